From an optimization exercise on the open Yosys and OpenROAD flow, aimed at small area and few clock cycles per item; shortcuts taken in it are not production practice. At most, simulation tests tie the RTL to the original design; equivalence was not proved. Order is by start time. A run may have started before the one above it ended, and the first run may already hold edits. The series may have gaps, and a smaller design here may also do less where the tests do not look. No functional check of the RTL was part of run 9.

### config.mk
export PLATFORM = sky130hd
export DESIGN_NAME = asp_top
export DESIGN_NICKNAME = asp_top
export VERILOG_FILES = /design/flow/design.v
export SDC_FILE = /design/flow/constraint.sdc
export NUM_CORES = 4
export LEC_CHECK = 0
export CAP_MARGIN = 20
export CORE_MARGIN = 2
export CORE_UTILIZATION = 40
export SLEW_MARGIN = 20
### constraint.sdc
create_clock -name core_clock -period 5.0 [get_ports {pclk}]
set_input_delay 1.0000 -clock core_clock [delete_from_list [all_inputs] [get_ports {pclk}]]
set_output_delay 1.0000 -clock core_clock [all_outputs]
set_load 0.01 [all_outputs]
### design.v
package mmio_csr_pkg;
    typedef logic [16-1:0] csr_len_t;
    typedef logic [15:0] done_cnt_t;
    typedef struct packed {
        logic [24-1:0] src;
        logic [24-1:0] dst;
        csr_len_t                    len;
    } desc_view_t;
    typedef struct packed {
        logic [64-3:0] rsvd;
        logic                   clr;
        logic                   start;
    } ctrl_view_t;
    typedef union packed {
        desc_view_t desc;
        ctrl_view_t ctrl;
    } csr_word_u;
endpackage
package mem_chan_pkg;
    typedef logic [64-1:0] mem_word_t;
    typedef logic [24-1:0] host_addr_t;
    typedef logic [24-1:0] lmem_addr_t;
    typedef logic [$clog2(3):0] slot_cnt_t;
endpackage
`timescale 1ns/100ps
module asp_top (
    input  logic                          pclk,
    input  logic                          rst,
    input  logic [8-1:0]    paddr,
    input  logic                          psel,
    input  logic                          penable,
    input  logic                          pwrite,
    input  logic [64-1:0]        pwdata,
    output logic [64-1:0]        prdata,
    output logic                          pready,
    output logic                          pslverr,
    output mem_chan_pkg::host_addr_t      host_address,
    output logic                          host_read,
    input  logic                          host_waitrequest,
    input  mem_chan_pkg::mem_word_t       host_readdata,
    input  logic                          host_readdatavalid,
    output mem_chan_pkg::lmem_addr_t      lmem_address,
    output logic                          lmem_write,
    output mem_chan_pkg::mem_word_t       lmem_writedata,
    input  logic                          lmem_waitrequest,
    output logic                          job_done
);
    localparam int D   = 3;    
    localparam int CW  = $clog2(D + 1);
    logic [23:0] desc_src;
    logic [23:0] desc_dst;
    logic [15:0] desc_len;
    logic        desc_ok;      
    logic        busy;
    logic        error;
    logic [15:0] done_cnt;
    logic [23:0] rd_addr;
    logic [15:0] rd_left;
    logic [23:0] wr_addr;
    logic [CW-1:0] pend;       
    logic [CW-1:0] held;       
    logic [D-1:0]  wp;         
    logic [D-1:0]  rp;         
    logic [63:0] buf_q [D];
    logic access, hit_desc, hit_ctrl, hit_status;
    logic wr_desc, wr_ctrl, start, clr;
    assign access     = psel && penable;
    assign hit_desc   = (paddr == 8'h00);
    assign hit_ctrl   = (paddr == 8'h08);
    assign hit_status = (paddr == 8'h10);
    assign wr_desc    = access && pwrite && hit_desc;
    assign wr_ctrl    = access && pwrite && hit_ctrl;
    assign clr        = wr_ctrl && pwdata[1];
    assign start      = wr_ctrl && pwdata[0] && !busy && desc_ok && (desc_len != 16'd0);
    assign pready  = access;
    assign pslverr = access && (!(hit_desc || hit_ctrl || hit_status) || (pwrite && hit_status));
    always_comb begin
        prdata = '0;
        if (hit_desc && desc_ok) prdata = {desc_src, desc_dst, desc_len};
        else if (hit_status)     prdata = {32'b0, done_cnt, 14'b0, error, busy};
    end
    logic held_any, wr_acc, rd_acc, push, pop, last;
    assign held_any       = (held != '0);
    assign lmem_write     = busy && (held_any || host_readdatavalid);
    always_comb begin
        lmem_writedata = held_any ? 64'd0 : host_readdata;
        for (int i = 0; i < D; i++)
            if (held_any && rp[i]) lmem_writedata = lmem_writedata | buf_q[i];
    end
    assign lmem_address   = wr_addr;
    assign wr_acc         = lmem_write && !lmem_waitrequest;
    assign push           = busy && host_readdatavalid && (held_any || lmem_waitrequest);
    assign pop            = held_any && !lmem_waitrequest;
    assign last           = wr_acc && (rd_left == 16'd0) && (pend == CW'(1));
    assign host_read    = busy && (rd_left != 16'd0) && ((pend != CW'(D)) || wr_acc);
    assign host_address = rd_addr;
    assign rd_acc       = host_read && !host_waitrequest;
    always_ff @(posedge pclk) begin
        for (int i = 0; i < D; i++)
            if (push && wp[i]) buf_q[i] <= host_readdata;
    end
    always_ff @(posedge pclk) begin
        if (wr_desc) begin
            desc_src <= pwdata[63:40];
            desc_dst <= pwdata[39:16];
            desc_len <= pwdata[15:0];
        end
    end
    always_ff @(posedge pclk) begin
        if (start) begin
            rd_addr <= desc_src;
            rd_left <= desc_len;
            wr_addr <= desc_dst;
        end else begin
            if (rd_acc) begin
                rd_addr <= rd_addr + 1'b1;
                rd_left <= rd_left - 1'b1;
            end
            if (wr_acc) wr_addr <= wr_addr + 1'b1;
        end
    end
    always_ff @(posedge pclk) begin
        if (rst) begin
            desc_ok  <= 1'b0;
            busy     <= 1'b0;
            error    <= 1'b0;
            done_cnt <= '0;
            job_done <= 1'b0;
            pend     <= '0;
            held     <= '0;
            wp       <= D'(1);
            rp       <= D'(1);
        end else begin
            job_done <= last;
            if (wr_desc) desc_ok <= 1'b1;
            if (last) begin
                busy     <= 1'b0;
                done_cnt <= done_cnt + 1'b1;
            end
            if (clr) begin
                error    <= 1'b0;
                done_cnt <= '0;
            end
            if (start)                     busy  <= 1'b1;
            else if (wr_ctrl && pwdata[0]) error <= 1'b1;
            pend <= pend + CW'(rd_acc) - CW'(wr_acc);
            held <= held + CW'(push) - CW'(pop);
            if (push) wp <= {wp[D-2:0], wp[D-1]};
            if (pop)  rp <= {rp[D-2:0], rp[D-1]};
        end
    end
endmodule
### run.sh
#!/bin/bash
# synth_recipe.tcl (not shown) runs the flow's synth.tcl, then flattens the netlist and writes it again
# the make line also repeats each setting of config.mk as NAME=value (left out here)
make -C /OpenROAD-flow-scripts/flow DESIGN_CONFIG=/design/flow/config.mk WORK_HOME=/design/flow/orfs CLKGATE_MAP_FILE= SYNTH_SCRIPT=/design/flow/synth_recipe.tcl finish
==> flow_summary.yaml, run 1 <==
placed_design:
  portBuffers: 324
  placed_area_um2: 18440
  post-dp-hpwl_um: 25060
  gp_congestion: 0.8109
  place_ws_ns: 0.4611
timing:
  clock-skew-final_ns: 0.009080
  rsz0062_at_grt: "no"
  drv_slew: 0
  fmax_ghz: 0.2185
  finalSetupViolCount: 0
  tightest_slew_ns: 0.9776
  final.setup.worst_slack_ns: 0.4235
  hold_violations: 0
  tns_ns: 0
  period_share_pct: 91.53
  relSlewSlack_pct: 34.82
  period_needed_ns: 4.576
route:
  vias: 10219
  vias_per_cell: 5.336
  drt_iter0_drc: 778
  ant_nets: 0
  wl_per_cell_um: 20.02
  routed_wl_um: 38340
  firstDrtPassIters: 6
  drc: 0
synth:
  synth-edff-count: 320
  ys.flop_type: "edfxtp_1"
  ys_types: 47
  syn_nets: 1255
  ys_ff_latch: 350
  syn_inst: 1103
  syn-cell-area_um2: 14650
  ys_warn_count: 2
  async_reset_ff_share_pct: 0
  syn_area_per_cell_um2: 13.29
  seq_area_frac_synth_pct: 69.67
floorplanning:
  coreArea_um2: 36350
  die_w_um: 195.4
  start_util_pct: 40.32
  rows: 70
  die_area_um2: 38180
  chipHeight_um: 195.4
  ios: 325
clock_network:
  numCtsBuffers: 39
  post_cts_buffers: 0
  cts_resized: 0
  htree_levels: 2
  cts.clk_slew.worst_paths_ns: 0.05
  tritoncts: "done"
  clkSinkCount: 350
  ctsRootBufferMaster: "clkbuf_16"
  hold_buffers: 0
  clk_latency_ns: 0.53
  clk_path_buf_depth: 3
grt:
  grt_use_total_pct: 19.68
  grt_pass1_vias: 10102
  overflow: 0
  grt_pass1_wl_um: 58540
  antenna_found_initial: 4
  grt_max_degree: 80
finish:
  fillers: 3099
  final_area_um2: 19700
  nNetsFinal: 1572
  drive_gt1_share_pct: 6.228
  area_growth_syn_to_layout_pct: 34.41
run:
  cap_viol_max_count: 0
worst_setup_path:
  start_kind: "input pin"
  cp_max_fo: 64
  crit_required_ns: 4.00
  cp.arrival_ns: 3.58
  worst_setup_path_end_kind: "output pin"
  worstSetupPathType: "in -> out"
min_path:
  hold_class: "reg -> reg"
outcome:
  status: "no timing/DRC/antenna violations"
-- state kept, by name (all words and copies together) (netlist names), 16 cells and up --
signal and flops:
desc_dst 24, rd_left 16, rd_addr 24, desc_src 24, desc_len 16, done_cnt 16
wr_addr 24, buf_q 192
-- metrics by stage --
stage | hold slack, ns | util [%] | instances
CTS | 0.4555 | 54.18 | 1913
global route | 0.4761 | 54.18 | 1913
finish | 0.4550 | 54.19 | 1915
detailed placement | 0.4425 | 50.73 | 1847
global placement | 0.4350 | 50.73 | 1847
floorplan | 0.4267 | - | 1103
-- worst max-delay path: stages --
cell	delay (ns)
clkdlybuf4s50_1	0.40
nor4_1	0.54
nand3_1	0.34
nor3b_4	0.29
buf_12	0.27
a22o_1	0.19
clkdlybuf4s50_1	0.54
-- layer usage --
layer / track usage [%] / share of wire, %
met5: 0 / 0.076
met4: 4.495 / 1.5
met3: 5.820 / 8.5
met2: 30.63 / 45
met1: 27.30 / 45
-- logic make-up after synthesis --
family | after synthesis | share of synthesized area, %
simple gates | 352 | 12.12
flops | 350 | 69.67
compound gates | 242 | 11.14
buf+inv | 80 | 2.066
xor+xnor | 65 | 3.885
fa+ha+maj | 8 | 0.6831
mux | 6 | 0.4354
-- worst paths after layout --
| kind | startpoint | end | slack [ns] | depth (start not counted) |
|---|---|---|---|---|
| worst max-delay path | paddr[1] | prdata[18] | 0.42 | 7 |
| worst min-delay path | wp[0] | wp[0] | 0.45 | 1 |
| worst max register to register | desc_len[12] | rd_addr[17] | 1.96 | 5 |
| worst min register to register | wp[0] | wp[0] | 0.45 | 1 |
-- cell type report --
type                       instances  area (um2)  area share [%]
clock inverter                    20       196.4          0.9973
sequential                       350       10220           51.89
inverter                          17       63.81          0.3240
multi-input combinational        673        4177           21.20
clock buffer                      46        1055           5.355
timing repair buffer             339        3393           17.23
tap                              468       585.6           2.973
antenna                            2       5.005         0.02541
-- cell usage in the layout (no fill, tap or decap), types with 6 or more instances in the layout --
master / count
buf_4: 12
clkbuf_16: 41
edfxtp_1: 320
ha_1: 8
a22o_1: 18
nand3_1: 34
a222oi_1: 64
o21ai_0: 10
a21oi_1: 138
or3_1: 8
nand4_1: 18
nor2_1: 154
and2_1: 48
and4_1: 8
xnor2_1: 26
clkdlybuf4s50_1: 324
nor4_1: 12
nor2b_1: 7
nand2_1: 24
and3_1: 6
inv_1: 17
nor3_1: 8
xor2_1: 39
dfxtp_1: 27
clkinv_1: 6
-- cell usage after synthesis (4+ instances only) --
cell,n,share of area (%)
a21oi_1,138,4.7
nor3_1,9,0.31
or4_1,4,0.20
edfxtp_1,320,66
nand2_1,25,0.64
o21ai_0,10,0.34
nand3_1,34,1.2
and4_1,8,0.48
and3_1,6,0.26
inv_1,17,0.44
clkbuf_1,60,1.5
dfxtp_1,30,4.1
nor4_1,13,0.55
nor2_1,154,3.9
xnor2_1,26,1.6
a222oi_1,64,4.4
a22o_1,18,1.1
xor2_1,39,2.3
nor2b_1,7,0.30
or3_1,8,0.34
nand4_1,18,0.77
ha_1,8,0.68
and2_1,51,2.2
Testbench counts, summed over its fixed seeds: cycles 21,085, words 10,274.
Power of run 1 is not shown: the default activity estimate is doubtful for this run.
==> run 2, diff against run 1 <==
--- a/design.v
+++ b/design.v
@@ -22,3 +22,3 @@
     typedef logic [24-1:0] lmem_addr_t;
-    typedef logic [$clog2(3):0] slot_cnt_t;
+    typedef logic [$clog2(4):0] slot_cnt_t;
 endpackage
@@ -47,3 +47,3 @@
 );
-    localparam int D   = 3;    
+    localparam int D   = 4;    
     localparam int CW  = $clog2(D + 1);
==> flow_summary.yaml, run 2 <==
route:
  drt_iter0_drc: 803
  drc: 0
  vias_per_cell: 5.359
  routed_wl_um: 44280
  vias: 11560
  ant_nets: 0
  firstDrtPassIters: 5
  wl_per_cell_um: 20.53
finish:
  nNetsFinal: 1730
  fillers: 3551
  final_common_cell: "edfxtp_1"
  most-common-layout-cells: "edfxtp_1 (384), clkdlybuf4s50_1 (324), a22oi_1 (128)"
  regMostFlops: "buf_q"
  area_growth_syn_to_layout_pct: 31.39
  largest_reg_flops: 256
  drive_gt1_share_pct: 6.444
synth:
  seq_area_frac_synth_pct: 71.19
  yosysMostFrequentCell: "edfxtp_1"
  synth_comb_area_leader: "simple AND/OR/NAND/NOR gates"
  synth_largest_area_cell: "edfxtp_1"
  synth-edff-count: 384
  synthSimpleGateAreaFrac_pct: 12.97
  async_reset_ff_share_pct: 0
  syn_nets: 1409
  synth_commonest_cells: "edfxtp_1 (384), a22oi_1 (128), nor2_1 (104)"
  ys_warn_count: 2
  ys_types: 47
  netlist.area_leader.share_pct: 67.22
  synthMuxAreaShare_pct: 0.1313
  syn_inst: 1254
  synth-xor-area-share_pct: 3.880
  synthTopCellsByArea: "edfxtp_1 (67%), a22oi_1 (5.6%), dfxtp_1 (4.0%), nand3_1 (2.7%), xnor2_1 (2.4%)"
  ys_ff_latch: 418
  synth_compound_area_share_pct: 9.139
  syn_area_per_cell_um2: 13.68
  ys.flop_type: "edfxtp_1"
  synth-adder-area-share_pct: 0.8899
  syn-cell-area_um2: 17150
clock_network:
  numCtsBuffers: 47
  post_cts_buffers: 0
  cts_resized: 0
  cts.clk_slew.worst_paths_ns: 0.06
  ctsRootBufferMaster: "clkbuf_16"
  htree_levels: 2
  hold_buffers: 0
  tritoncts: "done"
  clkSinkCount: 418
  clk_path_buf_depth: 3
  clk_latency_ns: 0.58
grt:
  grt_pass1_vias: 11365
  busiest_layer: "met2"
  use_met1_pct: 25.75
  antenna_found_initial: 6
  grt_use_total_pct: 19.62
  globalRouteMet2Util_pct: 31.26
  grt_pass1_wl_um: 67090
  grtUsageMet3_pct: 6.140
  overflow: 0
  grt_max_degree: 126
timing:
  hold_violations: 0
  relSlewSlack_pct: 33.47
  rsz0062_at_grt: "no"
  drv_slew: 0
  period_share_pct: 88.63
  tns_ns: 0
  period_needed_ns: 4.431
  final.setup.worst_slack_ns: 0.5686
  fmax_ghz: 0.2257
  clock-skew-final_ns: 0.02510
  tightest_slew_ns: 0.9980
  finalSetupViolCount: 0
worst_setup_path:
  cp_max_fo: 64
  worst_setup_path_end_kind: "output pin"
  crit_required_ns: 4.00
  worstSetupPathType: "in -> out"
  start_kind: "input pin"
  cp.arrival_ns: 3.43
min_path:
  hold_class: "reg -> reg"
placed_design:
  gp_congestion: 0.7958
  portBuffers: 324
  post-dp-hpwl_um: 27540
  place_ws_ns: 0.5708
floorplanning:
  start_util_pct: 40.71
  coreArea_um2: 42130
  rows: 75
  ios: 325
  die_w_um: 211.1
  chipHeight_um: 211.1
  die_area_um2: 44560
run:
  cap_viol_max_count: 0
outcome:
  status: "no timing/DRC/antenna violations"
-- run 2: final timing paths --
check | endpoint | slack, ns | start | depth (start not counted)
worst min register to register | wp[0] | 0.47 | wp[0] | 1
worst max register to register | pend[2] | 1.60 | rd_left[0] | 14
worst max-delay path | prdata[24] | 0.57 | paddr[2] | 7
worst min-delay path | wp[0] | 0.47 | wp[0] | 1
-- run 2: routing by layer --
metal,vias to the layer above,wire [um]
li1,5426,-
met5,-,11
met3,71,4097
met1,5642,19120
met2,419,20020
met4,2,1028
-- run 2: cell families (layout without fill, tap and decap cells) --
group,count (synthesis),after routing
AO/OA/AOI/OAI,230,230
XOR/XNOR,76,76
adder cells (fa/ha/maj),11,11
buffers and inverters,78,438
flip-flops,418,418
multiplexers,2,2
other,0,4
AND/OR/NAND/NOR,439,439
-- run 2: area by class of cell --
type	instances	area (um2)	share of cell area (%)
clock buffer	61	1291	5.729
multi-input combinational	758	4671	20.72
tap	539	674.4	2.992
timing repair buffer	337	3416	15.15
inverter	13	48.80	0.2165
clock inverter	27	216.5	0.9604
sequential	418	12210	54.18
antenna	4	10.01	0.04441
-- run 2: through the flow --
step                std cells  hold WS [ns]  cell area [um2]  util, %
CTS                      2153        0.4732            22530    53.47
finish                   2157        0.4728            22540    53.49
global placement         2065        0.4356            21020    49.89
global route             2155        0.4826            22530    53.48
floorplan                1254        0.4275            17160        -
detailed placement       2065        0.4596            21020    49.89
-- run 2: critical path: stages --
cell	delay, ns
clkdlybuf4s50_1	0.40
nor4_1	0.43
nand2_1	0.26
nor4b_4	0.32
buf_12	0.28
a22o_1	0.18
clkdlybuf4s50_1	0.54
Testbench counts for the RTL of run 2, summed over its fixed seeds: cycles 18,325, words 10,274.
Power of run 2 is not shown: the default activity estimate is doubtful for this run.
==> run 3, diff against run 2 <==
--- a/design.v
+++ b/design.v
@@ -22,3 +22,3 @@
     typedef logic [24-1:0] lmem_addr_t;
-    typedef logic [$clog2(4):0] slot_cnt_t;
+    typedef logic [$clog2(3):0] slot_cnt_t;
 endpackage
@@ -47,3 +47,3 @@
 );
-    localparam int D   = 4;    
+    localparam int D   = 3;    
     localparam int CW  = $clog2(D + 1);
==> flow/run.sh (new file) <==
#!/bin/bash
# Standard ORFS layout with two changes to how it is built:
#  - each port gets a sky130 buf_1 as its port buffer instead of the
#    default delay-cell buffer
#  - the clock tree is built from small clock buffers without dummy loads
set -euo pipefail
export BUFFER_PORTS_ARGS="-buffer_cell sky130_fd_sc_hd__buf_1"
export CTS_ARGS="-sink_clustering_enable -repair_clock_nets -dont_use_dummy_load -buf_list {sky130_fd_sc_hd__clkbuf_4 sky130_fd_sc_hd__clkbuf_8}"
bash standard.sh finish > standard_flow.log 2>&1
==> standard.sh (new file) <==
#!/bin/bash
# synth_recipe.tcl (not shown) runs the flow's synth.tcl, then flattens the netlist and writes it again
# the make line also repeats each setting of config.mk as NAME=value (left out here)
make -C /OpenROAD-flow-scripts/flow DESIGN_CONFIG=/design/flow/config.mk WORK_HOME=/design/flow/orfs CLKGATE_MAP_FILE= SYNTH_SCRIPT=/design/flow/synth_recipe.tcl "${@:-finish}"
removed: run.sh
==> flow_summary.yaml, run 3 <==
finish:
  area_growth_syn_to_layout_pct: 17.52
  most-common-layout-cells: "buf_1 (324), edfxtp_1 (320), nor2_1 (154)"
  regMostFlops: "buf_q"
  final_common_cell: "buf_1"
  stdcell_count: 1908
  largest_reg_flops: 192
  nNetsFinal: 1593
  drive_gt1_share_pct: 6.532
  final_area_um2: 17220
timing:
  period_share_pct: 79.95
  tns_ns: 0
  relSlewSlack_pct: 34.24
  final.setup.worst_slack_ns: 1.003
  fmax_ghz: 0.2502
  hold_violations: 0
  tightest_slew_ns: 0.9829
  period_needed_ns: 3.997
  drv_slew: 0
  rsz0062_at_grt: "no"
  clock-skew-final_ns: 0.03664
  finalSetupViolCount: 0
synth:
  netlist.area_leader.share_pct: 65.57
  ys_ff_latch: 350
  ys.flop_type: "edfxtp_1"
  syn-cell-area_um2: 14650
  ys_warn_count: 2
  synthTopCellsByArea: "edfxtp_1 (66%), a21oi_1 (4.7%), a222oi_1 (4.4%), dfxtp_1 (4.1%), nor2_1 (3.9%)"
  async_reset_ff_share_pct: 0
  syn_nets: 1255
  seq_area_frac_synth_pct: 69.67
  synth_largest_area_cell: "edfxtp_1"
  synth_commonest_cells: "edfxtp_1 (320), nor2_1 (154), a21oi_1 (138)"
  synth-edff-count: 320
  ys_types: 47
  yosysMostFrequentCell: "edfxtp_1"
  syn_area_per_cell_um2: 13.29
  syn_inst: 1103
route:
  drc: 0
  vias: 10199
  vias_per_cell: 5.345
  drt_iter0_drc: 674
  routed_wl_um: 36210
  firstDrtPassIters: 7
  wl_per_cell_um: 18.98
  ant_nets: 0
floorplanning:
  coreArea_um2: 36350
  chipHeight_um: 195.4
  die_w_um: 195.4
  die_area_um2: 38180
  start_util_pct: 40.32
  rows: 70
  ios: 325
grt:
  overflow: 0
  grt_pass1_vias: 10134
  antenna_found_initial: 2
  grt_max_degree: 128
  grt_pass1_wl_um: 56610
  grt_use_total_pct: 18.97
clock_network:
  clk_latency_ns: 0.62
  numCtsBuffers: 58
  post_cts_buffers: 0
  htree_levels: 2
  hold_buffers: 0
  clkSinkCount: 350
  cts.clk_slew.worst_paths_ns: 0.05
  tritoncts: "done"
  ctsRootBufferMaster: "clkbuf_8"
  cts_resized: 0
  clk_path_buf_depth: 3
placed_design:
  post-dp-hpwl_um: 23540
  portBuffers: 324
  place_inst: 1849
  gp_congestion: 0.7888
  placed_area_um2: 16420
  place_ws_ns: 0.9925
worst_setup_path:
  crit_required_ns: 4.00
  worst_setup_path_end_kind: "output pin"
  rr_startpoint: "rd_left[2]"
  cp_max_fo: 64
  start_kind: "input pin"
  cp.arrival_ns: 3.00
  worstSetupPathType: "in -> out"
  crit_start: "paddr[1]"
min_path:
  hold_class: "reg -> reg"
  hp-start: "wp[0]"
outcome:
  status: "no timing/DRC/antenna violations"
run:
  cap_viol_max_count: 0
## run 3: logic make-up after synthesis
logic type      after synthesis  share of synthesized area (%)
compound gates              242                          11.14
xor+xnor                     65                          3.885
fa+ha+maj                     8                         0.6831
buf+inv                      80                          2.066
flops                       350                          69.67
mux                           6                         0.4354
simple gates                352                          12.12
## run 3: final timing paths
check	endpoint	slack (ns)	cells past startpoint
max reg2reg	rd_addr[2]	2.27	5
min reg2reg	wp[0]	0.47	1
min	wp[0]	0.47	1
max	prdata[18]	1.00	7
## run 3: metrics by stage
step	util, %	hold slack [ns]
final	47.38	0.4679
after global routing	47.37	0.4801
after CTS	47.37	0.4680
after floorplan	-	0.4267
after detailed placement	45.18	0.4552
after global placement	45.18	0.4349
## run 3: routing by layer
layer,global-route usage [%],part of all wire (%),wire length [um],up-vias
met4,6.361,1.9,674,2
met5,0,0.044,16,-
li1,-,-,-,4893
met3,6.511,9.4,3418,49
met1,24.42,43,15690,4862
met2,30.07,45,16420,393
## run 3: area by class of cell
cell class              instances  area (um2)
multi-input cells             673        4177
repair buffers                341        1381
flip-flops and latches        350       10210
well taps                     468       585.6
inverters                      17       63.81
fillers                      3357       19130
diodes                          1       2.502
clock buffers                  58       798.3
## run 3: critical path: stages
cell     delay [ns]
buf_1          0.07
nor4_1         0.49
nand3_1        0.33
nor3b_4        0.23
buf_4          0.47
a22o_1         0.24
buf_1          0.16
Testbench counts for the RTL of run 3, summed over its fixed seeds: cycles 21,085, words 10,274.
Power of run 3 is not shown: the default activity estimate is doubtful for this run.
==> run 4, diff against run 3 <==
--- a/design.v
+++ b/design.v
@@ -22,3 +22,3 @@
     typedef logic [24-1:0] lmem_addr_t;
-    typedef logic [$clog2(3):0] slot_cnt_t;
+    typedef logic [$clog2(4):0] slot_cnt_t;
 endpackage
@@ -47,3 +47,3 @@
 );
-    localparam int D   = 3;    
+    localparam int D   = 4;    
     localparam int CW  = $clog2(D + 1);
==> flow_summary.yaml, run 4 <==
worst_setup_path:
  crit_required_ns: 4.00
  cpPeakStageDelay_ns: 0.42
  critPathMostFrequentCell: "buf_1"
  worst_setup_path_end_kind: "output pin"
  crit_start: "paddr[2]"
  cp_max_fo: 48
  cp_cell_sequence: "buf_1, nor4_1, nand2_1, nor4b_4, buf_4, a22o_1, buf_1"
  cp_top_family: "simple AND/OR/NAND/NOR gates"
  path_buf_inv: 3
  start_kind: "input pin"
  worstSetupPathType: "in -> out"
  rr_startpoint: "rd_left[0]"
  reg2reg_depth: 14
  timing.rr.end: "pend[2]"
  r2r_slack_ns: 1.62
  crit_slowest_cell: "nor4_1"
  cp.arrival_ns: 2.83
timing:
  period_needed_ns: 3.825
  finalSetupViolCount: 0
  tns_ns: 0
  clock-skew-final_ns: 0.03307
  fmax_ghz: 0.2614
  hold_violations: 0
  tightest_slew_ns: 1.034
  period_share_pct: 76.50
  drv_slew: 0
  rsz0062_at_grt: "no"
  relSlewSlack_pct: 31.06
grt:
  overflow: 0
  grt_max_degree: 129
  grt_pass1_wl_um: 65570
  antenna_found_initial: 4
  grt_pass1_vias: 11426
  grt_use_total_pct: 19.13
clock_network:
  clkSinkCount: 418
  hold_buffers: 0
  numCtsBuffers: 73
  ctsRootBufferMaster: "clkbuf_8"
  clk_path_buf_depth: 3
  post_cts_buffers: 0
  cts.clk_slew.worst_paths_ns: 0.05
  clk_latency_ns: 0.64
  htree_levels: 3
  tritoncts: "done"
  cts_resized: 0
route:
  firstDrtPassIters: 5
  routed_wl_um: 43440
  vias: 11646
  ant_nets: 0
  wl_per_cell_um: 20.31
  drc: 0
  vias_per_cell: 5.445
  drt_iter0_drc: 900
synth:
  ys_types: 47
  synthTopCellsByArea: "edfxtp_1 (67%), a22oi_1 (5.6%), dfxtp_1 (4.0%), nand3_1 (2.7%), xnor2_1 (2.4%)"
  synth_largest_area_cell: "edfxtp_1"
  yosysMostFrequentCell: "edfxtp_1"
  syn_nets: 1409
  ys_warn_count: 2
  ys_ff_latch: 418
  netlist.area_leader.share_pct: 67.22
  synth_commonest_cells: "edfxtp_1 (384), a22oi_1 (128), nor2_1 (104)"
  ys.flop_type: "edfxtp_1"
  syn-cell-area_um2: 17150
  synth-edff-count: 384
  syn_area_per_cell_um2: 13.68
  syn_inst: 1254
  async_reset_ff_share_pct: 0
  seq_area_frac_synth_pct: 71.19
min_path:
  hp-start: "wp[0]"
  holdPathStages: 1
  min_to: "wp[0]"
  hold_class: "reg -> reg"
floorplanning:
  start_util_pct: 40.71
  chipHeight_um: 211.1
  ios: 325
  coreArea_um2: 42130
  die_w_um: 211.1
  rows: 75
  die_area_um2: 44560
finish:
  nNetsFinal: 1755
  largest_reg_flops: 256
  fillers: 3846
  area_growth_syn_to_layout_pct: 16.43
  regMostFlops: "buf_q"
  final_common_cell: "edfxtp_1"
  most-common-layout-cells: "edfxtp_1 (384), buf_1 (324), a22oi_1 (128)"
  drive_gt1_share_pct: 6.696
run:
  cap_viol_max_count: 0
placed_design:
  portBuffers: 324
  gp_congestion: 0.8125
  post-dp-hpwl_um: 26070
outcome:
  status: "no timing/DRC/antenna violations"
[run 4: worst max path at each step]
| stage | endpoint | slack [ns] | cells past startpoint |
|---|---|---|---|
| 2_1_floorplan | desc_dst[0] | 0.39 | 3 |
| 3_3_place_gp | prdata[0] | 1.30 | 7 |
| 3_5_place_dp | prdata[17] | 1.17 | 7 |
| 4_1_cts | prdata[17] | 1.17 | 7 |
| 5_1_grt | host_read | 1.01 | 6 |
| 6_report | prdata[1] | 1.17 | 7 |
[run 4: cells by family (layout without fill, tap and decap cells)]
kind of cell    Yosys count  count (layout)  share of synthesized area (%)
simple gates            439             439                          12.97
mux                       2               2                         0.1313
buf+inv                  78             422                          1.802
compound gates          230             230                          9.139
fa+ha+maj                11              11                         0.8899
xor+xnor                 76              76                          3.880
flops                   418             418                          71.19
other cells               0               2                              0
[run 4: through the flow]
stage	hold slack, ns	util (%)	instances	instance area, um2	setup WS (ns)
after floorplan	0.4275	-	1254	17160	0.3932
after global routing	0.4828	47.39	2138	19970	1.011
after global placement	0.4375	45.00	2064	18960	1.301
after CTS	0.4555	47.39	2137	19970	1.172
final	0.4560	47.40	2139	19970	1.175
after detailed placement	0.4442	45.00	2064	18960	1.171
[run 4: final cells by class]
class / count / area [um2] / area share [%]
tap: 539 / 674.4 / 3.377
timing repair buffer: 336 / 1356 / 6.791
antenna: 2 / 5.005 / 0.02506
clock buffer: 73 / 1005 / 5.031
multi-input combinational: 758 / 4671 / 23.39
sequential: 418 / 12210 / 61.15
inverter: 13 / 48.80 / 0.2443
[run 4: metal layers]
layer	vias to the layer above	wire (um)	GRT usage, %
li1	5422	-	-
met1	5695	18390	24.57
met2	450	20060	30.12
met3	75	4035	7.122
met4	4	942	5.998
met5	-	24	0
Testbench counts for the RTL of run 4, summed over its fixed seeds: cycles 18,325, words 10,274.
Power of run 4 is not shown: the default activity estimate is doubtful for this run.
==> run 5, diff against run 4 <==
--- a/design.v
+++ b/design.v
@@ -22,3 +22,3 @@
     typedef logic [24-1:0] lmem_addr_t;
-    typedef logic [$clog2(4):0] slot_cnt_t;
+    typedef logic [$clog2(3):0] slot_cnt_t;
 endpackage
@@ -47,3 +47,3 @@
 );
-    localparam int D   = 4;    
+    localparam int D   = 3;    
     localparam int CW  = $clog2(D + 1);
--- a/flow/run.sh
+++ b/flow/run.sh
@@ -7,3 +7,3 @@
 export BUFFER_PORTS_ARGS="-buffer_cell sky130_fd_sc_hd__buf_1"
-export CTS_ARGS="-sink_clustering_enable -repair_clock_nets -dont_use_dummy_load -buf_list {sky130_fd_sc_hd__clkbuf_4 sky130_fd_sc_hd__clkbuf_8}"
+export CTS_ARGS="-sink_clustering_enable -repair_clock_nets -dont_use_dummy_load -buf_list {sky130_fd_sc_hd__clkbuf_8 sky130_fd_sc_hd__clkbuf_16} -sink_clustering_size 20 -sink_clustering_max_diameter 60"
 bash standard.sh finish > standard_flow.log 2>&1
==> flow_summary.yaml, run 5 <==
worst_setup_path:
  reg2reg_depth: 5
  cp_cell_sequence: "buf_1, nor4_1, nand3_1, nor3b_4, buf_4, a22o_1, buf_1"
  crit_slowest_cell: "nor4_1"
  critPathMostFrequentCell: "buf_1"
  worst-path-stages: 7
  crit_required_ns: 4.00
  cpPeakStageDelay_ns: 0.50
  cp.arrival_ns: 3.01
  worst_setup_path_end_kind: "output pin"
  worstSetupPathType: "in -> out"
  start_kind: "input pin"
  path_buf_inv: 3
  cp_top_family: "simple AND/OR/NAND/NOR gates"
  cp_max_fo: 64
grt:
  grt_pass1_vias: 9839
  grt_use_total_pct: 18.49
  antenna_found_initial: 2
  overflow: 0
  grt_pass1_wl_um: 55860
  grt_max_degree: 128
synth:
  synth_commonest_cells: "edfxtp_1 (320), nor2_1 (154), a21oi_1 (138)"
  syn-cell-area_um2: 14650
  async_reset_ff_share_pct: 0
  synthTopCellsByArea: "edfxtp_1 (66%), a21oi_1 (4.7%), a222oi_1 (4.4%), dfxtp_1 (4.1%), nor2_1 (3.9%)"
  netlist.area_leader.share_pct: 65.57
  synthSimpleGateAreaFrac_pct: 12.12
  synth-edff-count: 320
  yosysMostFrequentCell: "edfxtp_1"
  synthMuxAreaShare_pct: 0.4355
  syn_nets: 1255
  synth_comb_area_leader: "simple AND/OR/NAND/NOR gates"
  syn_inst: 1103
  synth_compound_area_share_pct: 11.14
  synth-adder-area-share_pct: 0.6831
  ys.flop_type: "edfxtp_1"
  synth_largest_area_cell: "edfxtp_1"
  syn_area_per_cell_um2: 13.29
  ys_ff_latch: 350
  ys_warn_count: 2
  ys_types: 47
  synth-xor-area-share_pct: 3.885
  seq_area_frac_synth_pct: 69.67
clock_network:
  hold_buffers: 0
  htree_levels: 1
  tritoncts: "done"
  cts.clk_slew.worst_paths_ns: 0.05
  post_cts_buffers: 0
  clk_path_buf_depth: 3
  ctsRootBufferMaster: "clkbuf_16"
  clkSinkCount: 350
  clk_latency_ns: 0.58
  numCtsBuffers: 30
  cts_resized: 0
route:
  drc: 0
  drt_iter0_drc: 686
  ant_nets: 0
  wl_per_cell_um: 18.96
  vias: 10025
  routed_wl_um: 35650
  firstDrtPassIters: 5
  vias_per_cell: 5.332
finish:
  nNetsFinal: 1565
  area_growth_syn_to_layout_pct: 17.20
  final_common_cell: "buf_1"
  most-common-layout-cells: "buf_1 (324), edfxtp_1 (320), nor2_1 (154)"
  multi_input_area_um2: 4177
  ff_latch_area_um2: 10210
  drive_gt1_share_pct: 4.678
  regMostFlops: "buf_q"
  largest_reg_flops: 192
  fillers: 3345
timing:
  drv_slew: 0
  period_needed_ns: 4.010
  tns_ns: 0
  fmax_ghz: 0.2494
  tightest_slew_ns: 0.9677
  finalSetupViolCount: 0
  relSlewSlack_pct: 35.26
  rsz0062_at_grt: "no"
  clock-skew-final_ns: 0.03583
  period_share_pct: 80.20
  hold_violations: 0
floorplanning:
  die_w_um: 195.4
  die_area_um2: 38180
  rows: 70
  ios: 325
  chipHeight_um: 195.4
  coreArea_um2: 36350
  start_util_pct: 40.32
outcome:
  status: "no timing/DRC/antenna violations"
run:
  cap_viol_max_count: 0
placed_design:
  portBuffers: 324
  post-dp-hpwl_um: 23540
  gp_congestion: 0.7888
min_path:
  holdPathStages: 1
  hold_class: "reg -> reg"
[run 5: layout make-up]
type | count | share of cell area, %
Antenna cell | 1 | 0.01457
Clock buffer | 30 | 4.371
Inverter | 17 | 0.3716
Multi-Input combinational cell | 673 | 24.32
Sequential cell | 350 | 59.47
Tap cell | 468 | 3.410
Timing Repair Buffer | 341 | 8.043
[run 5: cells by family after synthesis]
| logic type | after synthesis |
|---|---|
| simple gates | 352 |
| flops | 350 |
| compound gates | 242 |
| buf+inv | 80 |
| xor+xnor | 65 |
| fa+ha+maj | 8 |
| mux | 6 |
[run 5: layer usage]
metal  up-vias  part of all wire (%)  GRT usage (%)
met4         2                   1.9          3.986
met5         -                 0.028              0
met2       358                    45          29.81
met3        48                   9.2          5.665
met1      4775                    44          24.72
li1       4842                     -              -
[run 5: final timing paths]
check             start          to  slack (ns)
max            paddr[1]  prdata[17]        0.99
min               wp[0]       wp[0]        0.47
max reg2reg  rd_left[2]  rd_addr[4]        2.29
min reg2reg       wp[0]       wp[0]        0.47
[run 5: stage by stage]
stage	cell area (um2)	hold slack (ns)	util [%]	worst slack (ns)	cells
floorplan	14670	0.4267	-	0.7119	1103
global placement	16420	0.4349	45.18	1.104	1849
detailed placement	16420	0.4552	45.18	0.9925	1849
CTS	17170	0.4681	47.24	0.9986	1879
global route	17170	0.4812	47.24	0.7757	1879
finish	17170	0.4679	47.25	0.9899	1880
Testbench counts for the RTL of run 5, summed over its fixed seeds: cycles 21,085, words 10,274.
Power of run 5 is not shown: the default activity estimate is doubtful for this run.
==> run 6, diff against run 5 <==
--- a/flow/run.sh
+++ b/flow/run.sh
@@ -7,3 +7,3 @@
 export BUFFER_PORTS_ARGS="-buffer_cell sky130_fd_sc_hd__buf_1"
-export CTS_ARGS="-sink_clustering_enable -repair_clock_nets -dont_use_dummy_load -buf_list {sky130_fd_sc_hd__clkbuf_8 sky130_fd_sc_hd__clkbuf_16} -sink_clustering_size 20 -sink_clustering_max_diameter 60"
+export CTS_ARGS="-sink_clustering_enable -repair_clock_nets -dont_use_dummy_load -buf_list {sky130_fd_sc_hd__clkbuf_8} -sink_clustering_size 15 -sink_clustering_max_diameter 50"
 bash standard.sh finish > standard_flow.log 2>&1
==> flow_summary.yaml, run 6 <==
worst_setup_path:
  worst_setup_path_end_kind: "output pin"
  start_kind: "input pin"
  worstSetupPathType: "in -> out"
  critPathMostFrequentCell: "buf_1"
  cp_cell_sequence: "buf_1, nor4_1, nand3_1, nor3b_4, buf_4, a22o_1, buf_1"
  path_buf_inv: 3
  cp_max_fo: 64
  cp.arrival_ns: 3.00
  cpPeakStageDelay_ns: 0.50
  cp_top_family: "simple AND/OR/NAND/NOR gates"
  crit_required_ns: 4.00
  crit_slowest_cell: "nor4_1"
clock_network:
  clk_latency_ns: 0.61
  htree_levels: 2
  clkSinkCount: 350
  numCtsBuffers: 40
  cts_resized: 0
  tritoncts: "done"
  cts.clk_slew.worst_paths_ns: 0.05
  ctsRootBufferMaster: "clkbuf_8"
  clk_path_buf_depth: 3
  post_cts_buffers: 0
  hold_buffers: 0
synth:
  syn-cell-area_um2: 14650
  ys_warn_count: 2
  synth-edff-count: 320
  async_reset_ff_share_pct: 0
  yosysMostFrequentCell: "edfxtp_1"
  syn_area_per_cell_um2: 13.29
  syn_nets: 1255
  synth_commonest_cells: "edfxtp_1 (320), nor2_1 (154), a21oi_1 (138)"
  netlist.area_leader.share_pct: 65.57
  ys_ff_latch: 350
  synthTopCellsByArea: "edfxtp_1 (66%), a21oi_1 (4.7%), a222oi_1 (4.4%), dfxtp_1 (4.1%), nor2_1 (3.9%)"
  syn_inst: 1103
  ys.flop_type: "edfxtp_1"
  ys_types: 47
  seq_area_frac_synth_pct: 69.67
  synth_largest_area_cell: "edfxtp_1"
timing:
  tightest_slew_ns: 0.9874
  period_needed_ns: 4.003
  clock-skew-final_ns: 0.05317
  drv_slew: 0
  hold_violations: 0
  fmax_ghz: 0.2498
  tns_ns: 0
  relSlewSlack_pct: 33.94
  period_share_pct: 80.07
  rsz0062_at_grt: "no"
  finalSetupViolCount: 0
grt:
  antenna_found_initial: 2
  grt_pass1_vias: 9899
  grt_pass1_wl_um: 56230
  grt_use_total_pct: 18.81
  grt_max_degree: 128
  overflow: 0
route:
  drt_iter0_drc: 738
  vias: 10098
  drc: 0
  ant_nets: 0
  vias_per_cell: 5.343
  wl_per_cell_um: 18.97
  routed_wl_um: 35860
  firstDrtPassIters: 6
finish:
  fin_util_pct: 46.70
  final_common_cell: "buf_1"
  nNetsFinal: 1575
  final_area_um2: 16970
  area_growth_syn_to_layout_pct: 15.83
  fillers: 3389
  most-common-layout-cells: "buf_1 (324), edfxtp_1 (320), nor2_1 (154)"
  drive_gt1_share_pct: 5.348
  largest_reg_flops: 192
  regMostFlops: "buf_q"
min_path:
  hold_class: "reg -> reg"
floorplanning:
  ios: 325
  start_util_pct: 40.32
  rows: 70
  coreArea_um2: 36350
  die_w_um: 195.4
  chipHeight_um: 195.4
  die_area_um2: 38180
run:
  cap_viol_max_count: 0
outcome:
  status: "no timing/DRC/antenna violations"
placed_design:
  post-dp-hpwl_um: 23540
  placed_area_um2: 16420
  gp_congestion: 0.7888
  portBuffers: 324
==> run 6: path summary, 6_finish.rpt <==
| path | startpoint | slack [ns] | depth (start not counted) | end |
|---|---|---|---|---|
| worst min register to register | wp[0] | 0.47 | 1 | wp[0] |
| worst min-delay path | wp[0] | 0.47 | 1 | wp[0] |
| worst max-delay path | paddr[1] | 1.0 | 7 | prdata[18] |
| worst max register to register | rd_left[2] | 2.24 | 5 | rd_addr[14] |
==> run 6: cell families after synthesis <==
logic type      synth area share, %
fa+ha+maj                    0.6831
buf+inv                       2.066
flops                         69.67
mux                          0.4354
xor+xnor                      3.885
simple gates                  12.12
compound gates                11.14
==> run 6: per-stage QoR <==
step | worst slack (ns) | hold WS [ns] | cells
after global routing | 0.7755 | 0.4806 | 1889
final | 0.9967 | 0.4666 | 1890
after global placement | 1.104 | 0.4349 | 1849
after CTS | 1.001 | 0.4677 | 1889
after floorplan | 0.7119 | 0.4267 | 1103
after detailed placement | 0.9925 | 0.4552 | 1849
==> run 6: layout make-up <==
class                      instances  area (um2)  share of cell area, %
sequential                       350       10210                  60.17
multi-input combinational        673        4177                  24.61
timing repair buffer             341        1381                  8.138
tap                              468       585.6                  3.450
clock buffer                      40       550.5                  3.243
inverter                          17       63.81                 0.3759
antenna                            1       2.502                0.01474
==> run 6: layer usage <==
metal  vias to the layer above  GRT usage, %  part of all wire (%)
li1                       4859             -                     -
met1                      4814         24.56                    44
met2                       373         29.97                    45
met3                        50         6.788                   9.3
met4                         2         4.552                   1.7
met5                         -             0                 0.028
Power of run 6 is not shown: the default activity estimate is doubtful for this run.
==> run 7, diff against run 6 <==
--- a/design.v
+++ b/design.v
@@ -114,7 +114,5 @@
         end else begin
-            if (rd_acc) begin
-                rd_addr <= rd_addr + 1'b1;
-                rd_left <= rd_left - 1'b1;
-            end
-            if (wr_acc) wr_addr <= wr_addr + 1'b1;
+            rd_addr <= rd_addr + 24'(rd_acc);
+            rd_left <= rd_left - 16'(rd_acc);
+            wr_addr <= wr_addr + 24'(wr_acc);
         end
==> flow_summary.yaml, run 7 <==
outcome:
  status: "no timing/DRC/antenna violations"
clock_network:
  clk_path_buf_depth: 3
  post_cts_buffers: 0
  hold_buffers: 0
  clk_latency_ns: 0.55
  htree_levels: 2
  clkSinkCount: 350
  ctsRootBufferMaster: "clkbuf_8"
  cts.clk_slew.worst_paths_ns: 0.08
  numCtsBuffers: 38
  cts_resized: 0
  tritoncts: "done"
synth:
  syn_nets: 1267
  seq_area_frac_synth_pct: 67.80
  netlist.area_leader.share_pct: 54.46
  ys_types: 48
  syn_area_per_cell_um2: 12.70
  synth_compound_area_share_pct: 11.62
  synthMuxAreaShare_pct: 0.5319
  ys_ff_latch: 350
  async_reset_ff_share_pct: 0
  syn-cell-area_um2: 14110
  synthTopCellsByArea: "edfxtp_1 (54%), dfxtp_1 (13%), a21oi_1 (4.9%), a222oi_1 (4.5%), nor2_1 (4.1%)"
  synth_largest_area_cell: "edfxtp_1"
  synth-edff-count: 256
  ys_warn_count: 2
  synthSimpleGateAreaFrac_pct: 12.92
  synth-adder-area-share_pct: 1.064
  yosysMostFrequentCell: "edfxtp_1"
  synth-xor-area-share_pct: 3.971
  syn_inst: 1111
  ys.flop_type: "edfxtp_1"
  synth_commonest_cells: "edfxtp_1 (256), nor2_1 (155), a21oi_1 (139)"
  synth_comb_area_leader: "simple AND/OR/NAND/NOR gates"
floorplanning:
  start_util_pct: 40.76
  rows: 68
  die_area_um2: 36810
  ios: 325
  coreArea_um2: 34630
  die_w_um: 191.9
  chipHeight_um: 191.9
route:
  firstDrtPassIters: 5
  ant_nets: 0
  wl_per_cell_um: 17.91
  vias_per_cell: 5.313
  vias: 9961
  routed_wl_um: 33590
  drt_iter0_drc: 650
  drc: 0
timing:
  period_needed_ns: 4.228
  tns_ns: 0
  tightest_slew_ns: 0.9704
  period_share_pct: 84.57
  final.setup.worst_slack_ns: 0.7715
  relSlewSlack_pct: 35.31
  clock-skew-final_ns: 0.04491
  drv_slew: 0
  rsz0062_at_grt: "no"
  fmax_ghz: 0.2365
  hold_violations: 0
  finalSetupViolCount: 0
placed_design:
  portBuffers: 324
  gp_congestion: 0.8046
  post-dp-hpwl_um: 22010
  place_inst: 1837
  place_ws_ns: 0.5878
finish:
  final_common_cell: "buf_1"
  largest_reg_flops: 192
  regMostFlops: "buf_q"
  stdcell_count: 1875
  most-common-layout-cells: "buf_1 (324), edfxtp_1 (256), nor2_1 (155)"
  drive_gt1_share_pct: 4.859
  area_growth_syn_to_layout_pct: 15.54
  fin_util_pct: 47.10
  nNetsFinal: 1578
  num_antenna_cells: 0
worst_setup_path:
  crit_required_ns: 4.00
  cp.arrival_ns: 3.23
  cp_max_fo: 64
  start_kind: "input pin"
  worst_setup_path_end_kind: "output pin"
  worstSetupPathType: "in -> out"
grt:
  grt_pass1_wl_um: 51880
  antenna_found_initial: 0
  grt_max_degree: 112
  overflow: 0
  grt_pass1_vias: 9535
  grt_use_total_pct: 17.86
run:
  cap_viol_max_count: 0
min_path:
  hold_class: "reg -> reg"
## run 7: cells by family after synthesis
| kind of cell | Yosys count |
|---|---|
| mux | 7 |
| xor+xnor | 64 |
| simple gates | 359 |
| fa+ha+maj | 12 |
| compound gates | 243 |
| flops | 350 |
| buf+inv | 76 |
## run 7: critical path, cell delays in order
cell and delay, ns:
buf_1 0.07, or4_1 0.54, or3_1 0.45, nor4b_4 0.24
buf_4 0.47, a22o_1 0.25, buf_1 0.15
## run 7: final cells by class
cell class / count / area, um2
Sequential cell: 350 / 9580
Timing Repair Buffer: 335 / 1324
Tap cell: 455 / 569.3
Inverter: 12 / 45.04
Clock buffer: 38 / 523.0
Multi-Input combinational cell: 685 / 4267
Fill cell: 3231 / 18320
## run 7: through the flow
step           area (um2)  hold slack (ns)
2_1_floorplan       14130           0.4275
3_3_place_gp        15790           0.4390
3_5_place_dp        15790           0.4439
4_1_cts             16310           0.4630
5_1_grt             16310           0.4793
6_report            16310           0.4653
## run 7: layer usage
metal	GRT usage [%]	vias up	share of wire [%]
li1	-	4808	-
met1	23.37	4717	42
met2	28.30	387	45
met3	5.957	49	11
met4	5.089	0	1.8
met5	0	-	0
## run 7: final timing paths
check	startpoint	end	slack, ns	cells after the start
worst min-delay path	wp[0]	wp[0]	0.47	1
worst max-delay path	paddr[1]	prdata[26]	0.77	7
worst max register to register	busy	rd_left[15]	1.36	11
worst min register to register	wp[0]	wp[0]	0.47	1
Testbench counts for the RTL of run 7, summed over its fixed seeds: cycles 21,085, words 10,274.
Power of run 7 is not shown: the default activity estimate is doubtful for this run.
==> run 8, diff against run 7 <==
--- a/flow/run.sh
+++ b/flow/run.sh
@@ -7,3 +7,3 @@
 export BUFFER_PORTS_ARGS="-buffer_cell sky130_fd_sc_hd__buf_1"
-export CTS_ARGS="-sink_clustering_enable -repair_clock_nets -dont_use_dummy_load -buf_list {sky130_fd_sc_hd__clkbuf_8} -sink_clustering_size 15 -sink_clustering_max_diameter 50"
+export CTS_ARGS="-sink_clustering_enable -repair_clock_nets -dont_use_dummy_load -buf_list {sky130_fd_sc_hd__clkbuf_8} -sink_clustering_size 20 -sink_clustering_max_diameter 60"
 bash standard.sh finish > standard_flow.log 2>&1
==> flow_summary.yaml, run 8 <==
synth:
  ys_ff_latch: 350
  synth_largest_area_cell: "edfxtp_1"
  ys_types: 48
  synthTopCellsByArea: "edfxtp_1 (54%), dfxtp_1 (13%), a21oi_1 (4.9%), a222oi_1 (4.5%), nor2_1 (4.1%)"
  syn_area_per_cell_um2: 12.70
  synth-edff-count: 256
  syn-cell-area_um2: 14110
  netlist.area_leader.share_pct: 54.46
  ys_warn_count: 2
  seq_area_frac_synth_pct: 67.80
  synth_commonest_cells: "edfxtp_1 (256), nor2_1 (155), a21oi_1 (139)"
  syn_inst: 1111
  async_reset_ff_share_pct: 0
  ys.flop_type: "edfxtp_1"
  yosysMostFrequentCell: "edfxtp_1"
  syn_nets: 1267
placed_design:
  gp_congestion: 0.8046
  portBuffers: 324
  post-dp-hpwl_um: 22010
clock_network:
  numCtsBuffers: 29
  clk_path_buf_depth: 3
  ctsRootBufferMaster: "clkbuf_8"
  htree_levels: 1
  post_cts_buffers: 0
  cts.clk_slew.worst_paths_ns: 0.10
  tritoncts: "done"
  clkSinkCount: 350
  hold_buffers: 0
  clk_latency_ns: 0.60
  cts_resized: 0
timing:
  clock-skew-final_ns: 0.05520
  rsz0062_at_grt: "no"
  period_needed_ns: 4.235
  whs_ns: 0.4678
  tns_ns: 0
  period_share_pct: 84.70
  finalSetupViolCount: 0
  drv_slew: 0
  fmax_ghz: 0.2361
  relSlewSlack_pct: 35.40
  tightest_slew_ns: 0.9690
  hold_violations: 0
worst_setup_path:
  start_kind: "input pin"
  cp.arrival_ns: 3.24
  worstSetupPathType: "in -> out"
  worst_setup_path_end_kind: "output pin"
  cp_max_fo: 64
  crit_required_ns: 4.00
  cp_cell_sequence: "buf_1, or4_1, or3_1, nor4b_4, buf_4, a22o_1, buf_1"
  cpPeakStageDelay_ns: 0.54
  crit_slowest_cell: "or4_1"
  critPathMostFrequentCell: "buf_1"
  r2r_slack_ns: 1.43
grt:
  antenna_found_initial: 0
  grt_max_degree: 112
  grt_use_total_pct: 17.62
  overflow: 0
  grt_pass1_wl_um: 51580
  grt_pass1_vias: 9377
finish:
  largest_reg_flops: 192
  drive_gt1_share_pct: 4.252
  num_antenna_cells: 0
  regMostFlops: "buf_q"
  most-common-layout-cells: "buf_1 (324), edfxtp_1 (256), nor2_1 (155)"
  final_common_cell: "buf_1"
  area_growth_syn_to_layout_pct: 14.66
  nNetsFinal: 1569
floorplanning:
  die_w_um: 191.9
  coreArea_um2: 34630
  die_area_um2: 36810
  rows: 68
  chipHeight_um: 191.9
  ios: 325
  start_util_pct: 40.76
route:
  ant_nets: 0
  routed_wl_um: 33460
  drt_iter0_drc: 738
  vias_per_cell: 5.317
  firstDrtPassIters: 8
  wl_per_cell_um: 17.93
  drc: 0
  vias: 9921
outcome:
  status: "no timing/DRC/antenna violations"
run:
  cap_viol_max_count: 0
min_path:
  hold_class: "reg -> reg"
[run 8: cell counts after synthesis]
Identical to the previous run, type by type.
[run 8: worst paths after layout]
check,startpoint,to,cells after the start
min reg2reg,wp[0],wp[0],1
max reg2reg,busy,rd_left[15],11
min,wp[0],wp[0],1
max,paddr[1],prdata[26],7
[run 8: critical path: cells and delay by family]
| kind | cells | cell delay, ns |
|---|---|---|
| compound gates | 1 | 0.25 |
| buf+inv | 3 | 0.69 |
| simple gates | 3 | 1.23 |
[run 8: metrics by stage]
stage	setup WS (ns)	utilization, %	instances	area (um2)
6_report	0.7648	46.74	1866	16180
5_1_grt	0.6282	46.74	1866	16180
4_1_cts	0.7597	46.74	1866	16180
3_5_place_dp	0.5878	45.58	1837	15790
3_3_place_gp	0.6056	45.58	1837	15790
2_1_floorplan	0.9267	-	1111	14130
[run 8: kinds of logic after synthesis]
kind of cell	count (synthesis)	share of synthesized area [%]
AOI/OAI and AO/OA	243	11.62
muxes	7	0.5319
xor gates and xnor gates	64	3.971
DFF	350	67.80
and+or+nand+nor	359	12.92
adders and majority gates	12	1.064
buffers and inverters	76	2.101
[run 8: cell type report]
| cell class | count | area [um2] |
|---|---|---|
| Sequential cell | 350 | 9580 |
| Clock buffer | 29 | 399.1 |
| Fill cell | 3242 | 18440 |
| Timing Repair Buffer | 335 | 1324 |
| Multi-Input combinational cell | 685 | 4267 |
| Tap cell | 455 | 569.3 |
| Inverter | 12 | 45.04 |
[run 8: layer usage]
metal  share of wire (%)  track usage [%]  vias to the layer above
li1                    -                -                     4792
met1                  43            23.50                     4738
met2                  45            28.09                      350
met3                  10            5.792                       41
met4                 1.7            3.728                        0
met5                   0                0                        -
Power of run 8 is not shown: the default activity estimate is doubtful for this run.
==> run 9, diff against run 8 <==
--- a/design.v
+++ b/design.v
@@ -22,3 +22,3 @@
     typedef logic [24-1:0] lmem_addr_t;
-    typedef logic [$clog2(3):0] slot_cnt_t;
+    typedef logic [$clog2(4):0] slot_cnt_t;
 endpackage
@@ -47,3 +47,3 @@
 );
-    localparam int D   = 3;    
+    localparam int D   = 4;    
     localparam int CW  = $clog2(D + 1);
--- a/config.mk
+++ b/config.mk
@@ -9,3 +9,3 @@
 export CORE_MARGIN = 2
-export CORE_UTILIZATION = 40
+export CORE_UTILIZATION = 60
 export SLEW_MARGIN = 20
==> flow_summary.yaml, run 9 <==
finish:
  most-common-layout-cells: "buf_1 (324), edfxtp_1 (320), a22oi_1 (135)"
  fillers: 2167
  drive_gt1_share_pct: 6.738
  final_common_cell: "buf_1"
  regMostFlops: "buf_q"
  nNetsFinal: 1748
  largest_reg_flops: 256
  area_growth_syn_to_layout_pct: 11.96
  stdcell_count: 1977
timing:
  period_needed_ns: 3.913
  hold_violations: 0
  tns_ns: 0
  fmax_ghz: 0.2555
  tightest_slew_ns: 1.002
  drv_slew: 0
  whs_ns: 0.4558
  clock-skew-final_ns: 0.05299
  rsz0062_at_grt: "no"
  period_share_pct: 78.27
  relSlewSlack_pct: 33.18
  finalSetupViolCount: 0
synth:
  ys.flop_type: "edfxtp_1"
  synth-edff-count: 320
  ys_types: 51
  syn-cell-area_um2: 17210
  synth_commonest_cells: "edfxtp_1 (320), a22oi_1 (135), dfxtp_1 (98)"
  synth_largest_area_cell: "edfxtp_1"
  syn_nets: 1452
  synth_comb_area_leader: "compound AO/OA/AOI/OAI gates"
  ys_ff_latch: 418
  syn_area_per_cell_um2: 13.30
  ys_warn_count: 2
  synth-adder-area-share_pct: 1.105
  synth_compound_area_share_pct: 12.07
  seq_area_frac_synth_pct: 67.22
  yosysMostFrequentCell: "edfxtp_1"
  netlist.area_leader.share_pct: 55.83
  synthTopCellsByArea: "edfxtp_1 (56%), dfxtp_1 (11%), a22oi_1 (5.9%), a31oi_1 (2.5%), mux2_2 (2.2%)"
  syn_inst: 1294
  synthSimpleGateAreaFrac_pct: 11.70
  async_reset_ff_share_pct: 0
  synth-xor-area-share_pct: 2.341
  synthMuxAreaShare_pct: 3.089
grt:
  grt_pass1_wl_um: 65000
  grt_pass1_vias: 11602
  overflow: 0
  antenna_found_initial: 6
  grt_max_degree: 68
  grt_use_total_pct: 27.50
clock_network:
  cts.clk_slew.worst_paths_ns: 0.08
  ctsRootBufferMaster: "clkbuf_8"
  clk_latency_ns: 0.57
  clkSinkCount: 418
  clk_path_buf_depth: 3
  hold_buffers: 0
  tritoncts: "done"
  post_cts_buffers: 0
  numCtsBuffers: 35
  cts_resized: 0
  htree_levels: 2
floorplanning:
  rows: 62
  chipHeight_um: 173.4
  ios: 325
  coreArea_um2: 28470
  die_w_um: 173.4
  start_util_pct: 60.46
  die_area_um2: 30060
placed_design:
  post-dp-hpwl_um: 27470
  portBuffers: 324
  place_inst: 1937
  gp_congestion: 0.8704
worst_setup_path:
  path_buf_inv: 2
  reg2reg_depth: 10
  cp_cell_sequence: "or4_1, or4_1, o211ai_1, inv_1, buf_1"
  crit_required_ns: 4.00
  crit_slowest_cell: "or4_1"
  worstSetupPathType: "reg -> out"
  worst_setup_path_end_kind: "output pin"
  cpPeakStageDelay_ns: 0.78
  start_kind: "register"
  worst-path-stages: 5
  critPathMostFrequentCell: "or4_1"
  cp_max_fo: 14
  r2r_slack_ns: 1.37
  cp_top_family: "simple AND/OR/NAND/NOR gates"
  cp.arrival_ns: 2.91
route:
  firstDrtPassIters: 7
  routed_wl_um: 41960
  drc: 0
  vias_per_cell: 6.092
  ant_nets: 0
  wl_per_cell_um: 21.22
  drt_iter0_drc: 1076
  vias: 12044
run:
  cap_viol_max_count: 0
outcome:
  status: "no timing/DRC/antenna violations"
min_path:
  holdPathStages: 2
  hold_class: "reg -> reg"
==> run 9: changes by cell type after synthesis, sizes merged, moves of 29 or more <==
| cell | before | now |
|---|---|---|
| a22oi | 0 | 135 |
| a21oi | 139 | 24 |
| nor2 | 155 | 86 |
| a31oi | 1 | 69 |
| a222oi | 64 | 0 |
| edfxtp | 256 | 320 |
| mux2 | 4 | 33 |
==> run 9: cell families after synthesis <==
family,Yosys count
DFF,418
and+or+nand+nor,370
AOI/OAI and AO/OA,293
buffers and inverters,104
muxes,49
xor gates and xnor gates,46
adders and majority gates,14
==> run 9: path summary, 6_finish.rpt <==
check / to / startpoint
worst max-delay path: host_read / rd_left[4]
worst min-delay path: wp[3] / wp[3]
worst max register to register: rd_addr[14] / rd_left[4]
worst min register to register: wp[3] / wp[3]
==> run 9: per-layer routing <==
layer | share of wire, % | GRT usage [%]
met4 | 3.1 | 9.004
met1 | 42 | 36.92
met5 | 0.031 | 0
met3 | 8.1 | 5.921
met2 | 47 | 45.12
==> run 9: metrics by stage <==
stage,util [%],cell area [um2],setup WS [ns]
5_1_grt,67.68,19270,0.8861
6_report,67.69,19270,1.087
4_1_cts,67.65,19260,1.067
3_3_place_gp,65.95,18780,1.272
3_5_place_dp,65.95,18780,1.138
2_1_floorplan,-,17220,0.9140
==> run 9: final cells by class <==
class	instances	area [um2]	share of cell area, %
timing repair buffer	341	1381	7.168
multi-input combinational	772	5249	27.24
inverter	22	82.58	0.4285
clock buffer	35	481.7	2.500
antenna	5	12.51	0.06493
tap	384	480.5	2.493
sequential	418	11580	60.11
==> run 9: worst reg2reg max path, cell delays in order, from the launching register on <==
cell,delay (ns)
dfxtp_1,0.37
or4_1,0.65
or4_1,0.78
o211ai_1,0.36
nor2_1,0.16
ha_1,0.25
ha_1,0.27
nand2_1,0.16
nor4_1,0.13
xnor2_1,0.14
mux2_2,0.28
Power of run 9 is not shown: the default activity estimate is doubtful for this run.
==> run 10, diff against run 9 <==
--- a/design.v
+++ b/design.v
@@ -22,3 +22,3 @@
     typedef logic [24-1:0] lmem_addr_t;
-    typedef logic [$clog2(4):0] slot_cnt_t;
+    typedef logic [$clog2(3):0] slot_cnt_t;
 endpackage
@@ -47,3 +47,3 @@
 );
-    localparam int D   = 4;    
+    localparam int D   = 3;    
     localparam int CW  = $clog2(D + 1);
--- a/flow/run.sh
+++ b/flow/run.sh
@@ -7,3 +7,3 @@
 export BUFFER_PORTS_ARGS="-buffer_cell sky130_fd_sc_hd__buf_1"
-export CTS_ARGS="-sink_clustering_enable -repair_clock_nets -dont_use_dummy_load -buf_list {sky130_fd_sc_hd__clkbuf_8} -sink_clustering_size 20 -sink_clustering_max_diameter 60"
+export CTS_ARGS="-sink_clustering_enable -repair_clock_nets -dont_use_dummy_load -buf_list {sky130_fd_sc_hd__clkbuf_4} -sink_clustering_size 12 -sink_clustering_max_diameter 40"
 bash standard.sh finish > standard_flow.log 2>&1
==> flow_summary.yaml, run 10 <==
clock_network:
  clk_path_buf_depth: 3
  cts.clk_slew.worst_paths_ns: 0.11
  post_cts_buffers: 0
  tritoncts: "done"
  clk_latency_ns: 0.67
  ctsRootBufferMaster: "clkbuf_4"
  clkSinkCount: 350
  hold_buffers: 0
  htree_levels: 2
  cts_resized: 0
  numCtsBuffers: 43
timing:
  tightest_slew_ns: 1.042
  period_needed_ns: 4.106
  clock-skew-final_ns: 0.07538
  period_share_pct: 82.13
  tns_ns: 0
  finalSetupViolCount: 0
  rsz0062_at_grt: "no"
  relSlewSlack_pct: 30.52
  fmax_ghz: 0.2435
  hold_violations: 0
  drv_slew: 0
synth:
  ys.flop_type: "edfxtp_1"
  syn_area_per_cell_um2: 12.70
  syn-cell-area_um2: 14110
  seq_area_frac_synth_pct: 67.80
  ys_types: 48
  ys_warn_count: 2
  synth-edff-count: 256
  synth_commonest_cells: "edfxtp_1 (256), nor2_1 (155), a21oi_1 (139)"
  synth_largest_area_cell: "edfxtp_1"
  async_reset_ff_share_pct: 0
  syn_inst: 1111
  yosysMostFrequentCell: "edfxtp_1"
  ys_ff_latch: 350
  syn_nets: 1267
  synthTopCellsByArea: "edfxtp_1 (54%), dfxtp_1 (13%), a21oi_1 (4.9%), a222oi_1 (4.5%), nor2_1 (4.1%)"
  netlist.area_leader.share_pct: 54.46
placed_design:
  portBuffers: 324
  gp_congestion: 0.8509
  post-dp-hpwl_um: 21270
min_path:
  hold_class: "reg -> reg"
  holdPathStages: 1
  min_to: "wp[0]"
  hp-start: "wp[0]"
finish:
  area_growth_syn_to_layout_pct: 12.93
  largest_reg_flops: 192
  multi_input_area_um2: 4267
  regMostFlops: "buf_q"
  final_common_cell: "buf_1"
  fillers: 1841
  nNetsFinal: 1585
  fin_util_pct: 68.52
  most-common-layout-cells: "buf_1 (324), edfxtp_1 (256), nor2_1 (155)"
  ff_latch_area_um2: 9575
  drive_gt1_share_pct: 5.326
floorplanning:
  ios: 325
  chipHeight_um: 157.4
  rows: 56
  die_w_um: 157.4
  die_area_um2: 24770
  coreArea_um2: 23260
  start_util_pct: 60.68
grt:
  grt_max_degree: 96
  grt_use_total_pct: 24.73
  grt_pass1_wl_um: 47440
  grt_pass1_vias: 8876
  antenna_found_initial: 4
  overflow: 0
route:
  ant_nets: 0
  wl_per_cell_um: 18.35
  drt_iter0_drc: 835
  firstDrtPassIters: 8
  vias_per_cell: 5.678
  vias: 9926
  routed_wl_um: 32070
  drc: 0
worst_setup_path:
  cp_top_family: "simple AND/OR/NAND/NOR gates"
  rr_startpoint: "busy"
  worstSetupPathType: "in -> out"
  cp_max_fo: 64
  start_kind: "input pin"
  reg2reg_depth: 11
  r2r_slack_ns: 1.37
  cpPeakStageDelay_ns: 0.62
  path_buf_inv: 3
  timing.rr.end: "rd_left[15]"
  critPathMostFrequentCell: "buf_1"
  cp_cell_sequence: "buf_1, or4_1, or3_1, nor4b_4, buf_12, a22o_1, buf_1"
  crit_required_ns: 4.00
  cp.arrival_ns: 3.11
  worst_setup_path_end_kind: "output pin"
  crit_slowest_cell: "or4_1"
outcome:
  status: "no timing/DRC/antenna violations"
run:
  cap_viol_max_count: 0
run 10: stage by stage:
step / std cells / area (um2) / worst slack, ns / hold WS (ns)
final: 1748 / 15940 / 0.8937 / 0.4731
after global routing: 1748 / 15940 / 0.7519 / 0.4666
after CTS: 1746 / 15940 / 0.8882 / 0.4561
after detailed placement: 1703 / 15610 / 0.7453 / 0.4499
after global placement: 1703 / 15610 / 0.8383 / 0.4378
after floorplan: 1111 / 14130 / 0.9267 / 0.4275
run 10: cell type report:
class / count / area share [%]
Sequential cell: 350 / 60.07
Tap cell: 319 / 2.504
Multi-Input combinational cell: 685 / 26.77
Timing Repair Buffer: 337 / 8.320
Clock buffer: 43 / 2.025
Inverter: 12 / 0.2826
Antenna cell: 2 / 0.03140
run 10: how the worst max path moves through the flow:
stage                     slack, ns        startpoint           to  cells past startpoint
after floorplan                0.93          paddr[1]  desc_dst[0]                      4
after global placement         0.84  lmem_waitrequest  rd_left[15]                     12
after detailed placement       0.75  lmem_waitrequest  rd_left[15]                     12
after CTS                      0.89          paddr[1]    prdata[0]                      7
after global routing           0.75          paddr[1]    prdata[0]                      7
final                          0.89          paddr[1]   prdata[30]                      7
run 10: cell families after synthesis:
kind of cell | after synthesis | synth area share [%]
muxes | 7 | 0.5319
xor gates and xnor gates | 64 | 3.971
adders and majority gates | 12 | 1.064
and+or+nand+nor | 359 | 12.92
buffers and inverters | 76 | 2.101
DFF | 350 | 67.80
AOI/OAI and AO/OA | 243 | 11.62
run 10: metal layers:
metal  vias up  share of wire, %  GRT usage, %
met5         -             0.050             0
met4         2               2.8         8.225
met3        59               8.5         7.131
met2       372                48         39.26
met1      4640                41         33.00
li1       4853                 -             -
Testbench counts for the RTL of run 10, summed over its fixed seeds: cycles 21,085, words 10,274.
Power of run 10 is not shown: the default activity estimate is doubtful for this run.
==> run 11, diff against run 10 <==
--- a/flow/run.sh
+++ b/flow/run.sh
@@ -7,3 +7,3 @@
 export BUFFER_PORTS_ARGS="-buffer_cell sky130_fd_sc_hd__buf_1"
-export CTS_ARGS="-sink_clustering_enable -repair_clock_nets -dont_use_dummy_load -buf_list {sky130_fd_sc_hd__clkbuf_4} -sink_clustering_size 12 -sink_clustering_max_diameter 40"
+export CTS_ARGS="-sink_clustering_enable -repair_clock_nets -dont_use_dummy_load -buf_list {sky130_fd_sc_hd__clkbuf_8} -sink_clustering_size 20 -sink_clustering_max_diameter 60"
 bash standard.sh finish > standard_flow.log 2>&1
==> flow_summary.yaml, run 11 <==
finish:
  fin_util_pct: 68.79
  nNetsFinal: 1570
  area_growth_syn_to_layout_pct: 13.38
  regMostFlops: "buf_q"
  final_common_cell: "buf_1"
  largest_reg_flops: 192
  most-common-layout-cells: "buf_1 (324), edfxtp_1 (256), nor2_1 (155)"
  drive_gt1_share_pct: 4.320
grt:
  grt_use_total_pct: 24.48
  grt_pass1_wl_um: 47240
  grt_pass1_vias: 8763
  antenna_found_initial: 3
  grt_max_degree: 96
  overflow: 0
synth:
  syn_area_per_cell_um2: 12.70
  synth_commonest_cells: "edfxtp_1 (256), nor2_1 (155), a21oi_1 (139)"
  ys_ff_latch: 350
  synth_largest_area_cell: "edfxtp_1"
  syn_nets: 1267
  async_reset_ff_share_pct: 0
  seq_area_frac_synth_pct: 67.80
  synth-edff-count: 256
  yosysMostFrequentCell: "edfxtp_1"
  ys.flop_type: "edfxtp_1"
  synthTopCellsByArea: "edfxtp_1 (54%), dfxtp_1 (13%), a21oi_1 (4.9%), a222oi_1 (4.5%), nor2_1 (4.1%)"
  ys_types: 48
  syn_inst: 1111
  netlist.area_leader.share_pct: 54.46
  syn-cell-area_um2: 14110
  ys_warn_count: 2
floorplanning:
  ios: 325
  die_area_um2: 24770
  start_util_pct: 60.68
  chipHeight_um: 157.4
  rows: 56
  coreArea_um2: 23260
  die_w_um: 157.4
timing:
  fmax_ghz: 0.2434
  drv_slew: 0
  period_share_pct: 82.17
  period_needed_ns: 4.108
  relSlewSlack_pct: 30.38
  tns_ns: 0
  hold_violations: 0
  rsz0062_at_grt: "no"
  tightest_slew_ns: 1.044
  clock-skew-final_ns: 0.09876
  finalSetupViolCount: 0
outcome:
  status: "no timing/DRC/antenna violations"
clock_network:
  clkSinkCount: 350
  cts.clk_slew.worst_paths_ns: 0.09
  cts_resized: 0
  numCtsBuffers: 28
  clk_latency_ns: 0.61
  htree_levels: 1
  ctsRootBufferMaster: "clkbuf_8"
  clk_path_buf_depth: 3
  tritoncts: "done"
  post_cts_buffers: 0
  hold_buffers: 0
route:
  top_layer_used: "met4"
  firstDrtPassIters: 5
  ant_nets: 0
  met3_length_um: 2783
  vias_per_cell: 5.675
  vias: 9834
  drc: 0
  drt_iter0_drc: 801
  wl_per_cell_um: 18.43
  routedLengthMet1_um: 12970
  route.met2.wl_um: 15290
  routed_wl_um: 31940
placed_design:
  gp_congestion: 0.8509
  portBuffers: 324
  post-dp-hpwl_um: 21270
worst_setup_path:
  crit_required_ns: 4.00
  worst_setup_path_end_kind: "output pin"
  cp.arrival_ns: 3.11
  cp_max_fo: 64
  start_kind: "input pin"
  timing.rr.end: "rd_left[15]"
  rr_startpoint: "busy"
  worstSetupPathType: "in -> out"
  r2r_slack_ns: 1.41
  reg2reg_depth: 11
min_path:
  min_to: "wp[0]"
  holdPathStages: 1
  hp-start: "wp[0]"
  hold_class: "reg -> reg"
run:
  cap_viol_max_count: 0
[run 11: cell counts after synthesis]
Identical to the previous run, type by type.
[run 11: cell families after synthesis]
family          synth area share (%)
buf+inv                        2.101
compound gates                 11.62
fa+ha+maj                      1.064
simple gates                   12.92
xor+xnor                       3.971
flops                          67.80
mux                           0.5319
[run 11: how the worst max path moves through the flow]
| stage | from | to | slack [ns] | cells past startpoint |
|---|---|---|---|---|
| 6_report | paddr[1] | prdata[30] | 0.89 | 7 |
| 5_1_grt | paddr[1] | prdata[0] | 0.75 | 7 |
| 4_1_cts | paddr[1] | prdata[0] | 0.89 | 7 |
| 3_5_place_dp | lmem_waitrequest | rd_left[15] | 0.75 | 12 |
| 3_3_place_gp | lmem_waitrequest | rd_left[15] | 0.84 | 12 |
| 2_1_floorplan | paddr[1] | desc_dst[0] | 0.93 | 4 |
[run 11: area by class of cell]
type / instances / area [um2]
diodes: 2 / 5.005
clock buffers: 28 / 385.4
fillers: 1822 / 7259
inverters: 12 / 45.04
multi-input cells: 685 / 4267
flip-flops and latches: 350 / 9575
well taps: 319 / 399.1
repair buffers: 337 / 1326
[run 11: worst max-delay path: stages]
cell and delay, ns:
buf_1 0.07, or4_1 0.62, or3_1 0.48, nor4b_4 0.30
buf_12 0.27, a22o_1 0.19, buf_1 0.15
[run 11: routing by layer]
layer,up-vias,track usage (%)
met5,-,0
met4,0,7.013
met3,51,6.112
met2,369,39.51
met1,4611,33.22
li1,4803,-
[run 11: stage by stage]
step,worst slack (ns),instance area (um2),hold WS (ns),instances
2_1_floorplan,0.9267,14130,0.4275,1111
3_3_place_gp,0.8383,15610,0.4378,1703
3_5_place_dp,0.7453,15610,0.4499,1703
4_1_cts,0.8882,16000,0.4715,1731
5_1_grt,0.7519,16000,0.4843,1732
6_report,0.8915,16000,0.4680,1733
Power of run 11 is not shown: the default activity estimate is doubtful for this run.
==> run 12, diff against run 11 <==
--- a/config.mk
+++ b/config.mk
@@ -7,5 +7,5 @@
 export LEC_CHECK = 0
-export CAP_MARGIN = 20
+export CAP_MARGIN = 5
 export CORE_MARGIN = 2
 export CORE_UTILIZATION = 60
-export SLEW_MARGIN = 20
+export SLEW_MARGIN = 5
==> flow_summary.yaml, run 12 <==
outcome:
  status: "no timing/DRC/antenna violations"
synth:
  netlist.area_leader.share_pct: 54.46
  syn_nets: 1267
  yosysMostFrequentCell: "edfxtp_1"
  synth-edff-count: 256
  syn-cell-area_um2: 14110
  seq_area_frac_synth_pct: 67.80
  synthTopCellsByArea: "edfxtp_1 (54%), dfxtp_1 (13%), a21oi_1 (4.9%), a222oi_1 (4.5%), nor2_1 (4.1%)"
  synth_commonest_cells: "edfxtp_1 (256), nor2_1 (155), a21oi_1 (139)"
  syn_inst: 1111
  ys_ff_latch: 350
  async_reset_ff_share_pct: 0
  ys_warn_count: 2
  ys.flop_type: "edfxtp_1"
  synth_largest_area_cell: "edfxtp_1"
  syn_area_per_cell_um2: 12.70
  ys_types: 48
timing:
  tns_ns: 0
  period_share_pct: 82.17
  finalSetupViolCount: 0
  fmax_ghz: 0.2434
  clock-skew-final_ns: 0.09876
  tightest_slew_ns: 1.044
  rsz0062_at_grt: "no"
  hold_violations: 0
  drv_slew: 0
  relSlewSlack_pct: 30.38
  period_needed_ns: 4.108
worst_setup_path:
  worst_setup_path_end_kind: "output pin"
  cpPeakStageDelay_ns: 0.62
  cp_cell_sequence: "buf_1, or4_1, or3_1, nor4b_4, buf_12, a22o_1, buf_1"
  r2r_slack_ns: 1.41
  cp_max_fo: 64
  cp.arrival_ns: 3.11
  rr_startpoint: "busy"
  reg2reg_depth: 11
  timing.rr.end: "rd_left[15]"
  critPathMostFrequentCell: "buf_1"
  start_kind: "input pin"
  worstSetupPathType: "in -> out"
  crit_slowest_cell: "or4_1"
  crit_required_ns: 4.00
floorplanning:
  ios: 325
  coreArea_um2: 23260
  die_area_um2: 24770
  die_w_um: 157.4
  chipHeight_um: 157.4
  start_util_pct: 60.68
  rows: 56
finish:
  ff_latch_area_um2: 9575
  fillers: 1822
  fin_util_pct: 68.79
  regMostFlops: "buf_q"
  drive_gt1_share_pct: 4.320
  largest_reg_flops: 192
  final_common_cell: "buf_1"
  final_area_um2: 16000
  most-common-layout-cells: "buf_1 (324), edfxtp_1 (256), nor2_1 (155)"
  multi_input_area_um2: 4267
  nNetsFinal: 1570
  area_growth_syn_to_layout_pct: 13.38
min_path:
  hold_class: "reg -> reg"
  holdPathStages: 1
  min_to: "wp[0]"
  hp-start: "wp[0]"
clock_network:
  tritoncts: "done"
  htree_levels: 1
  post_cts_buffers: 0
  cts_resized: 0
  clk_path_buf_depth: 3
  clk_latency_ns: 0.61
  clkSinkCount: 350
  cts.clk_slew.worst_paths_ns: 0.09
  numCtsBuffers: 28
  hold_buffers: 0
  ctsRootBufferMaster: "clkbuf_8"
run:
  cap_viol_max_count: 0
grt:
  grt_max_degree: 96
  grt_pass1_wl_um: 47240
  antenna_found_initial: 3
  overflow: 0
  grt_pass1_vias: 8763
  grt_use_total_pct: 24.48
placed_design:
  placed_area_um2: 15610
  portBuffers: 324
  post-dp-hpwl_um: 21270
  gp_congestion: 0.8509
route:
  drt_iter0_drc: 801
  wl_per_cell_um: 18.43
  firstDrtPassIters: 5
  vias: 9834
  routed_wl_um: 31940
  ant_nets: 0
  drc: 0
  vias_per_cell: 5.675
==> run 12: cell counts in the layout (fill, tap and decap cells not counted) <==
Identical to the previous run, type by type.
==> run 12: worst max-delay path: cells and delay by family <==
family	cells	cell delay [ns]
AND/OR/NAND/NOR	3	1.40
AO/OA/AOI/OAI	1	0.19
buffers and inverters	3	0.49
==> run 12: cell families after synthesis <==
logic type	count (synthesis)	synth area share (%)
adder cells (fa/ha/maj)	12	1.064
XOR/XNOR	64	3.971
buffers and inverters	76	2.101
AND/OR/NAND/NOR	359	12.92
AO/OA/AOI/OAI	243	11.62
flip-flops	350	67.80
multiplexers	7	0.5319
==> run 12: through the flow <==
stage	setup WS (ns)	hold slack, ns	std cells
2_1_floorplan	0.9267	0.4275	1111
3_3_place_gp	0.8383	0.4378	1703
3_5_place_dp	0.7453	0.4499	1703
4_1_cts	0.8882	0.4715	1731
5_1_grt	0.7519	0.4843	1732
6_report	0.8915	0.4680	1733
==> run 12: final cells by class <==
type                    count  share of cell area, %
diodes                      2                0.03127
clock buffers              28                  2.408
inverters                  12                 0.2815
multi-input cells         685                  26.66
flip-flops and latches    350                  59.84
well taps                 319                  2.494
repair buffers            337                  8.288
==> run 12: how the worst max path moves through the flow <==
stage | startpoint | end | slack, ns | depth (start not counted)
after CTS | paddr[1] | prdata[0] | 0.89 | 7
final | paddr[1] | prdata[30] | 0.89 | 7
after floorplan | paddr[1] | desc_dst[0] | 0.93 | 4
after global routing | paddr[1] | prdata[0] | 0.75 | 7
after detailed placement | lmem_waitrequest | rd_left[15] | 0.75 | 12
after global placement | lmem_waitrequest | rd_left[15] | 0.84 | 12
==> run 12: layer usage <==
layer | vias to the layer above | GRT usage (%) | share of wire [%]
li1 | 4803 | - | -
met1 | 4611 | 33.22 | 41
met2 | 369 | 39.51 | 48
met3 | 51 | 6.112 | 8.7
met4 | 0 | 7.013 | 2.8
met5 | - | 0 | 0
Power of run 12 is not shown: the default activity estimate is doubtful for this run.

-- afterwards: timing with drivers on the ports --
The results above use ideal ports. As a check the final layouts listed here were re-extracted and re-timed, cells and wires unchanged.
Step 1: set_driving_cell puts a clkbuf_16 on pclk and a buf_2 on each other input, an assumption about the parent block.
Step 2 also shifts input and output timing later by t, the mid clock arrival at the registers, as if the neighbouring blocks saw the same clock.
Slacks: ideal / step 1 / step 2; pairs: ideal / step 1.
run	shift t [ns]	slack for setup (ns)	hold WS [ns]	pins driven straight from the clock port
run 1	0.582	0.424 / 0.400 / 0.400	0.455 / 0.455 / 0.455	1
run 2	0.621	0.569 / 0.546 / 0.546	0.473 / 0.473 / 0.473	1
run 3	0.655	1.003 / 0.981 / 0.981	0.468 / 0.468 / 0.468	1
run 4	0.666	1.175 / 1.155 / 1.155	0.456 / 0.456 / 0.456	1
run 5	0.610	0.990 / 0.968 / 0.968	0.468 / 0.468 / 0.468	1
run 6	0.629	0.997 / 0.975 / 0.975	0.467 / 0.467 / 0.467	1
run 7	0.582	0.772 / 0.752 / 0.657	0.465 / 0.465 / 0.465	1
run 8	0.620	0.765 / 0.745 / 0.710	0.468 / 0.468 / 0.468	1
run 9	0.578	1.087 / 1.038 / 1.095	0.456 / 0.456 / 0.456	1
run 10	0.686	0.894 / 0.873 / 0.712	0.473 / 0.473 / 0.473	1
run 11	0.603	0.892 / 0.870 / 0.686	0.468 / 0.468 / 0.468	1
run 12	0.603	0.892 / 0.870 / 0.686	0.468 / 0.468 / 0.468	1
After both steps setup and hold are still met in every run listed.
